Source: an optimization exercise on an open RTL-to-GDS flow (aim: small area, a short achievable clock period and few clock cycles). Production flows keep margins and buffers that such runs may drop.
The RTL was checked by simulation tests, not by an equivalence proof against the original design.
The runs stand in the order in which they began. Some may have run side by side, so a run need not build on the results above it, and the first need not be the original design.
Not every run is shown, and edits may drop behaviour that the tests do not exercise.
No activity file was given, so power comes from the tool's default toggle rates.

===== flow/design.v =====
package nphf_pkg;
  localparam int MAX_POINTS  = 64;
  localparam int STORE_DEPTH = 64;
  localparam int CAPACITY    = (MAX_POINTS < STORE_DEPTH) ? MAX_POINTS : STORE_DEPTH;
  localparam int IDX_W       = 6;
  localparam int CNT_W       = IDX_W + 1;
  localparam logic [1:0] REG_BOND_DIST = 2'd0;
  localparam logic [1:0] REG_TOLERANCE = 2'd1;
  localparam logic [1:0] REG_HOP_AMP   = 2'd2;
  localparam logic [14:0] BOND_RESET = 15'd256;
  localparam logic [15:0] TOL_RESET  = 16'd655;
  localparam logic [15:0] HOP_RESET  = 16'd256;
  typedef struct packed {
    logic signed [15:0] coord_x;
    logic signed [15:0] coord_y;
    logic               first_point;
  } point_in_t;
  typedef struct packed {
    logic [IDX_W-1:0]   row_index;
    logic [IDX_W-1:0]   col_index;
    logic signed [15:0] hop_value;
    logic               pair_found;
    logic               dropped;
    logic               last_result;
  } result_t;
  typedef enum logic [2:0] {
    ST_IDLE,
    ST_CUT,
    ST_SQUARE,
    ST_SCAN,
    ST_FLUSH,
    ST_DROP
  } state_t;
  typedef struct packed {
    logic accept;
    logic calc_cut;
    logic calc_sq;
    logic issue;
    logic flush_emit;
    logic drop_emit;
  } ctrl_cmd_t;
  typedef struct packed {
    logic full;
    logic adv;
    logic scan_done;
    logic pipe_empty;
  } dp_status_t;
endpackage
module nphf_ctrl (
  input  logic       clk,
  input  logic       rst,
  input  logic       point_valid,
  output logic       point_stall,
  input  nphf_pkg::dp_status_t status,
  output nphf_pkg::ctrl_cmd_t  cmd
);
  nphf_pkg::state_t state;
  nphf_pkg::state_t state_next;
  always_ff @(posedge clk) begin
    if (rst) begin
      state <= nphf_pkg::ST_IDLE;
    end else begin
      state <= state_next;
    end
  end
  always_comb begin
    state_next  = state;
    cmd         = '0;
    point_stall = 1'b1;
    unique case (state)
      nphf_pkg::ST_IDLE: begin
        point_stall = 1'b0;
        if (point_valid) begin
          cmd.accept = 1'b1;
          state_next = status.full ? nphf_pkg::ST_DROP : nphf_pkg::ST_CUT;
        end
      end
      nphf_pkg::ST_CUT: begin
        cmd.calc_cut = 1'b1;
        state_next   = nphf_pkg::ST_SQUARE;
      end
      nphf_pkg::ST_SQUARE: begin
        cmd.calc_sq = 1'b1;
        state_next  = nphf_pkg::ST_SCAN;
      end
      nphf_pkg::ST_SCAN: begin
        if (status.scan_done) begin
          state_next = nphf_pkg::ST_FLUSH;
        end else begin
          cmd.issue = status.adv;
        end
      end
      nphf_pkg::ST_FLUSH: begin
        if (status.pipe_empty && status.adv) begin
          cmd.flush_emit = 1'b1;
          state_next     = nphf_pkg::ST_IDLE;
        end
      end
      nphf_pkg::ST_DROP: begin
        if (status.adv) begin
          cmd.drop_emit = 1'b1;
          state_next    = nphf_pkg::ST_IDLE;
        end
      end
      default: begin
        state_next = nphf_pkg::ST_IDLE;
      end
    endcase
  end
endmodule
module nphf_datapath (
  input  logic       clk,
  input  logic       rst,
  input  nphf_pkg::point_in_t  point_data,
  output nphf_pkg::result_t    result_data,
  output logic       result_valid,
  input  logic       result_stall,
  input  logic       cfg_valid,
  output logic       cfg_ready,
  input  logic [1:0] cfg_index,
  input  logic [15:0] cfg_data,
  input  nphf_pkg::ctrl_cmd_t  cmd,
  output nphf_pkg::dp_status_t status
);
  logic [14:0] bond_dist;
  logic [15:0] tolerance_fraction;
  logic [15:0] hop_amplitude;
  logic [31:0]      store [nphf_pkg::STORE_DEPTH];
  logic [nphf_pkg::CNT_W-1:0] count;
  logic [nphf_pkg::CNT_W-1:0] cnt_eff;
  logic [nphf_pkg::IDX_W-1:0] col;
  logic [nphf_pkg::CNT_W-1:0] rd_ptr;
  logic [15:0]      px;
  logic [15:0]      py;
  logic [16:0] tol_plus;
  logic [31:0] cut_prod;
  logic [31:0] cut;
  logic [63:0] cut_sq;
  logic [31:0] cut2_hi;
  logic             adv;
  logic             s1_v;
  logic [nphf_pkg::IDX_W-1:0] s1_row;
  logic [31:0]      s1_pt;
  logic signed [16:0] dx;
  logic signed [16:0] dy;
  logic signed [33:0] dx_sq;
  logic signed [33:0] dy_sq;
  logic             s2_v;
  logic [nphf_pkg::IDX_W-1:0] s2_row;
  logic [31:0]      sq_x;
  logic [31:0]      sq_y;
  logic [32:0]      r2;
  logic             match;
  logic             pend_v;
  logic [nphf_pkg::IDX_W-1:0] pend_row;
  logic    out_load;
  nphf_pkg::result_t result_next;
  assign cfg_ready = 1'b1;
  always_ff @(posedge clk) begin
    if (rst) begin
      bond_dist          <= nphf_pkg::BOND_RESET;
      tolerance_fraction <= nphf_pkg::TOL_RESET;
      hop_amplitude      <= nphf_pkg::HOP_RESET;
    end else if (cfg_valid) begin
      unique case (cfg_index)
        nphf_pkg::REG_BOND_DIST: bond_dist          <= cfg_data[14:0];
        nphf_pkg::REG_TOLERANCE: tolerance_fraction <= cfg_data;
        nphf_pkg::REG_HOP_AMP:   hop_amplitude      <= cfg_data;
        default: ;
      endcase
    end
  end
  always_comb begin
    cnt_eff = point_data.first_point ? '0 : count;
  end
  assign adv               = !result_valid || !result_stall;
  assign status.full       = (cnt_eff >= nphf_pkg::CNT_W'(nphf_pkg::CAPACITY));
  assign status.adv        = adv;
  assign status.scan_done  = (rd_ptr == {1'b0, col});
  assign status.pipe_empty = !s1_v && !s2_v;
  always_ff @(posedge clk) begin
    if (rst) begin
      count <= '0;
    end else if (cmd.accept && !status.full) begin
      count <= cnt_eff + nphf_pkg::CNT_W'(1);
    end
  end
  always_ff @(posedge clk) begin
    if (cmd.accept && !status.full) begin
      store[cnt_eff[nphf_pkg::IDX_W-1:0]] <= {point_data.coord_y, point_data.coord_x};
      col <= cnt_eff[nphf_pkg::IDX_W-1:0];
      px  <= point_data.coord_x;
      py  <= point_data.coord_y;
    end
  end
  always_ff @(posedge clk) begin
    if (rst) begin
      rd_ptr <= '0;
    end else if (cmd.accept) begin
      rd_ptr <= '0;
    end else if (cmd.issue) begin
      rd_ptr <= rd_ptr + nphf_pkg::CNT_W'(1);
    end
  end
  assign tol_plus = {1'b0, tolerance_fraction} + 17'h10000;
  assign cut_prod = 32'(bond_dist) * 32'(tol_plus);
  assign cut_sq   = 64'(cut) * 64'(cut);
  always_ff @(posedge clk) begin
    if (cmd.calc_cut) begin
      cut <= cut_prod;
    end
    if (cmd.calc_sq) begin
      cut2_hi <= cut_sq[63:32];
    end
  end
  always_ff @(posedge clk) begin
    if (rst) begin
      s1_v <= 1'b0;
    end else if (adv) begin
      s1_v <= cmd.issue;
    end
  end
  always_ff @(posedge clk) begin
    if (cmd.issue) begin
      s1_pt  <= store[rd_ptr[nphf_pkg::IDX_W-1:0]];
      s1_row <= rd_ptr[nphf_pkg::IDX_W-1:0];
    end
  end
  assign dx    = $signed({s1_pt[15], s1_pt[15:0]}) - $signed({px[15], px});
  assign dy    = $signed({s1_pt[31], s1_pt[31:16]}) - $signed({py[15], py});
  assign dx_sq = 34'(dx) * 34'(dx);
  assign dy_sq = 34'(dy) * 34'(dy);
  always_ff @(posedge clk) begin
    if (rst) begin
      s2_v <= 1'b0;
    end else if (adv) begin
      s2_v <= s1_v;
    end
  end
  always_ff @(posedge clk) begin
    if (adv) begin
      sq_x   <= dx_sq[31:0];
      sq_y   <= dy_sq[31:0];
      s2_row <= s1_row;
    end
  end
  assign r2    = {1'b0, sq_x} + {1'b0, sq_y};
  assign match = s2_v && (r2 <= {1'b0, cut2_hi});
  always_ff @(posedge clk) begin
    if (rst) begin
      pend_v <= 1'b0;
    end else if (adv && match) begin
      pend_v <= 1'b1;
    end else if (cmd.flush_emit) begin
      pend_v <= 1'b0;
    end
  end
  always_ff @(posedge clk) begin
    if (adv && match) begin
      pend_row <= s2_row;
    end
  end
  always_comb begin
    out_load    = 1'b0;
    result_next = '0;
    if (cmd.drop_emit) begin
      out_load                = 1'b1;
      result_next.dropped     = 1'b1;
      result_next.last_result = 1'b1;
    end else if (cmd.flush_emit) begin
      out_load                = 1'b1;
      result_next.col_index   = col;
      result_next.last_result = 1'b1;
      if (pend_v) begin
        result_next.row_index  = pend_row;
        result_next.hop_value  = hop_amplitude;
        result_next.pair_found = 1'b1;
      end
    end else if (adv && match && pend_v) begin
      out_load               = 1'b1;
      result_next.row_index  = pend_row;
      result_next.col_index  = col;
      result_next.hop_value  = hop_amplitude;
      result_next.pair_found = 1'b1;
    end
  end
  always_ff @(posedge clk) begin
    if (rst) begin
      result_valid <= 1'b0;
    end else if (out_load) begin
      result_valid <= 1'b1;
    end else if (result_valid && !result_stall) begin
      result_valid <= 1'b0;
    end
  end
  always_ff @(posedge clk) begin
    if (out_load) begin
      result_data <= result_next;
    end
  end
endmodule
module neighbor_pair_hopping_finder_top (
  input  logic        clk,
  input  logic        rst,
  input  logic        point_valid,
  output logic        point_stall,
  input  logic [32:0] point_data,
  output logic        result_valid,
  input  logic        result_stall,
  output logic [30:0] result_data,
  input  logic        cfg_valid,
  output logic        cfg_ready,
  input  logic [1:0]  cfg_index,
  input  logic [15:0] cfg_data
);
  nphf_pkg::ctrl_cmd_t  cmd;
  nphf_pkg::dp_status_t status;
  nphf_pkg::point_in_t  point_s;
  nphf_pkg::result_t    result_s;
  assign point_s     = nphf_pkg::point_in_t'(point_data);
  assign result_data = result_s;
  nphf_ctrl u_ctrl (
    .clk         (clk),
    .rst         (rst),
    .point_valid (point_valid),
    .point_stall (point_stall),
    .status      (status),
    .cmd         (cmd)
  );
  nphf_datapath u_datapath (
    .clk          (clk),
    .rst          (rst),
    .point_data   (point_s),
    .result_data  (result_s),
    .result_valid (result_valid),
    .result_stall (result_stall),
    .cfg_valid    (cfg_valid),
    .cfg_ready    (cfg_ready),
    .cfg_index    (cfg_index),
    .cfg_data     (cfg_data),
    .cmd          (cmd),
    .status       (status)
  );
endmodule

===== flow/config.mk =====
export PLATFORM = sky130hd
export DESIGN_NAME = neighbor_pair_hopping_finder_top
export DESIGN_NICKNAME = neighbor_pair_hopping_finder_top
export VERILOG_FILES = /design/flow/design.v
export SDC_FILE = /design/flow/constraint.sdc
export NUM_CORES = 4
export LEC_CHECK = 0
export CAP_MARGIN = 20
export CORE_MARGIN = 2
export CORE_UTILIZATION = 40
export SLEW_MARGIN = 20

===== flow/run.sh =====
#!/bin/bash
# synth_recipe.tcl (not shown) runs the flow's synth.tcl, then flattens the netlist and writes it again
# the make line also repeats each setting of config.mk as NAME=value (left out here)
make -C /OpenROAD-flow-scripts/flow DESIGN_CONFIG=/design/flow/config.mk WORK_HOME=/design/flow/orfs CLKGATE_MAP_FILE= SYNTH_SCRIPT=/design/flow/synth_recipe.tcl finish

===== flow/constraint.sdc =====
create_clock -name core_clock -period 10.0 [get_ports {clk}]
set_input_delay 2.0000 -clock core_clock [delete_from_list [all_inputs] [get_ports {clk}]]
set_output_delay 2.0000 -clock core_clock [all_outputs]
set_load 0.01 [all_outputs]

==> results of run 1 <==
==> cells by family after synthesis <==
group                    share of synthesized area
adder cells (fa/ha/maj)                     0.2617
AND/OR/NAND/NOR                            0.05389
XOR/XNOR                                   0.01346
other                                   0.00002573
multiplexers                                0.1041
AO/OA/AOI/OAI                              0.02436
flip-flops                                  0.4817
buffers and inverters                      0.06072
==> worst max-delay path: cells and delay by family (launching register included) <==
family / cells / cell delay, ns
buf+inv: 7 / 0.81
compound gates: 14 / 3.17
fa+ha+maj: 9 / 3.95
flops: 1 / 0.35
xor+xnor: 2 / 0.28
simple gates: 2 / 0.33
==> per-stage QoR <==
stage	cell area (um^2)	util	worst slack (ns)
floorplan	145800	-	1.866
global placement	153100	0.4223	0.9666
detailed placement	153100	0.4223	0.8954
CTS	160500	0.4426	0.8658
global route	160600	0.4430	0.3460
finish	160600	0.4430	0.8344
==> area by class of cell <==
class	count	area share
inverters	1982	0.04633
repair buffers	280	0.01456
clock buffers	286	0.03820
diodes	9	0.0001402
multi-input cells	5324	0.4184
flip-flops and latches	2361	0.4373
clock inverters	143	0.007658
well taps	4794	0.03735
==> per-layer routing <==
metal | GRT usage | vias to the layer above
li1 | - | 34370
met1 | 0.2514 | 42250
met2 | 0.3390 | 2281
met3 | 0.02259 | 445
met4 | 0.04745 | 4
met5 | 0 | -
==> worst min-delay path by stage <==
stage / from / end / slack (ns)
CTS: u_datapath.s2_row[5] / u_datapath.pend_row[5] / 0.42
global placement: u_datapath.s2_row[5] / u_datapath.pend_row[5] / 0.41
detailed placement: u_datapath.s2_row[0] / u_datapath.pend_row[0] / 0.41
global route: u_datapath.s2_row[3] / u_datapath.pend_row[3] / 0.42
finish: u_datapath.s2_row[5] / u_datapath.pend_row[5] / 0.42
floorplan: u_datapath.s2_row[0] / u_datapath.pend_row[0] / 0.40
==> placed cells by master, fill, tap and decap left out, drive strengths merged, types with 39 or more instances in the layout <==
cell type      instances
clkinv               126
xor2                  58
buf                  225
a21oi                212
nand2                771
clkdlybuf4s50         55
xnor2                166
dfxtp                 68
and2                 289
o21ai                 84
nor3                  39
fa                  1517
ha                   621
inv                 1973
mux4                 672
nor2                 402
a21o                  77
o21a                  40
edfxtp              2293
clkbuf               286
==> registers in the layout, indices dropped and copies added, names as in the netlist, 3 cells and up <==
name	flops
u_datapath.store	2048
u_datapath.cut2_hi	32
u_datapath.cut	32
u_datapath.s1_pt	32
u_datapath.result_data	31
u_datapath.sq_x	31
u_datapath.sq_y	31
u_datapath.hop_amplitude	16
u_datapath.px	16
u_datapath.py	16
u_datapath.tolerance_fraction	16
u_datapath.bond_dist	15
u_datapath.count	7
u_datapath.rd_ptr	7
u_datapath.col	6
u_datapath.pend_row	6
u_datapath.s1_row	6
u_datapath.s2_row	6
u_ctrl.state	3
==> cells in the mapped netlist (12+ instances only) <==
library cell     n
nor2_1         402
fa_1          1517
o21bai_1        12
ha_1           621
o21a_1          40
or2_2           13
nand2_1        771
and3_1          21
inv_1         1961
nor3_1          38
o21ai_0         78
xnor2_1        166
o211ai_1        18
buf_2           26
xor2_1          58
nand4_1         23
mux4_2         672
and2_1         288
a21o_1          74
a31oi_1         15
edfxtp_1      2293
a211oi_1        27
clkbuf_1       300
nand2b_1        30
or3_1           20
clkinv_1        14
buf_1           36
nor2b_1         38
nand3b_1        16
a21oi_1        210
dfxtp_1         68
nand3_1         38
==> results.toml, run 1 <==
[clocking]
cts_buffers = 237
path_clk_slew_ns = 0.06
worstSkewPairLatency_ns = 0.93
clock_path_buffers = 4
cts_hold_buf = 0
cts_setup_buffers = 0
cts_resized = 0
clkSinkCount = 2361
cts_tree = "built"
root_buffer = "clkbuf_16"
h-tree-depth = 4

[timing]
rsz0062_at_grt = "no"
skew_ns = 0.08922
drv_slew = 0
hold_viol = 0
worstMarginPinSlew_ns = 1.145
post-route-min-period_ns = 9.166
timing.setup.tns_ns = 0
relSlewSlack = 0.2369
whs_ns = 0.4194
fmax_mhz = 109.1
setup_viol = 0
fin_crit_sh = 0.9166

[drt]
finalWirelength_um = 348000
wl_met1_um = 141400
drt-pass1-iter-count = 6
avgViaCountPerCell = 5.228
drt_iter0_markers = 6377
drc = 0
highest_layer = "met5"
ant_nets = 0
route.met2.wl_um = 178800
wl_met3_um = 19060
wl_per_cell_um = 22.92
num_vias = 79350

[setup_path]
startpoint_type = "flop"
cp_common_cell = "fa_1"
rr_startpoint = "u_datapath.s1_pt[0]"
slowest_delay_ns = 0.56
cp_max_fo = 11
reg2reg_to = "u_datapath.sq_x[31]"
startpoint = "u_datapath.s1_pt[0]"
cp_data_required_time_ns = 10.59
path_class = "flop to flop"
slowest_stage = "fa_1"
arrival_ns = 9.75
rr_worst_depth = 34
endpoint_kind = "flop"
cp-endpoint = "u_datapath.sq_x[31]"
ff2ff_setup_slack_ns = 0.83

[outcome]
status = "complete, no violations"

[floorplan]
start_util = 0.4021
core-area_um2 = 362500
io-pin-count = 90
die_w_um = 607.6
die_y_um = 607.6
dieArea_um2 = 369200
row_count = 221

[logic_synthesis]
synthArstFlopShare = 0
synth_area_leader_cell = "edfxtp_1"
yosysUniqueCellTypes = 85
ys_seq_area_frac = 0.4817
syn-num-nets = 12230
synthTopCellsByArea = "edfxtp_1 47%, fa_1 21%, mux4_2 10%"
ys.flop_type = "edfxtp_1"
synth.top_cell.area_share = 0.4724
ys_seq_elements = 2361
postSynthCellCount = 10030
netlist_area_um2 = 145800
synth_edf_count = 2293
syn_avg_cell_area_um2 = 14.53
yosysWarnings = 2

[global_route]
grt_pass1_vias = 87710
grt_max_degree = 124
grt_util_all_layers = 0.1918
grt_pass1_wl_um = 538700
grt_overflow = 0
antenna_found_initial = 12

[finish]
area_growth_pct = 10.19
regArea_um2 = 70240
drive_gt1_frac = 0.1294
n_fill_cell = 31980
multi_input_area_um2 = 67200
nets = 12380
layoutNonFillerInstCount = 15180

[placement]
dp.cells = 14740
dp_hpwl_um = 237200
port_buffers = 88
place_congestion = 0.9117

[min_path]
hold_path_class = "flop to flop"
hold_path_depth = 0

[flow_run]
maxCapViolCount = 0
Testbench counts, summed over its fixed seeds: cycles 92,765.
Power of run 1 is left out: the tool's default activity adds up to more than one toggle a clock period on the data nets, which glitch-free logic cannot reach.
==> inputs of run 2 (changes only) <==
==> flow/design.v (replaced) <==
package nphf_pkg;
  localparam int NSLOT = 64;
  localparam int IDX_W = 6;
  localparam int CS = 5;
  localparam int CW = 16 - CS;
  localparam logic [1:0] REG_BOND_DIST = 2'd0;
  localparam logic [1:0] REG_TOLERANCE = 2'd1;
  localparam logic [1:0] REG_HOP_AMP   = 2'd2;
  localparam logic [14:0] BOND_RESET = 15'd256;
  localparam logic [15:0] TOL_RESET  = 16'd655;
  localparam logic [15:0] HOP_RESET  = 16'd256;
  localparam logic [31:0] CUT_RESET  = 32'd16944896;   
  localparam logic [31:0] KLIM_RESET = 32'd66852;      
  localparam logic [11:0] RC_RESET   = 12'd9;          
  localparam logic [1:0] TK_CAND = 2'd0;
  localparam logic [1:0] TK_NULL = 2'd1;
  localparam logic [1:0] TK_DROP = 2'd2;
endpackage
module nphf_ctrl (
  input  logic        clk,
  input  logic        rst,
  input  logic        cfg_we,
  input  logic [1:0]  cfg_idx,
  input  logic [15:0] cfg_wdata,
  output logic [15:0] hop_amp,
  output logic [31:0] k_lim,
  output logic [11:0] r_coarse,
  output logic        busy
);
  logic [14:0] bond;
  logic [15:0] tol;
  logic [31:0] cut;
  logic        phase;
  logic [4:0]  it;
  logic [32:0] acc_sum;
  logic [16:0] r_round;
  assign acc_sum = {1'b0, k_lim} + (cut[it] ? {1'b0, cut} : 33'd0);
  assign r_round = {1'b0, cut[31:16]} + 17'd31;
  always_ff @(posedge clk) begin
    if (rst) begin
      bond     <= nphf_pkg::BOND_RESET;
      tol      <= nphf_pkg::TOL_RESET;
      hop_amp  <= nphf_pkg::HOP_RESET;
      cut      <= nphf_pkg::CUT_RESET;
      k_lim    <= nphf_pkg::KLIM_RESET;
      r_coarse <= nphf_pkg::RC_RESET;
      busy     <= 1'b0;
      phase    <= 1'b0;
      it       <= '0;
    end else begin
      if (cfg_we) begin
        case (cfg_idx)
          nphf_pkg::REG_BOND_DIST: bond    <= cfg_wdata[14:0];
          nphf_pkg::REG_TOLERANCE: tol     <= cfg_wdata;
          nphf_pkg::REG_HOP_AMP:   hop_amp <= cfg_wdata;
          default: ;
        endcase
      end
      if (cfg_we && (cfg_idx == nphf_pkg::REG_BOND_DIST || cfg_idx == nphf_pkg::REG_TOLERANCE)) begin
        busy  <= 1'b1;
        phase <= 1'b0;
        it    <= 5'd14;
        cut   <= '0;
      end else if (busy) begin
        if (!phase) begin
          cut <= {cut[30:0], 1'b0} + (bond[it[3:0]] ? {15'd0, 1'b1, tol} : 32'd0);
          if (it == 5'd0) begin
            phase <= 1'b1;
            k_lim <= '0;
          end else begin
            it <= it - 5'd1;
          end
        end else begin
          k_lim <= acc_sum[32:1];
          it    <= it + 5'd1;
          if (it == 5'd31) begin
            busy     <= 1'b0;
            r_coarse <= r_round[16:5];
          end
        end
      end
    end
  end
endmodule
module nphf_datapath (
  input  logic        clk,
  input  logic        rst,
  input  logic        point_valid,
  output logic        point_stall,
  input  logic [32:0] point_data,
  output logic        result_valid,
  input  logic        result_stall,
  output logic [30:0] result_data,
  input  logic        cfg_block,
  input  logic [15:0] hop_amp,
  input  logic [31:0] k_lim,
  input  logic [11:0] r_coarse
);
  localparam int CS = nphf_pkg::CS;
  localparam int CW = nphf_pkg::CW;
  localparam int NS = nphf_pkg::NSLOT;
  typedef struct packed {
    logic [15:0]          x;
    logic [15:0]          y;
    logic                 first;
    logic signed [CW-1:0] xlo;
    logic signed [CW-1:0] xhi;
    logic signed [CW-1:0] ylo;
    logic signed [CW-1:0] yhi;
  } pt_t;
  localparam logic signed [CW+2:0] CMAX = (1 << (CW-1)) - 1;
  localparam logic signed [CW+2:0] CMIN = -(1 << (CW-1));
  function automatic logic signed [CW-1:0] clampc(input logic signed [CW+2:0] v);
    logic signed [CW-1:0] r;
    if (v > CMAX)
      r = CMAX[CW-1:0];
    else if (v < CMIN)
      r = CMIN[CW-1:0];
    else
      r = v[CW-1:0];
    clampc = r;
  endfunction
  pt_t port_pt;
  logic signed [CW+2:0] cx_in, cy_in, rc_s;
  always_comb begin
    port_pt.x     = point_data[32:17];
    port_pt.y     = point_data[16:1];
    port_pt.first = point_data[0];
    cx_in = (CW+3)'($signed(point_data[32:17+CS]));
    cy_in = (CW+3)'($signed(point_data[16:1+CS]));
    rc_s  = $signed({1'b0, r_coarse});
    port_pt.xlo = clampc(cx_in - rc_s);
    port_pt.xhi = clampc(cx_in + rc_s);
    port_pt.ylo = clampc(cy_in - rc_s);
    port_pt.yhi = clampc(cy_in + rc_s);
  end
  pt_t  in_r, q1_r, src;
  logic v_in, v_q1;
  logic stall_r;
  logic accept;
  logic entry;
  logic run;
  assign point_stall = stall_r;
  assign accept      = point_valid && !stall_r;
  always_ff @(posedge clk) begin
    if (!(v_in && v_q1 && !entry)) in_r <= port_pt;
    if (!v_q1 || entry)            q1_r <= in_r;
  end
  logic [1:0] pts_next;
  always_comb begin
    pts_next = 2'(v_in) + 2'(v_q1) + 2'(accept) - 2'(entry);
  end
  always_ff @(posedge clk) begin
    if (rst) begin
      v_in    <= 1'b0;
      v_q1    <= 1'b0;
      stall_r <= 1'b0;
    end else begin
      v_in    <= (v_in && v_q1 && !entry) ? 1'b1 : accept;
      v_q1    <= v_q1 ? (entry ? v_in : 1'b1) : (entry ? 1'b0 : v_in);
      stall_r <= (pts_next >= 2'd2) || cfg_block;
    end
  end
  assign src = v_q1 ? q1_r : in_r;
  logic [NS-1:0][15:0] sx;
  logic [NS-1:0][15:0] sy;
  logic [NS-1:0]       occ;
  logic [6:0]          cnt;
  logic                wr_pend;
  logic [5:0]          cur_col;
  logic [15:0]         cur_x, cur_y;
  logic                cur_v, cur_drop;
  logic [NS-1:0]       mask;
  logic [NS-1:0] we_oh;
  always_comb begin
    we_oh = '0;
    we_oh[cur_col] = wr_pend;
  end
  always_ff @(posedge clk) begin
    if (run) begin
      for (int i = 0; i < NS; i++) begin
        if (we_oh[i]) begin
          sx[i] <= cur_x;
          sy[i] <= cur_y;
        end
      end
    end
  end
  function automatic logic inbox(input logic [15:0] px, input logic [15:0] py,
                                  input logic [4*CW-1:0] bnd);
    logic signed [CW-1:0] cx, cy;
    logic signed [CW-1:0] xlo, xhi, ylo, yhi;
    cx  = px[15:CS];
    cy  = py[15:CS];
    xlo = bnd[4*CW-1:3*CW];
    xhi = bnd[3*CW-1:2*CW];
    ylo = bnd[2*CW-1:CW];
    yhi = bnd[CW-1:0];
    inbox = (cx >= xlo) && (cx <= xhi) && (cy >= ylo) && (cy <= yhi);
  endfunction
  logic [NS-1:0] filt;
  logic          byp;
  logic [NS-1:0] new_mask;
  always_comb begin
    byp = inbox(cur_x, cur_y, {src.xlo, src.xhi, src.ylo, src.yhi});
    for (int i = 0; i < NS; i++) begin
      filt[i] = we_oh[i] ? byp : inbox(sx[i], sy[i], {src.xlo, src.xhi, src.ylo, src.yhi});
    end
    new_mask = src.first ? '0 : (occ & filt);
  end
  logic [NS-1:0] m_low, m_rest;
  logic          m_single, m_empty;
  logic          last_issue;
  logic [5:0]    m_idx;
  logic          src_v, src_full;
  always_comb begin
    m_low    = mask & (~mask + NS'(1));
    m_rest   = mask & ~m_low;
    m_single = (m_rest == '0);
    m_empty  = (mask == '0);
    m_idx    = '0;
    for (int i = 0; i < NS; i++) begin
      if (m_low[i]) m_idx = m_idx | 6'(i);
    end
    last_issue = cur_v && m_single;
    src_v      = v_in || v_q1;
    src_full   = !src.first && cnt[6];
    entry      = run && src_v && (!cur_v || m_single);
  end
  logic        e1_v, e1_last;
  logic [1:0]  e1_kind;
  logic [5:0]  e1_idx, e1_col;
  logic [15:0] e1_px, e1_py;
  always_ff @(posedge clk) begin
    if (rst) begin
      cur_v   <= 1'b0;
      wr_pend <= 1'b0;
      cnt     <= '0;
      occ     <= '0;
      e1_v    <= 1'b0;
    end else if (run) begin
      e1_v <= cur_v;
      if (entry) begin
        cur_v <= 1'b1;
        if (src_full) begin
          wr_pend <= 1'b0;
        end else begin
          wr_pend <= 1'b1;
          cnt     <= src.first ? 7'd1 : cnt + 7'd1;
          occ     <= src.first ? NS'(1) : {occ[NS-2:0], 1'b1};
        end
      end else begin
        wr_pend <= 1'b0;
        if (last_issue) cur_v <= 1'b0;
      end
    end
  end
  always_ff @(posedge clk) begin
    if (run) begin
      e1_last <= m_single;
      e1_kind <= cur_drop ? nphf_pkg::TK_DROP : (m_empty ? nphf_pkg::TK_NULL : nphf_pkg::TK_CAND);
      e1_idx  <= m_idx;
      e1_col  <= cur_col;
      e1_px   <= cur_x;
      e1_py   <= cur_y;
      if (entry) begin
        mask     <= src_full ? '0 : new_mask;
        cur_drop <= src_full;
        cur_col  <= src.first ? 6'd0 : cnt[5:0];
        cur_x    <= src.x;
        cur_y    <= src.y;
      end else if (cur_v) begin
        mask <= m_rest;
      end
    end
  end
  logic [NS-1:0] rd_sel;
  logic [15:0]   rd_x, rd_y;
  logic signed [16:0] dx, dy;
  logic [15:0]   ax, ay;
  always_comb begin
    rd_sel = '0;
    rd_sel[e1_idx] = 1'b1;
    rd_x = '0;
    rd_y = '0;
    for (int i = 0; i < NS; i++) begin
      rd_x = rd_x | (sx[i] & {16{rd_sel[i]}});
      rd_y = rd_y | (sy[i] & {16{rd_sel[i]}});
    end
    dx = $signed({rd_x[15], rd_x}) - $signed({e1_px[15], e1_px});
    dy = $signed({rd_y[15], rd_y}) - $signed({e1_py[15], e1_py});
    ax = dx[16] ? 16'(-dx) : dx[15:0];
    ay = dy[16] ? 16'(-dy) : dy[15:0];
  end
  logic        e2_v, e2_last;
  logic [1:0]  e2_kind;
  logic [5:0]  e2_idx, e2_col;
  logic [15:0] e2_ax, e2_ay;
  always_ff @(posedge clk) begin
    if (rst) begin
      e2_v <= 1'b0;
    end else if (run) begin
      e2_v <= e1_v;
    end
  end
  always_ff @(posedge clk) begin
    if (run) begin
      e2_last <= e1_last;
      e2_kind <= e1_kind;
      e2_idx  <= e1_idx;
      e2_col  <= e1_col;
      e2_ax   <= ax;
      e2_ay   <= ay;
    end
  end
  logic        e3_v, e3_last;
  logic [1:0]  e3_kind;
  logic [5:0]  e3_idx, e3_col;
  logic [32:0] e3_r2;
  always_ff @(posedge clk) begin
    if (rst) begin
      e3_v <= 1'b0;
    end else if (run) begin
      e3_v <= e2_v;
    end
  end
  always_ff @(posedge clk) begin
    if (run) begin
      e3_last <= e2_last;
      e3_kind <= e2_kind;
      e3_idx  <= e2_idx;
      e3_col  <= e2_col;
      e3_r2   <= {1'b0, 32'(e2_ax * e2_ax)} + {1'b0, 32'(e2_ay * e2_ay)};
    end
  end
  logic        pend_v;
  logic [5:0]  pend_row;
  logic        match;
  logic [1:0]  np;
  logic [14:0] p0, p1;
  logic        pend_v_next;
  always_comb begin
    match       = (e3_r2 <= {1'b0, k_lim});
    np          = 2'd0;
    p0          = '0;
    p1          = '0;
    pend_v_next = pend_v;
    if (run && e3_v) begin
      if (e3_kind == nphf_pkg::TK_DROP) begin
        np = 2'd1;
        p0 = {6'd0, 6'd0, 1'b0, 1'b1, 1'b1};
      end else if (e3_kind == nphf_pkg::TK_CAND && !e3_last) begin
        if (match) begin
          pend_v_next = 1'b1;
          if (pend_v) begin
            np = 2'd1;
            p0 = {pend_row, e3_col, 1'b1, 1'b0, 1'b0};
          end
        end
      end else begin
        pend_v_next = 1'b0;
        if (pend_v && e3_kind == nphf_pkg::TK_CAND && match) begin
          np = 2'd2;
          p0 = {pend_row, e3_col, 1'b1, 1'b0, 1'b0};
          p1 = {e3_idx, e3_col, 1'b1, 1'b0, 1'b1};
        end else if (pend_v) begin
          np = 2'd1;
          p0 = {pend_row, e3_col, 1'b1, 1'b0, 1'b1};
        end else if (e3_kind == nphf_pkg::TK_CAND && match) begin
          np = 2'd1;
          p0 = {e3_idx, e3_col, 1'b1, 1'b0, 1'b1};
        end else begin
          np = 2'd1;
          p0 = {6'd0, e3_col, 1'b0, 1'b0, 1'b1};
        end
      end
    end
  end
  always_ff @(posedge clk) begin
    if (rst) begin
      pend_v <= 1'b0;
    end else begin
      pend_v <= pend_v_next;
    end
  end
  always_ff @(posedge clk) begin
    if (run && e3_v && e3_kind == nphf_pkg::TK_CAND && !e3_last && match) begin
      pend_row <= e3_idx;
    end
  end
  logic [3:0][14:0] qi;
  logic [3:0][14:0] qi_next;
  logic [2:0]       qn, qn_next;
  logic             pop;
  logic [2:0]       qm;
  logic [15:0]      q0_hop;
  always_comb begin
    pop = result_valid && !result_stall;
    qm  = qn - 3'(pop);
    for (int k = 0; k < 4; k++) begin
      qi_next[k] = qi[k];
      if (3'(k) < qm) begin
        qi_next[k] = pop ? ((k < 3) ? qi[(k < 3) ? k + 1 : k] : qi[k]) : qi[k];
      end else if (3'(k) == qm && np != 2'd0) begin
        qi_next[k] = p0;
      end else if (3'(k) == qm + 3'd1 && np == 2'd2) begin
        qi_next[k] = p1;
      end
    end
    qn_next = qm + 3'(np);
  end
  always_ff @(posedge clk) begin
    if (rst) begin
      qn           <= '0;
      result_valid <= 1'b0;
      run          <= 1'b1;
    end else begin
      qn           <= qn_next;
      result_valid <= (qn_next != 3'd0);
      run          <= (qn_next <= 3'd2);
    end
  end
  always_ff @(posedge clk) begin
    qi     <= qi_next;
    q0_hop <= qi_next[0][2] ? hop_amp : 16'd0;
  end
  assign result_data = {qi[0][14:3], q0_hop, qi[0][2:0]};
endmodule
module neighbor_pair_hopping_finder_top (
  input  logic        clk,
  input  logic        rst,
  input  logic        point_valid,
  output logic        point_stall,
  input  logic [32:0] point_data,
  output logic        result_valid,
  input  logic        result_stall,
  output logic [30:0] result_data,
  input  logic        cfg_valid,
  output logic        cfg_ready,
  input  logic [1:0]  cfg_index,
  input  logic [15:0] cfg_data
);
  logic        cfg_we_r;
  logic [1:0]  cfg_idx_r;
  logic [15:0] cfg_data_r;
  logic [15:0] hop_amp;
  logic [31:0] k_lim;
  logic [11:0] r_coarse;
  logic        busy;
  logic        cfg_block;
  assign cfg_ready = 1'b1;
  always_ff @(posedge clk) begin
    if (rst) begin
      cfg_we_r <= 1'b0;
    end else begin
      cfg_we_r <= cfg_valid;
    end
    cfg_idx_r  <= cfg_index;
    cfg_data_r <= cfg_data;
  end
  assign cfg_block = (cfg_valid && !cfg_index[1])
                  || (cfg_we_r && !cfg_idx_r[1])
                  || busy;
  nphf_ctrl u_ctrl (
    .clk       (clk),
    .rst       (rst),
    .cfg_we    (cfg_we_r),
    .cfg_idx   (cfg_idx_r),
    .cfg_wdata (cfg_data_r),
    .hop_amp   (hop_amp),
    .k_lim     (k_lim),
    .r_coarse  (r_coarse),
    .busy      (busy)
  );
  nphf_datapath u_datapath (
    .clk          (clk),
    .rst          (rst),
    .point_valid  (point_valid),
    .point_stall  (point_stall),
    .point_data   (point_data),
    .result_valid (result_valid),
    .result_stall (result_stall),
    .result_data  (result_data),
    .cfg_block    (cfg_block),
    .hop_amp      (hop_amp),
    .k_lim        (k_lim),
    .r_coarse     (r_coarse)
  );
endmodule
==> run 2 against run 1 <==
Compared with the run above: the layout now fails its checks (capacitance limit, slew limit); global-route usage increased by 26 points; synthesized cell count rose by 61%; clock skew rose by 0.065 ns; via count grew 110%; wire length rose to 3.2 times the previous value; sequential cell count up 402; sequential share of layout area down 5.8 points; register-to-register slack gained 0.21 ns; synthesized area rose by 28%; die area is 28% higher; setup slack better by 0.21 ns; final cell count is 54% higher.
==> results.toml, run 2 <==
[outcome]
status = "complete, but fails checks"
violatedChecks = "capacitance limit, slew limit"

[drt]
num_vias = 164100
drt_iter0_markers = 30010
ant_nets = 0
avgViaCountPerCell = 7.024
finalWirelength_um = 1108000
drc = 0
wl_per_cell_um = 47.44
drt-pass1-iter-count = 12

[clocking]
cts_buffers = 334
cts_resized = 0
path_clk_slew_ns = 0.07
h-tree-depth = 5
clock_path_buffers = 4
cts_hold_buf = 0
clkSinkCount = 2763
root_buffer = "clkbuf_16"
worstSkewPairLatency_ns = 1.16
cts_setup_buffers = 0
cts_tree = "built"

[timing]
rsz0062_at_grt = "no"
worstMarginPinSlew_ns = 1.564
drv_slew = 26
skew_ns = 0.1545
hold_viol = 0
relSlewSlack = -0.04321
fin_crit_sh = 0.8956
post-route-min-period_ns = 8.956
timing.setup.tns_ns = 0
fmax_mhz = 111.7
setup_viol = 0

[logic_synthesis]
syn-num-nets = 19840
yosysWarnings = 3
synthArstFlopShare = 0
synthTopCellsByCount = "3229 x ha_1, 2512 x edfxtp_1, 1008 x inv_1, 815 x nand2_1, 788 x o21ai_0"
syn_avg_cell_area_um2 = 11.55
netlist_area_um2 = 186500
synthTopCellsByArea = "edfxtp_1 40%, ha_1 22%, fa_1 4.3%"
ys_seq_area_frac = 0.4314
yosysUniqueCellTypes = 96
synth_edf_count = 2512
ys_seq_elements = 2763
postSynthCellCount = 16150
synth_area_leader_cell = "edfxtp_1"
ys.flop_type = "edfxtp_1"
synth.top_cell.area_share = 0.4045
synth.most_common_cell = "ha_1"

[finish]
nets = 20400
post-route-util = 0.4569
layout_common_cells = "3229 x ha_1, 2512 x edfxtp_1, 1006 x inv_1, 814 x nand2_1, 765 x o21ai_0"
layout_commonest_cell = "ha_1"
drive_gt1_frac = 0.08434
n_fill_cell = 42310
layoutNonFillerInstCount = 23360
area_growth_pct = 13.63
largestRegisters = "u_datapath.sx (1024), u_datapath.sy (1024)"

[setup_path]
cp_data_required_time_ns = 10.76
rr_startpoint = "u_datapath.e1_idx[0]"
endpoint_kind = "flop"
cp_max_fo = 13
startpoint_type = "flop"
path_class = "flop to flop"
arrival_ns = 9.72
ff2ff_setup_slack_ns = 1.04
rr_worst_depth = 22
cp-endpoint = "u_datapath.e2_ax[4]"
reg2reg_to = "u_datapath.e2_ax[4]"
startpoint = "u_datapath.e1_idx[0]"

[placement]
dp.cells = 22540
place_congestion = 1.211
dp_hpwl_um = 832900
port_buffers = 88

[floorplan]
dieArea_um2 = 471700
row_count = 250
start_util = 0.4020
die_w_um = 686.8
core-area_um2 = 463900
io-pin-count = 90
die_y_um = 686.8

[global_route]
grt_overflow = 0
grt_util_all_layers = 0.4566
grt_pass1_vias = 149100
grt_pass1_wl_um = 1425000
grt_max_degree = 69
antenna_found_initial = 214

[min_path]
hold_path_class = "flop to flop"

[flow_run]
maxCapViolCount = 2
run 2: cell types whose count changed after synthesis, sizes merged, moves of 253 or more:
cell,delta
o21a,+490
nand2b,+282
fa,-1118
nor2b,+371
ha,+2608
nand3,+314
nand4,+499
a21oi,+479
nor2,+253
o21ai,+708
a22oi,+479
mux4,-660
inv,-959
run 2: per-stage QoR:
step	setup WS (ns)	cell area, um^2	hold slack (ns)
2_1_floorplan	2.317	186500	0.4003
3_3_place_gp	1.285	199800	0.4003
3_5_place_dp	1.366	199900	0.4045
4_1_cts	1.366	211000	0.4093
5_1_grt	0.7871	211600	0.4097
6_report	1.044	211900	0.3912
run 2: per-layer routing:
metal / GRT usage / part of all wire / vias up
met1: 0.5279 / 0.35 / 81060
met2: 0.6051 / 0.38 / 14550
met5: 0.04776 / 0.0025 / -
met3: 0.2250 / 0.15 / 4157
met4: 0.4249 / 0.12 / 84
li1: - / - / 64250
run 2: cell type report:
class / instances / area [um^2] / area share
Timing Repair Buffer: 646 / 5512 / 0.02601
Clock inverter: 205 / 2384 / 0.01125
Antenna cell: 211 / 528.0 / 0.002491
Tap cell: 6174 / 7725 / 0.03645
Inverter: 1010 / 3794 / 0.01790
Clock buffer: 394 / 8748 / 0.04128
Multi-Input combinational cell: 11960 / 102800 / 0.4849
Sequential cell: 2763 / 80470 / 0.3797
run 2: worst min-delay path by stage:
stage	start	cells after the start	slack (ns)	to
after floorplan	u_datapath.e1_col[0]	0	0.40	u_datapath.e2_col[0]
after detailed placement	u_datapath.e1_col[2]	0	0.40	u_datapath.e2_col[2]
after global placement	u_datapath.e1_kind[0]	0	0.40	u_datapath.e2_kind[0]
after CTS	u_datapath.e1_kind[1]	0	0.41	u_datapath.e2_kind[1]
final	u_datapath.e1_kind[1]	0	0.39	u_datapath.e2_kind[1]
after global routing	u_datapath.e1_kind[1]	0	0.41	u_datapath.e2_kind[1]
run 2: cell families after synthesis:
kind of cell               after synthesis  share of synthesized area
muxes                                  130                   0.008111
DFF                                   2763                     0.4314
adders and majority gates             3632                     0.2597
and+or+nand+nor                       3831                     0.1077
buffers and inverters                 1429                    0.02941
AOI/OAI and AO/OA                     4161                     0.1540
xor gates and xnor gates               206                   0.009674
other                                    1                 0.00002011
run 2: worst max-delay path, stage by stage (launching register included):
cell and delay, ns:
edfxtp_1 0.50, nor2_1 0.21, or4b_2 0.66, xnor2_1 0.17, nand2_1 0.64, buf_4 0.40
nor2_4 0.27, buf_4 0.34, a22oi_1 0.25, nand3_1 0.25, a221oi_1 0.67, nand4_1 0.27
a2111oi_0 0.58, nand2_1 0.55, ha_1 0.57, a41oi_1 0.17, a221oi_1 0.42, a21o_1 0.18
a21oi_1 0.09, o21ai_0 0.42, xor2_1 0.53, o21ai_0 0.23, xnor2_1 0.17
Testbench counts for the RTL of run 2, summed over its fixed seeds: cycles 9,774.
Power of run 2 is left out for the same reason.
==> inputs of run 3 (changes only) <==
==> flow/design.v (replaced) <==
package nphf_pkg;
  localparam int NSLOT = 64;
  localparam int IDX_W = 6;
  localparam int CS = 5;
  localparam int CW = 16 - CS;
  localparam logic [1:0] REG_BOND_DIST = 2'd0;
  localparam logic [1:0] REG_TOLERANCE = 2'd1;
  localparam logic [1:0] REG_HOP_AMP   = 2'd2;
  localparam logic [14:0] BOND_RESET = 15'd256;
  localparam logic [15:0] TOL_RESET  = 16'd655;
  localparam logic [15:0] HOP_RESET  = 16'd256;
  localparam logic [31:0] CUT_RESET  = 32'd16944896;   
  localparam logic [31:0] KLIM_RESET = 32'd66852;      
  localparam logic [11:0] RC_RESET   = 12'd9;          
  localparam logic [1:0] TK_CAND = 2'd0;
  localparam logic [1:0] TK_NULL = 2'd1;
  localparam logic [1:0] TK_DROP = 2'd2;
endpackage
module nphf_ctrl (
  input  logic        clk,
  input  logic        rst,
  input  logic        cfg_we,
  input  logic [1:0]  cfg_idx,
  input  logic [15:0] cfg_wdata,
  output logic [15:0] hop_amp,
  output logic [31:0] k_lim,
  output logic [11:0] r_coarse,
  output logic        busy
);
  logic [14:0] bond;
  logic [15:0] tol;
  logic [31:0] cut;
  logic        phase;
  logic [3:0]  it;
  logic [1:0]  mdig;        
  logic [3:0]  it_next;
  logic [16:0] vmul;        
  logic [1:0]  bdig;        
  logic [31:0] cut_next;
  logic [33:0] acc_sum;
  logic [16:0] r_round;
  always_comb begin
    vmul     = {1'b1, tol};
    bdig     = {(it == 4'd7) ? 1'b0 : bond[{it[2:0], 1'b1}], bond[{it[2:0], 1'b0}]};
    cut_next = {cut[29:0], 2'b00} + (bdig[0] ? 32'(vmul) : 32'd0)
                                  + (bdig[1] ? {14'd0, vmul, 1'b0} : 32'd0);
    acc_sum  = {2'b00, k_lim} + (mdig[0] ? {2'b00, cut} : 34'd0)
                              + (mdig[1] ? {1'b0, cut, 1'b0} : 34'd0);
    r_round  = {1'b0, cut[31:16]} + 17'd31;
    it_next  = phase ? it + 4'd1 : it - 4'd1;
  end
  always_ff @(posedge clk) begin
    if (rst) begin
      bond     <= nphf_pkg::BOND_RESET;
      tol      <= nphf_pkg::TOL_RESET;
      hop_amp  <= nphf_pkg::HOP_RESET;
      cut      <= nphf_pkg::CUT_RESET;
      k_lim    <= nphf_pkg::KLIM_RESET;
      r_coarse <= nphf_pkg::RC_RESET;
      busy     <= 1'b0;
      phase    <= 1'b0;
      it       <= '0;
      mdig     <= '0;
    end else begin
      if (cfg_we) begin
        case (cfg_idx)
          nphf_pkg::REG_BOND_DIST: bond    <= cfg_wdata[14:0];
          nphf_pkg::REG_TOLERANCE: tol     <= cfg_wdata;
          nphf_pkg::REG_HOP_AMP:   hop_amp <= cfg_wdata;
          default: ;
        endcase
      end
      if (cfg_we && (cfg_idx == nphf_pkg::REG_BOND_DIST || cfg_idx == nphf_pkg::REG_TOLERANCE)) begin
        busy  <= 1'b1;
        phase <= 1'b0;
        it    <= 4'd7;
        cut   <= '0;
      end else if (busy) begin
        if (!phase) begin
          cut <= cut_next;
          if (it == 4'd0) begin
            phase <= 1'b1;
            k_lim <= '0;
          end else begin
            it <= it_next;
          end
        end else begin
          k_lim <= acc_sum[33:2];
          it    <= it_next;
          if (it == 4'd15) begin
            busy     <= 1'b0;
            r_coarse <= r_round[16:5];
          end
        end
      end
      mdig <= phase ? {cut[{it_next, 1'b1}], cut[{it_next, 1'b0}]} : cut_next[1:0];
    end
  end
endmodule
module nphf_datapath (
  input  logic        clk,
  input  logic        rst,
  input  logic        point_valid,
  output logic        point_stall,
  input  logic [32:0] point_data,
  output logic        result_valid,
  input  logic        result_stall,
  output logic [30:0] result_data,
  input  logic        cfg_block,
  input  logic [15:0] hop_amp,
  input  logic [31:0] k_lim,
  input  logic [11:0] r_coarse
);
  localparam int CS = nphf_pkg::CS;
  localparam int CW = nphf_pkg::CW;
  localparam int NS = nphf_pkg::NSLOT;
  localparam int BW = CW + 2;    
  function automatic logic ge_b(input logic [BW-1:0] a, input logic [BW-1:0] b);
    logic c;
    c = 1'b1;
    for (int i = 0; i < BW; i++) begin
      c = (a[i] & ~b[i]) | (a[i] & c) | (~b[i] & c);
    end
    ge_b = c;
  endfunction
  typedef struct packed {
    logic [15:0]   x;
    logic [15:0]   y;
    logic          first;
    logic [BW-1:0] xlo;
    logic [BW-1:0] xhi1;
    logic [BW-1:0] ylo;
    logic [BW-1:0] yhi1;
  } pt_t;
  localparam logic [BW-1:0] FLIP = 1 << (BW-1);
  pt_t port_pt;
  logic [BW-1:0] cx_in, cy_in, rc_w;
  always_comb begin
    port_pt.x     = point_data[32:17];
    port_pt.y     = point_data[16:1];
    port_pt.first = point_data[0];
    cx_in = BW'($signed(point_data[32:17+CS]));
    cy_in = BW'($signed(point_data[16:1+CS]));
    rc_w  = BW'(r_coarse);
    port_pt.xlo  = (cx_in - rc_w) ^ FLIP;
    port_pt.xhi1 = (cx_in + rc_w + BW'(1)) ^ FLIP;
    port_pt.ylo  = (cy_in - rc_w) ^ FLIP;
    port_pt.yhi1 = (cy_in + rc_w + BW'(1)) ^ FLIP;
  end
  pt_t  in_r, q1_r, src;
  logic v_in, v_q1;
  logic stall_r;
  logic accept;
  logic entry;
  logic run;
  assign point_stall = stall_r;
  assign accept      = point_valid && !stall_r;
  always_ff @(posedge clk) begin
    if (!(v_in && v_q1 && !entry)) in_r <= port_pt;
    if (ld_q1)                     q1_r <= in_r;
  end
  logic [1:0] pts_next;
  always_comb begin
    pts_next = 2'(v_in) + 2'(v_q1) + 2'(accept) - 2'(entry);
  end
  always_ff @(posedge clk) begin
    if (rst) begin
      v_in    <= 1'b0;
      v_q1    <= 1'b0;
      stall_r <= 1'b0;
    end else begin
      v_in    <= (v_in && v_q1 && !entry) ? 1'b1 : accept;
      v_q1    <= v_q1_nx;
      stall_r <= (pts_next >= 2'd2) || cfg_block;
    end
  end
  assign src = v_q1 ? q1_r : in_r;
  logic [4*BW-1:0] bnd_r;
  logic            v_q1_nx, ld_q1;
  pt_t             q1_nx, in_nx;
  always_comb begin
    ld_q1   = !v_q1 || entry;
    v_q1_nx = v_q1 ? (entry ? v_in : 1'b1) : (entry ? 1'b0 : v_in);
    q1_nx   = ld_q1 ? in_r : q1_r;
    in_nx   = (v_in && v_q1 && !entry) ? in_r : port_pt;
  end
  always_ff @(posedge clk) begin
    bnd_r <= v_q1_nx ? {q1_nx.xlo, q1_nx.xhi1, q1_nx.ylo, q1_nx.yhi1}
                     : {in_nx.xlo, in_nx.xhi1, in_nx.ylo, in_nx.yhi1};
  end
  logic [NS-1:0][15:0] sx;
  logic [NS-1:0][15:0] sy;
  logic [NS-1:0]       occ;
  logic [6:0]          cnt;
  logic                wr_pend;
  logic [5:0]          cur_col;
  logic [15:0]         cur_x, cur_y;
  logic                cur_v, cur_drop;
  logic [NS-1:0]       mask;
  logic [NS-1:0] we_oh;
  always_comb begin
    for (int i = 0; i < NS; i++) we_oh[i] = wr_pend && (cur_col == 6'(i));
  end
  always_ff @(posedge clk) begin
    if (run) begin
      for (int i = 0; i < NS; i++) begin
        if (we_oh[i]) begin
          sx[i] <= cur_x;
          sy[i] <= cur_y;
        end
      end
    end
  end
  function automatic logic inbox(input logic [15:0] px, input logic [15:0] py,
                                 input logic [4*BW-1:0] bnd);
    logic [BW-1:0] cx, cy;
    cx = BW'($signed(px[15:CS])) ^ FLIP;
    cy = BW'($signed(py[15:CS])) ^ FLIP;
    inbox = ge_b(cx, bnd[4*BW-1:3*BW]) && !ge_b(cx, bnd[3*BW-1:2*BW])
         && ge_b(cy, bnd[2*BW-1:BW])   && !ge_b(cy, bnd[BW-1:0]);
  endfunction
  logic [NS-1:0]   filt;
  logic            byp;
  logic [NS-1:0]   new_mask;
  always_comb begin
    byp = inbox(cur_x, cur_y, bnd_r);
    for (int i = 0; i < NS; i++) begin
      filt[i] = we_oh[i] ? byp : inbox(sx[i], sy[i], bnd_r);
    end
    new_mask = src.first ? '0 : (occ & filt);
  end
  logic [NS-1:0] pa, pb;    
  logic [NS-1:0] m_low1, m_low2, m_rest;
  logic          m_le2, m_empty, m_two;
  logic [5:0]    m_idx1, m_idx2;
  logic          src_v, src_full;
  always_comb begin
    logic [NS-1:0] a, b, an, bn;
    logic [NS-1:0] r1, r2, r3, n1, n2, n3;
    a = {mask[NS-2:0], 1'b0};
    b = '0;
    for (int w = 1; w < NS; w = w * 2) begin
      an = a | (a << w);
      bn = b | (b << w) | (a & (a << w));
      a  = an;
      b  = bn;
    end
    pa     = a;
    pb     = b;
    m_low1 = mask & ~pa;
    m_low2 = mask & pa & ~pb;
    m_rest = mask & pb;
    r1 = mask;
    r2 = '0;
    r3 = '0;
    for (int w = 1; w < NS; w = w * 2) begin
      n1 = r1;
      n2 = r2;
      n3 = r3;
      for (int i = 0; i < NS; i = i + 2 * w) begin
        n1[i] = r1[i] | r1[i + w];
        n2[i] = r2[i] | r2[i + w] | (r1[i] & r1[i + w]);
        n3[i] = r3[i] | r3[i + w] | (r1[i] & r2[i + w]) | (r2[i] & r1[i + w]);
      end
      r1 = n1;
      r2 = n2;
      r3 = n3;
    end
    m_empty = ~r1[0];
    m_two   = r2[0];
    m_le2   = ~r3[0];
    for (int bt = 0; bt < 6; bt++) begin
      logic [NS-1:0] sel;
      for (int i = 0; i < NS; i++) sel[i] = ((i >> bt) & 1) == 1;
      m_idx1[bt] = |(m_low1 & sel);
      m_idx2[bt] = |(m_low2 & sel);
    end
    src_v    = v_in || v_q1;
    src_full = !src.first && cnt[6];
    entry    = run && src_v && (!cur_v || m_le2);
  end
  typedef struct packed {
    logic       v;
    logic       last;
    logic [1:0] kind;
    logic [5:0] idx1;
    logic       v2;
    logic [5:0] idx2;
    logic [5:0] col;
  } tok_t;
  tok_t        t1, t2, t3, t4, t5;
  logic [15:0] e1_px, e1_py;
  always_ff @(posedge clk) begin
    if (rst) begin
      cur_v   <= 1'b0;
      wr_pend <= 1'b0;
      cnt     <= '0;
      occ     <= '0;
      t1.v    <= 1'b0;
    end else if (run) begin
      t1.v <= cur_v;
      if (entry) begin
        cur_v <= 1'b1;
        if (src_full) begin
          wr_pend <= 1'b0;
        end else begin
          wr_pend <= 1'b1;
          cnt     <= src.first ? 7'd1 : cnt + 7'd1;
          occ     <= src.first ? NS'(1) : {occ[NS-2:0], 1'b1};
        end
      end else begin
        wr_pend <= 1'b0;
        if (m_le2) cur_v <= 1'b0;
      end
    end
  end
  always_ff @(posedge clk) begin
    if (run) begin
      t1.last <= m_le2;
      t1.kind <= cur_drop ? nphf_pkg::TK_DROP : (m_empty ? nphf_pkg::TK_NULL : nphf_pkg::TK_CAND);
      t1.idx1 <= m_idx1;
      t1.v2   <= m_two && !cur_drop;
      t1.idx2 <= m_idx2;
      t1.col  <= cur_col;
      e1_px   <= cur_x;
      e1_py   <= cur_y;
      if (entry) begin
        mask     <= src_full ? '0 : new_mask;
        cur_drop <= src_full;
        cur_col  <= src.first ? 6'd0 : cnt[5:0];
        cur_x    <= src.x;
        cur_y    <= src.y;
      end else begin
        mask <= m_rest;
      end
    end
  end
  logic [NS-1:0] rd_sel1, rd_sel2;
  logic [15:0]   rd_x1, rd_y1, rd_x2, rd_y2;
  always_comb begin
    for (int i = 0; i < NS; i++) begin
      rd_sel1[i] = (t1.idx1 == 6'(i));
      rd_sel2[i] = (t1.idx2 == 6'(i));
    end
    rd_x1 = '0;
    rd_y1 = '0;
    rd_x2 = '0;
    rd_y2 = '0;
    for (int i = 0; i < NS; i++) begin
      rd_x1 = rd_x1 | (sx[i] & {16{rd_sel1[i]}});
      rd_y1 = rd_y1 | (sy[i] & {16{rd_sel1[i]}});
      rd_x2 = rd_x2 | (sx[i] & {16{rd_sel2[i]}});
      rd_y2 = rd_y2 | (sy[i] & {16{rd_sel2[i]}});
    end
  end
  localparam int TW = 23;   
  logic [15:0] e2_rx1, e2_ry1, e2_rx2, e2_ry2, e2_px, e2_py;
  always_ff @(posedge clk) begin
    if (rst) begin
      t2.v <= 1'b0;
      t3.v <= 1'b0;
      t4.v <= 1'b0;
      t5.v <= 1'b0;
    end else if (run) begin
      t2.v <= t1.v;
      t3.v <= t2.v;
      t4.v <= t3.v;
      t5.v <= t4.v;
    end
  end
  always_ff @(posedge clk) begin
    if (run) begin
      t2[TW-2:0] <= t1[TW-2:0];
      t3[TW-2:0] <= t2[TW-2:0];
      t4[TW-2:0] <= t3[TW-2:0];
      t5[TW-2:0] <= t4[TW-2:0];
      e2_rx1 <= rd_x1;
      e2_ry1 <= rd_y1;
      e2_rx2 <= rd_x2;
      e2_ry2 <= rd_y2;
      e2_px  <= e1_px;
      e2_py  <= e1_py;
    end
  end
  function automatic logic [15:0] absdiff(input logic [15:0] a, input logic [15:0] b);
    logic [16:0] d1, d2;
    d1 = {a[15], a} - {b[15], b};
    d2 = {b[15], b} - {a[15], a};
    absdiff = d1[16] ? d2[15:0] : d1[15:0];
  endfunction
  logic [15:0] e3_ax1, e3_ay1, e3_ax2, e3_ay2;
  always_ff @(posedge clk) begin
    if (run) begin
      e3_ax1 <= absdiff(e2_rx1, e2_px);
      e3_ay1 <= absdiff(e2_ry1, e2_py);
      e3_ax2 <= absdiff(e2_rx2, e2_px);
      e3_ay2 <= absdiff(e2_ry2, e2_py);
    end
  end
  logic [15:0] e4_xhh1, e4_xhl1, e4_xll1, e4_yhh1, e4_yhl1, e4_yll1;
  logic [15:0] e4_xhh2, e4_xhl2, e4_xll2, e4_yhh2, e4_yhl2, e4_yll2;
  function automatic logic [15:0] sq8(input logic [7:0] a);
    logic [15:0] s;
    s = '0;
    for (int i = 0; i < 8; i++) begin
      logic [15:0] r;
      r = '0;
      r[2*i] = a[i];
      for (int j = i + 1; j < 8; j++) r[i+j+1] = a[i] & a[j];
      s = s + r;
    end
    sq8 = s;
  endfunction
  function automatic logic [15:0] mul8(input logic [7:0] a, input logic [7:0] b);
    logic [15:0] s;
    s = '0;
    for (int i = 0; i < 8; i++) begin
      s = s + ((a[i] ? {8'd0, b} : 16'd0) << i);
    end
    mul8 = s;
  endfunction
  always_ff @(posedge clk) begin
    if (run) begin
      e4_xhh1 <= sq8(e3_ax1[15:8]);
      e4_xhl1 <= mul8(e3_ax1[15:8], e3_ax1[7:0]);
      e4_xll1 <= sq8(e3_ax1[7:0]);
      e4_yhh1 <= sq8(e3_ay1[15:8]);
      e4_yhl1 <= mul8(e3_ay1[15:8], e3_ay1[7:0]);
      e4_yll1 <= sq8(e3_ay1[7:0]);
      e4_xhh2 <= sq8(e3_ax2[15:8]);
      e4_xhl2 <= mul8(e3_ax2[15:8], e3_ax2[7:0]);
      e4_xll2 <= sq8(e3_ax2[7:0]);
      e4_yhh2 <= sq8(e3_ay2[15:8]);
      e4_yhl2 <= mul8(e3_ay2[15:8], e3_ay2[7:0]);
      e4_yll2 <= sq8(e3_ay2[7:0]);
    end
  end
  logic [32:0] e5_r2a, e5_r2b;
  always_ff @(posedge clk) begin
    if (run) begin
      e5_r2a <= {1'b0, e4_xhh1, 16'd0} + {8'd0, e4_xhl1, 9'd0} + {17'd0, e4_xll1}
              + {1'b0, e4_yhh1, 16'd0} + {8'd0, e4_yhl1, 9'd0} + {17'd0, e4_yll1};
      e5_r2b <= {1'b0, e4_xhh2, 16'd0} + {8'd0, e4_xhl2, 9'd0} + {17'd0, e4_xll2}
              + {1'b0, e4_yhh2, 16'd0} + {8'd0, e4_yhl2, 9'd0} + {17'd0, e4_yll2};
    end
  end
  tok_t t6;
  logic e6_ma, e6_mb;
  always_ff @(posedge clk) begin
    if (rst) begin
      t6.v <= 1'b0;
    end else if (run) begin
      t6.v <= t5.v;
    end
  end
  always_ff @(posedge clk) begin
    if (run) begin
      t6[TW-2:0] <= t5[TW-2:0];
      e6_ma <= (e5_r2a <= {1'b0, k_lim}) && (t5.kind == nphf_pkg::TK_CAND);
      e6_mb <= (e5_r2b <= {1'b0, k_lim}) && t5.v2;
    end
  end
  logic        pend_v;
  logic [5:0]  pend_row;
  logic [1:0]  np;
  logic [14:0] p0, p1, p2;
  logic        pend_v_next;
  logic [5:0]  pend_row_next;
  logic [1:0]  nm;
  logic [5:0]  row0, row1, row2, row_last;
  always_comb begin
    np            = 2'd0;
    p0            = '0;
    p1            = '0;
    p2            = '0;
    pend_v_next   = pend_v;
    pend_row_next = pend_row;
    nm            = 2'(pend_v) + 2'(e6_ma) + 2'(e6_mb);
    row0 = t6.idx2;
    row1 = t6.idx2;
    row2 = t6.idx2;
    if (pend_v) begin
      row0 = pend_row;
      row1 = e6_ma ? t6.idx1 : t6.idx2;
    end else if (e6_ma) begin
      row0 = t6.idx1;
    end
    row_last = (nm == 2'd3) ? row2 : ((nm == 2'd2) ? row1 : row0);
    if (run && t6.v) begin
      if (t6.kind == nphf_pkg::TK_DROP) begin
        np = 2'd1;
        p0 = {6'd0, 6'd0, 1'b0, 1'b1, 1'b1};
      end else if (!t6.last) begin
        if (nm != 2'd0) begin
          pend_v_next   = 1'b1;
          pend_row_next = row_last;
          np            = nm - 2'd1;
          p0            = {row0, t6.col, 1'b1, 1'b0, 1'b0};
          p1            = {row1, t6.col, 1'b1, 1'b0, 1'b0};
        end
      end else begin
        pend_v_next = 1'b0;
        if (nm == 2'd0) begin
          np = 2'd1;
          p0 = {6'd0, t6.col, 1'b0, 1'b0, 1'b1};
        end else begin
          np = nm;
          p0 = {row0, t6.col, 1'b1, 1'b0, nm == 2'd1};
          p1 = {row1, t6.col, 1'b1, 1'b0, nm == 2'd2};
          p2 = {row2, t6.col, 1'b1, 1'b0, 1'b1};
        end
      end
    end
  end
  always_ff @(posedge clk) begin
    if (rst) begin
      pend_v <= 1'b0;
    end else begin
      pend_v <= pend_v_next;
    end
  end
  always_ff @(posedge clk) begin
    pend_row <= pend_row_next;
  end
  localparam int QD = 5;
  logic [QD-1:0][14:0] qi;
  logic [QD-1:0][14:0] qi_next;
  logic [2:0]          qn, qn_next;
  logic                pop;
  logic [2:0]          qm;
  logic [15:0]         q0_hop;
  always_comb begin
    pop = result_valid && !result_stall;
    qm  = qn - 3'(pop);
    for (int k = 0; k < QD; k++) begin
      qi_next[k] = qi[k];
      if (3'(k) < qm) begin
        if (pop && k < QD - 1) qi_next[k] = qi[(k < QD - 1) ? k + 1 : k];
      end else if (3'(k) == qm && np != 2'd0) begin
        qi_next[k] = p0;
      end else if (3'(k) == qm + 3'd1 && np >= 2'd2) begin
        qi_next[k] = p1;
      end else if (3'(k) == qm + 3'd2 && np == 2'd3) begin
        qi_next[k] = p2;
      end
    end
    qn_next = qm + 3'(np);
  end
  always_ff @(posedge clk) begin
    if (rst) begin
      qn           <= '0;
      result_valid <= 1'b0;
      run          <= 1'b1;
    end else begin
      qn           <= qn_next;
      result_valid <= (qn_next != 3'd0);
      run          <= (qn_next <= 3'(QD - 3));
    end
  end
  always_ff @(posedge clk) begin
    qi     <= qi_next;
    q0_hop <= qi_next[0][2] ? hop_amp : 16'd0;
  end
  assign result_data = {qi[0][14:3], q0_hop, qi[0][2:0]};
endmodule
module neighbor_pair_hopping_finder_top (
  input  logic        clk,
  input  logic        rst,
  input  logic        point_valid,
  output logic        point_stall,
  input  logic [32:0] point_data,
  output logic        result_valid,
  input  logic        result_stall,
  output logic [30:0] result_data,
  input  logic        cfg_valid,
  output logic        cfg_ready,
  input  logic [1:0]  cfg_index,
  input  logic [15:0] cfg_data
);
  logic        cfg_we_r;
  logic [1:0]  cfg_idx_r;
  logic [15:0] cfg_data_r;
  logic [15:0] hop_amp;
  logic [31:0] k_lim;
  logic [11:0] r_coarse;
  logic        busy;
  logic        cfg_block;
  assign cfg_ready = 1'b1;
  always_ff @(posedge clk) begin
    if (rst) begin
      cfg_we_r <= 1'b0;
    end else begin
      cfg_we_r <= cfg_valid;
    end
    cfg_idx_r  <= cfg_index;
    cfg_data_r <= cfg_data;
  end
  assign cfg_block = (cfg_valid && !cfg_index[1])
                  || (cfg_we_r && !cfg_idx_r[1])
                  || busy;
  nphf_ctrl u_ctrl (
    .clk       (clk),
    .rst       (rst),
    .cfg_we    (cfg_we_r),
    .cfg_idx   (cfg_idx_r),
    .cfg_wdata (cfg_data_r),
    .hop_amp   (hop_amp),
    .k_lim     (k_lim),
    .r_coarse  (r_coarse),
    .busy      (busy)
  );
  nphf_datapath u_datapath (
    .clk          (clk),
    .rst          (rst),
    .point_valid  (point_valid),
    .point_stall  (point_stall),
    .point_data   (point_data),
    .result_valid (result_valid),
    .result_stall (result_stall),
    .result_data  (result_data),
    .cfg_block    (cfg_block),
    .hop_amp      (hop_amp),
    .k_lim        (k_lim),
    .r_coarse     (r_coarse)
  );
endmodule
--- a/flow/config.mk
+++ b/flow/config.mk
@@ -5,7 +5,9 @@
 export SDC_FILE = /design/flow/constraint.sdc
 export NUM_CORES = 4
 export LEC_CHECK = 0
-export CAP_MARGIN = 20
+export ABC_CLOCK_PERIOD_IN_PS = 3500
+export CAP_MARGIN = 35
 export CORE_MARGIN = 2
-export CORE_UTILIZATION = 40
-export SLEW_MARGIN = 20
+export CORE_UTILIZATION = 55
+export SETUP_SLACK_MARGIN = 5
+export SLEW_MARGIN = 35
==> run 3 against run 2 <==
Compared with the run above: the flow now stops in global routing (5_1_grt); synthesized area is 11% higher; synthesized cell count up 20%.
==> results.toml, run 3 <==
[logic_synthesis]
netlist_area_um2 = 206400
postSynthCellCount = 19430
ys_seq_area_frac = 0.4578
synth_edf_count = 2872
yosysWarnings = 3
synthTopCellsByCount = "2872 x edfxtp_1, 1277 x maj3_1, 1219 x nand2_1, 1203 x inv_1, 1144 x clkbuf_1"
synthTopCellsByArea = "edfxtp_1 42%, maj3_1 6.2%, ha_1 4.7%"
syn_avg_cell_area_um2 = 10.62
synthArstFlopShare = 0
ys.flop_type = "edfxtp_1"
synth.top_cell.area_share = 0.4179
syn-num-nets = 20600
ys_seq_elements = 3283
yosysUniqueCellTypes = 105
synth_area_leader_cell = "edfxtp_1"
synth.most_common_cell = "edfxtp_1"

[placement]
dp_hpwl_um = 969300
place_congestion = 1.254
port_buffers = 88

[global_route]
grt_max_degree = 180
grt_overflow = 26
grt_pass1_wl_um = 2064000
grt_util_all_layers = 0.8040
grt_pass1_vias = 216800

[clocking]
root_buffer = "clkbuf_16"
cts_buffers = 358
h-tree-depth = 5
clkSinkCount = 3283
cts_hold_buf = 0
clock_path_buffers = 4

[floorplan]
die_w_um = 616.5
die_y_um = 616.5
row_count = 224
io-pin-count = 90
start_util = 0.5536

[outcome]
stop_stage = "global routing (5_1_grt)"
status = "aborted with a tool error"
error = "[ERROR GRT-0116] Global routing finished with congestion. Check the congestion regions in the DRC Viewer."
## run 3: cell count changes after synthesis, moves of 404 or more
cell / change
clkbuf_1: +809
o21a_1: -444
a221oi_1: +899
ha_1: -2458
maj3_1: +1273
a22o_1: +813
nand2_1: +404
## run 3: logic make-up after synthesis
group | share of synthesized area
AND/OR/NAND/NOR | 0.1132
other | 0.00001817
flip-flops | 0.4578
buffers and inverters | 0.04758
multiplexers | 0.01447
adder cells (fa/ha/maj) | 0.1420
XOR/XNOR | 0.01498
AO/OA/AOI/OAI | 0.2099
## run 3: worst min-delay path by stage
stage | slack, ns | cells past startpoint | end | startpoint
CTS | 0.40 | 0 | u_datapath.t3[4] | u_datapath.t2[4]
floorplan | 0.40 | 0 | u_datapath.e2_px[0] | u_datapath.e1_px[0]
detailed placement | 0.40 | 0 | u_datapath.e2_px[7] | u_datapath.e1_px[7]
global placement | 0.40 | 0 | u_datapath.t4[15] | u_datapath.t3[15]
## run 3: timing repair
action                     in CTS
gates resized for setup       223
setup buffers                 197
cloned                          6
pin swaps                      44
setup endpoints to repair     335
hold endpoints to repair        0
## run 3: per-layer routing
layer / GRT overflow / global-route usage
met3: 1 / 0.6880
met5: 1 / 0.5234
met4: 16 / 0.7736
met1: 3 / 0.8224
met2: 5 / 0.9137
## run 3: stage by stage
stage | cells | util | instance area (um^2) | worst slack, ns
4_1_cts | 24700 | 0.6205 | 231300 | 4.989
3_5_place_dp | 23830 | 0.5804 | 216300 | 3.605
3_3_place_gp | 23790 | 0.5770 | 215100 | 3.184
2_1_floorplan | 19430 | - | 206600 | 2.911
Testbench counts for the RTL of run 3, summed over its fixed seeds: cycles 6,730.
==> inputs of run 4 (changes only) <==
--- a/flow/design.v
+++ b/flow/design.v
@@ -31,24 +31,14 @@
   logic [15:0] tol;
   logic [31:0] cut;
   logic        phase;
-  logic [3:0]  it;
-  logic [1:0]  mdig;        
-  logic [3:0]  it_next;
-  logic [16:0] vmul;        
-  logic [1:0]  bdig;        
-  logic [31:0] cut_next;
-  logic [33:0] acc_sum;
+  logic [4:0]  it;
+  logic        mbit;        
+  logic [32:0] acc_sum;
   logic [16:0] r_round;
-  always_comb begin
-    vmul     = {1'b1, tol};
-    bdig     = {(it == 4'd7) ? 1'b0 : bond[{it[2:0], 1'b1}], bond[{it[2:0], 1'b0}]};
-    cut_next = {cut[29:0], 2'b00} + (bdig[0] ? 32'(vmul) : 32'd0)
-                                  + (bdig[1] ? {14'd0, vmul, 1'b0} : 32'd0);
-    acc_sum  = {2'b00, k_lim} + (mdig[0] ? {2'b00, cut} : 34'd0)
-                              + (mdig[1] ? {1'b0, cut, 1'b0} : 34'd0);
-    r_round  = {1'b0, cut[31:16]} + 17'd31;
-    it_next  = phase ? it + 4'd1 : it - 4'd1;
-  end
+  logic [4:0]  it_next;
+  assign acc_sum = {1'b0, k_lim} + (mbit ? {1'b0, cut} : 33'd0);
+  assign r_round = {1'b0, cut[31:16]} + 17'd31;
+  assign it_next = phase ? it + 5'd1 : it - 5'd1;
   always_ff @(posedge clk) begin
     if (rst) begin
       bond     <= nphf_pkg::BOND_RESET;
@@ -60,7 +50,7 @@
       busy     <= 1'b0;
       phase    <= 1'b0;
       it       <= '0;
-      mdig     <= '0;
+      mbit     <= 1'b0;
     end else begin
       if (cfg_we) begin
         case (cfg_idx)
@@ -73,27 +63,27 @@
       if (cfg_we && (cfg_idx == nphf_pkg::REG_BOND_DIST || cfg_idx == nphf_pkg::REG_TOLERANCE)) begin
         busy  <= 1'b1;
         phase <= 1'b0;
-        it    <= 4'd7;
+        it    <= 5'd14;
         cut   <= '0;
       end else if (busy) begin
         if (!phase) begin
-          cut <= cut_next;
-          if (it == 4'd0) begin
+          cut <= {cut[30:0], 1'b0} + (bond[it[3:0]] ? {15'd0, 1'b1, tol} : 32'd0);
+          if (it == 5'd0) begin
             phase <= 1'b1;
             k_lim <= '0;
           end else begin
             it <= it_next;
           end
         end else begin
-          k_lim <= acc_sum[33:2];
+          k_lim <= acc_sum[32:1];
           it    <= it_next;
-          if (it == 4'd15) begin
+          if (it == 5'd31) begin
             busy     <= 1'b0;
             r_coarse <= r_round[16:5];
           end
         end
       end
-      mdig <= phase ? {cut[{it_next, 1'b1}], cut[{it_next, 1'b0}]} : cut_next[1:0];
+      mbit <= phase ? cut[it_next] : (bond[it[3:0]] & tol[0]);
     end
   end
 endmodule
@@ -229,63 +219,45 @@
     end
     new_mask = src.first ? '0 : (occ & filt);
   end
-  logic [NS-1:0] pa, pb;    
-  logic [NS-1:0] m_low1, m_low2, m_rest;
-  logic          m_le2, m_empty, m_two;
-  logic [5:0]    m_idx1, m_idx2;
+  logic [NS-1:0] pre;       
+  logic [NS-1:0] m_low, m_rest;
+  logic          m_single, m_empty;
+  logic [5:0]    m_idx;
   logic          src_v, src_full;
   always_comb begin
-    logic [NS-1:0] a, b, an, bn;
-    logic [NS-1:0] r1, r2, r3, n1, n2, n3;
-    a = {mask[NS-2:0], 1'b0};
-    b = '0;
+    logic [NS-1:0] p;
+    logic [NS-1:0] t_any, t_mul;
+    p = {mask[NS-2:0], 1'b0};
     for (int w = 1; w < NS; w = w * 2) begin
-      an = a | (a << w);
-      bn = b | (b << w) | (a & (a << w));
-      a  = an;
-      b  = bn;
-    end
-    pa     = a;
-    pb     = b;
-    m_low1 = mask & ~pa;
-    m_low2 = mask & pa & ~pb;
-    m_rest = mask & pb;
-    r1 = mask;
-    r2 = '0;
-    r3 = '0;
+      p = p | (p << w);
+    end
+    pre    = p;
+    m_low  = mask & ~pre;
+    m_rest = mask & pre;
+    t_any  = mask;
+    t_mul  = '0;
     for (int w = 1; w < NS; w = w * 2) begin
-      n1 = r1;
-      n2 = r2;
-      n3 = r3;
       for (int i = 0; i < NS; i = i + 2 * w) begin
-        n1[i] = r1[i] | r1[i + w];
-        n2[i] = r2[i] | r2[i + w] | (r1[i] & r1[i + w]);
-        n3[i] = r3[i] | r3[i + w] | (r1[i] & r2[i + w]) | (r2[i] & r1[i + w]);
+        t_mul[i] = t_mul[i] | t_mul[i + w] | (t_any[i] & t_any[i + w]);
+        t_any[i] = t_any[i] | t_any[i + w];
       end
-      r1 = n1;
-      r2 = n2;
-      r3 = n3;
-    end
-    m_empty = ~r1[0];
-    m_two   = r2[0];
-    m_le2   = ~r3[0];
-    for (int bt = 0; bt < 6; bt++) begin
+    end
+    m_single = ~t_mul[0];
+    m_empty  = ~t_any[0];
+    for (int b = 0; b < 6; b++) begin
       logic [NS-1:0] sel;
-      for (int i = 0; i < NS; i++) sel[i] = ((i >> bt) & 1) == 1;
-      m_idx1[bt] = |(m_low1 & sel);
-      m_idx2[bt] = |(m_low2 & sel);
+      for (int i = 0; i < NS; i++) sel[i] = ((i >> b) & 1) == 1;
+      m_idx[b] = |(m_low & sel);
     end
     src_v    = v_in || v_q1;
     src_full = !src.first && cnt[6];
-    entry    = run && src_v && (!cur_v || m_le2);
+    entry    = run && src_v && (!cur_v || m_single);
   end
   typedef struct packed {
     logic       v;
     logic       last;
     logic [1:0] kind;
-    logic [5:0] idx1;
-    logic       v2;
-    logic [5:0] idx2;
+    logic [5:0] idx;
     logic [5:0] col;
   } tok_t;
   tok_t        t1, t2, t3, t4, t5;
@@ -310,17 +282,15 @@
         end
       end else begin
         wr_pend <= 1'b0;
-        if (m_le2) cur_v <= 1'b0;
+        if (m_single) cur_v <= 1'b0;
       end
     end
   end
   always_ff @(posedge clk) begin
     if (run) begin
-      t1.last <= m_le2;
+      t1.last <= m_single;
       t1.kind <= cur_drop ? nphf_pkg::TK_DROP : (m_empty ? nphf_pkg::TK_NULL : nphf_pkg::TK_CAND);
-      t1.idx1 <= m_idx1;
-      t1.v2   <= m_two && !cur_drop;
-      t1.idx2 <= m_idx2;
+      t1.idx  <= m_idx;
       t1.col  <= cur_col;
       e1_px   <= cur_x;
       e1_py   <= cur_y;
@@ -335,26 +305,18 @@
       end
     end
   end
-  logic [NS-1:0] rd_sel1, rd_sel2;
-  logic [15:0]   rd_x1, rd_y1, rd_x2, rd_y2;
+  logic [NS-1:0] rd_sel;
+  logic [15:0]   rd_x, rd_y;
   always_comb begin
+    for (int i = 0; i < NS; i++) rd_sel[i] = (t1.idx == 6'(i));
+    rd_x = '0;
+    rd_y = '0;
     for (int i = 0; i < NS; i++) begin
-      rd_sel1[i] = (t1.idx1 == 6'(i));
-      rd_sel2[i] = (t1.idx2 == 6'(i));
-    end
-    rd_x1 = '0;
-    rd_y1 = '0;
-    rd_x2 = '0;
-    rd_y2 = '0;
-    for (int i = 0; i < NS; i++) begin
-      rd_x1 = rd_x1 | (sx[i] & {16{rd_sel1[i]}});
-      rd_y1 = rd_y1 | (sy[i] & {16{rd_sel1[i]}});
-      rd_x2 = rd_x2 | (sx[i] & {16{rd_sel2[i]}});
-      rd_y2 = rd_y2 | (sy[i] & {16{rd_sel2[i]}});
+      rd_x = rd_x | (sx[i] & {16{rd_sel[i]}});
+      rd_y = rd_y | (sy[i] & {16{rd_sel[i]}});
     end
   end
-  localparam int TW = 23;   
-  logic [15:0] e2_rx1, e2_ry1, e2_rx2, e2_ry2, e2_px, e2_py;
+  logic [15:0] e2_rx, e2_ry, e2_px, e2_py;
   always_ff @(posedge clk) begin
     if (rst) begin
       t2.v <= 1'b0;
@@ -370,35 +332,31 @@
   end
   always_ff @(posedge clk) begin
     if (run) begin
-      t2[TW-2:0] <= t1[TW-2:0];
-      t3[TW-2:0] <= t2[TW-2:0];
-      t4[TW-2:0] <= t3[TW-2:0];
-      t5[TW-2:0] <= t4[TW-2:0];
-      e2_rx1 <= rd_x1;
-      e2_ry1 <= rd_y1;
-      e2_rx2 <= rd_x2;
-      e2_ry2 <= rd_y2;
-      e2_px  <= e1_px;
-      e2_py  <= e1_py;
-    end
-  end
-  function automatic logic [15:0] absdiff(input logic [15:0] a, input logic [15:0] b);
-    logic [16:0] d1, d2;
-    d1 = {a[15], a} - {b[15], b};
-    d2 = {b[15], b} - {a[15], a};
-    absdiff = d1[16] ? d2[15:0] : d1[15:0];
-  endfunction
-  logic [15:0] e3_ax1, e3_ay1, e3_ax2, e3_ay2;
+      t2[14:0] <= t1[14:0];
+      t3[14:0] <= t2[14:0];
+      t4[14:0] <= t3[14:0];
+      t5[14:0] <= t4[14:0];
+      e2_rx <= rd_x;
+      e2_ry <= rd_y;
+      e2_px <= e1_px;
+      e2_py <= e1_py;
+    end
+  end
+  logic [16:0] dx1, dx2, dy1, dy2;
+  logic [15:0] e3_ax, e3_ay;
+  always_comb begin
+    dx1 = {e2_rx[15], e2_rx} - {e2_px[15], e2_px};
+    dx2 = {e2_px[15], e2_px} - {e2_rx[15], e2_rx};
+    dy1 = {e2_ry[15], e2_ry} - {e2_py[15], e2_py};
+    dy2 = {e2_py[15], e2_py} - {e2_ry[15], e2_ry};
+  end
   always_ff @(posedge clk) begin
     if (run) begin
-      e3_ax1 <= absdiff(e2_rx1, e2_px);
-      e3_ay1 <= absdiff(e2_ry1, e2_py);
-      e3_ax2 <= absdiff(e2_rx2, e2_px);
-      e3_ay2 <= absdiff(e2_ry2, e2_py);
+      e3_ax <= dx1[16] ? dx2[15:0] : dx1[15:0];
+      e3_ay <= dy1[16] ? dy2[15:0] : dy1[15:0];
     end
   end
-  logic [15:0] e4_xhh1, e4_xhl1, e4_xll1, e4_yhh1, e4_yhl1, e4_yll1;
-  logic [15:0] e4_xhh2, e4_xhl2, e4_xll2, e4_yhh2, e4_yhl2, e4_yll2;
+  logic [15:0] e4_xhh, e4_xhl, e4_xll, e4_yhh, e4_yhl, e4_yll;
   function automatic logic [15:0] sq8(input logic [7:0] a);
     logic [15:0] s;
     s = '0;
@@ -421,31 +379,23 @@
   endfunction
   always_ff @(posedge clk) begin
     if (run) begin
-      e4_xhh1 <= sq8(e3_ax1[15:8]);
-      e4_xhl1 <= mul8(e3_ax1[15:8], e3_ax1[7:0]);
-      e4_xll1 <= sq8(e3_ax1[7:0]);
-      e4_yhh1 <= sq8(e3_ay1[15:8]);
-      e4_yhl1 <= mul8(e3_ay1[15:8], e3_ay1[7:0]);
-      e4_yll1 <= sq8(e3_ay1[7:0]);
-      e4_xhh2 <= sq8(e3_ax2[15:8]);
-      e4_xhl2 <= mul8(e3_ax2[15:8], e3_ax2[7:0]);
-      e4_xll2 <= sq8(e3_ax2[7:0]);
-      e4_yhh2 <= sq8(e3_ay2[15:8]);
-      e4_yhl2 <= mul8(e3_ay2[15:8], e3_ay2[7:0]);
-      e4_yll2 <= sq8(e3_ay2[7:0]);
+      e4_xhh <= sq8(e3_ax[15:8]);
+      e4_xhl <= mul8(e3_ax[15:8], e3_ax[7:0]);
+      e4_xll <= sq8(e3_ax[7:0]);
+      e4_yhh <= sq8(e3_ay[15:8]);
+      e4_yhl <= mul8(e3_ay[15:8], e3_ay[7:0]);
+      e4_yll <= sq8(e3_ay[7:0]);
     end
   end
-  logic [32:0] e5_r2a, e5_r2b;
+  logic [32:0] e5_r2;
   always_ff @(posedge clk) begin
     if (run) begin
-      e5_r2a <= {1'b0, e4_xhh1, 16'd0} + {8'd0, e4_xhl1, 9'd0} + {17'd0, e4_xll1}
-              + {1'b0, e4_yhh1, 16'd0} + {8'd0, e4_yhl1, 9'd0} + {17'd0, e4_yll1};
-      e5_r2b <= {1'b0, e4_xhh2, 16'd0} + {8'd0, e4_xhl2, 9'd0} + {17'd0, e4_xll2}
-              + {1'b0, e4_yhh2, 16'd0} + {8'd0, e4_yhl2, 9'd0} + {17'd0, e4_yll2};
+      e5_r2 <= {1'b0, e4_xhh, 16'd0} + {8'd0, e4_xhl, 9'd0} + {17'd0, e4_xll}
+             + {1'b0, e4_yhh, 16'd0} + {8'd0, e4_yhl, 9'd0} + {17'd0, e4_yll};
     end
   end
   tok_t t6;
-  logic e6_ma, e6_mb;
+  logic e6_match;
   always_ff @(posedge clk) begin
     if (rst) begin
       t6.v <= 1'b0;
@@ -455,59 +405,47 @@
   end
   always_ff @(posedge clk) begin
     if (run) begin
-      t6[TW-2:0] <= t5[TW-2:0];
-      e6_ma <= (e5_r2a <= {1'b0, k_lim}) && (t5.kind == nphf_pkg::TK_CAND);
-      e6_mb <= (e5_r2b <= {1'b0, k_lim}) && t5.v2;
+      t6[14:0] <= t5[14:0];
+      e6_match <= (e5_r2 <= {1'b0, k_lim}) && (t5.kind == nphf_pkg::TK_CAND);
     end
   end
   logic        pend_v;
   logic [5:0]  pend_row;
   logic [1:0]  np;
-  logic [14:0] p0, p1, p2;
+  logic [14:0] p0, p1;
   logic        pend_v_next;
-  logic [5:0]  pend_row_next;
-  logic [1:0]  nm;
-  logic [5:0]  row0, row1, row2, row_last;
   always_comb begin
-    np            = 2'd0;
-    p0            = '0;
-    p1            = '0;
-    p2            = '0;
-    pend_v_next   = pend_v;
-    pend_row_next = pend_row;
-    nm            = 2'(pend_v) + 2'(e6_ma) + 2'(e6_mb);
-    row0 = t6.idx2;
-    row1 = t6.idx2;
-    row2 = t6.idx2;
-    if (pend_v) begin
-      row0 = pend_row;
-      row1 = e6_ma ? t6.idx1 : t6.idx2;
-    end else if (e6_ma) begin
-      row0 = t6.idx1;
-    end
-    row_last = (nm == 2'd3) ? row2 : ((nm == 2'd2) ? row1 : row0);
+    np          = 2'd0;
+    p0          = '0;
+    p1          = '0;
+    pend_v_next = pend_v;
     if (run && t6.v) begin
       if (t6.kind == nphf_pkg::TK_DROP) begin
         np = 2'd1;
         p0 = {6'd0, 6'd0, 1'b0, 1'b1, 1'b1};
       end else if (!t6.last) begin
-        if (nm != 2'd0) begin
-          pend_v_next   = 1'b1;
-          pend_row_next = row_last;
-          np            = nm - 2'd1;
-          p0            = {row0, t6.col, 1'b1, 1'b0, 1'b0};
-          p1            = {row1, t6.col, 1'b1, 1'b0, 1'b0};
+        if (e6_match) begin
+          pend_v_next = 1'b1;
+          if (pend_v) begin
+            np = 2'd1;
+            p0 = {pend_row, t6.col, 1'b1, 1'b0, 1'b0};
+          end
         end
       end else begin
         pend_v_next = 1'b0;
-        if (nm == 2'd0) begin
+        if (pend_v && e6_match) begin
+          np = 2'd2;
+          p0 = {pend_row, t6.col, 1'b1, 1'b0, 1'b0};
+          p1 = {t6.idx, t6.col, 1'b1, 1'b0, 1'b1};
+        end else if (pend_v) begin
           np = 2'd1;
-          p0 = {6'd0, t6.col, 1'b0, 1'b0, 1'b1};
+          p0 = {pend_row, t6.col, 1'b1, 1'b0, 1'b1};
+        end else if (e6_match) begin
+          np = 2'd1;
+          p0 = {t6.idx, t6.col, 1'b1, 1'b0, 1'b1};
         end else begin
-          np = nm;
-          p0 = {row0, t6.col, 1'b1, 1'b0, nm == 2'd1};
-          p1 = {row1, t6.col, 1'b1, 1'b0, nm == 2'd2};
-          p2 = {row2, t6.col, 1'b1, 1'b0, 1'b1};
+          np = 2'd1;
+          p0 = {6'd0, t6.col, 1'b0, 1'b0, 1'b1};
         end
       end
     end
@@ -520,28 +458,27 @@
     end
   end
   always_ff @(posedge clk) begin
-    pend_row <= pend_row_next;
+    if (run && t6.v && !t6.last && e6_match) begin
+      pend_row <= t6.idx;
+    end
   end
-  localparam int QD = 5;
-  logic [QD-1:0][14:0] qi;
-  logic [QD-1:0][14:0] qi_next;
-  logic [2:0]          qn, qn_next;
-  logic                pop;
-  logic [2:0]          qm;
-  logic [15:0]         q0_hop;
+  logic [3:0][14:0] qi;
+  logic [3:0][14:0] qi_next;
+  logic [2:0]       qn, qn_next;
+  logic             pop;
+  logic [2:0]       qm;
+  logic [15:0]      q0_hop;
   always_comb begin
     pop = result_valid && !result_stall;
     qm  = qn - 3'(pop);
-    for (int k = 0; k < QD; k++) begin
+    for (int k = 0; k < 4; k++) begin
       qi_next[k] = qi[k];
       if (3'(k) < qm) begin
-        if (pop && k < QD - 1) qi_next[k] = qi[(k < QD - 1) ? k + 1 : k];
+        if (pop && k < 3) qi_next[k] = qi[(k < 3) ? k + 1 : k];
       end else if (3'(k) == qm && np != 2'd0) begin
         qi_next[k] = p0;
-      end else if (3'(k) == qm + 3'd1 && np >= 2'd2) begin
+      end else if (3'(k) == qm + 3'd1 && np == 2'd2) begin
         qi_next[k] = p1;
-      end else if (3'(k) == qm + 3'd2 && np == 2'd3) begin
-        qi_next[k] = p2;
       end
     end
     qn_next = qm + 3'(np);
@@ -554,7 +491,7 @@
     end else begin
       qn           <= qn_next;
       result_valid <= (qn_next != 3'd0);
-      run          <= (qn_next <= 3'(QD - 3));
+      run          <= (qn_next <= 3'd2);
     end
   end
   always_ff @(posedge clk) begin
--- a/flow/config.mk
+++ b/flow/config.mk
@@ -7,7 +7,10 @@
 export LEC_CHECK = 0
 export ABC_CLOCK_PERIOD_IN_PS = 3500
 export CAP_MARGIN = 35
+export CELL_PAD_IN_SITES_DETAIL_PLACEMENT = 2
+export CELL_PAD_IN_SITES_GLOBAL_PLACEMENT = 2
 export CORE_MARGIN = 2
-export CORE_UTILIZATION = 55
+export CORE_UTILIZATION = 30
+export PLACE_DENSITY = 0.45
 export SETUP_SLACK_MARGIN = 5
 export SLEW_MARGIN = 35
==> run 4 against run 3 <==
Compared with the run above: the run now finishes clean; synthesized cell count decreased by 22%; synthesized area decreased by 18%.
==> results.toml, run 4 <==
[min_path]
min-delay-start = "u_datapath.e1_px[10]"
hold_path_class = "flop to flop"

[power_and_ir_drop]
comb_power_share = 0.462
pwr-share-seq = 0.291
peakVddDrop_v = 0.0005901
p_per_area_nw_per_um2 = 303.2
power_frac_clock = 0.246
p_switching_mw = 25.69
power_switching_share = 0.4265
p_total_mw = 60.23
power.leakage_nw = 68.49
p_int_mw = 34.54

[logic_synthesis]
yosysUniqueCellTypes = 111
synth_area_leader_cell = "edfxtp_1"
synthTopCellsByArea = "edfxtp_1 47%, maj3_1 5.2%, dfxtp_1 4.9%"
ys_seq_elements = 3037
synth.top_cell.area_share = 0.4682
synth_edf_count = 2626
ys.flop_type = "edfxtp_1"
yosysWarnings = 3
synthTopCellsByCount = "2626 x edfxtp_1, 985 x nand2_1, 939 x inv_1, 912 x nor2_1, 880 x a21oi_1"
netlist_area_um2 = 168400
syn-num-nets = 15860
postSynthCellCount = 15220
syn_avg_cell_area_um2 = 11.07
ys_seq_area_frac = 0.5171
synth.most_common_cell = "edfxtp_1"
synthArstFlopShare = 0

[global_route]
antenna_found_initial = 215
grt_pass1_wl_um = 1559000
grt_util_all_layers = 0.4118
grt_pass1_vias = 151600
grt_overflow = 0
grt_max_degree = 91

[floorplan]
core-area_um2 = 560200
io-pin-count = 90
row_count = 275
die_y_um = 753.2
die_w_um = 753.2
dieArea_um2 = 567400
start_util = 0.3006

[setup_path]
cp_data_required_time_ns = 10.90
arrival_ns = 6.35
cp_max_fo = 38
endpoint_kind = "flop"
startpoint = "u_datapath.bnd_r[47]"
path_class = "flop to flop"
startpoint_type = "flop"
rr_startpoint = "u_datapath.bnd_r[47]"

[drt]
drt-pass1-iter-count = 9
drt_iter0_markers = 23660
drc = 0
avgViaCountPerCell = 6.626
num_vias = 156800
finalWirelength_um = 1217000
wl_per_cell_um = 51.44
ant_nets = 0

[clocking]
path_clk_slew_ns = 0.07
clkSinkCount = 3037
root_buffer = "clkbuf_16"
cts_tree = "built"
worstSkewPairLatency_ns = 1.10
clock_path_buffers = 4
cts_hold_buf = 0
h-tree-depth = 5
cts_buffers = 386

[placement]
dp_slack_ns = 3.950
place_congestion = 1.037
dp_hpwl_um = 875500
port_buffers = 88
dp.cells = 22410

[finish]
area_growth_pct = 17.96
nets = 16120
post-route-util = 0.3546
largestRegisters = "u_datapath.sx (1024), u_datapath.sy (1024)"
layout_commonest_cell = "edfxtp_1"
regArea_um2 = 87180
multi_input_area_um2 = 76470
layout_common_cells = "2626 x edfxtp_1, 966 x nand2_1, 908 x inv_1, 868 x maj3_1, 834 x a21oi_1"
n_fill_cell = 58810
drive_gt1_frac = 0.1393
layoutNonFillerInstCount = 23670

[timing]
post-route-min-period_ns = 5.451
relSlewSlack = 0.2676
fin_crit_sh = 0.5451
rsz0062_at_grt = "yes"
setup_viol = 0
worstMarginPinSlew_ns = 1.096
hold_viol = 0
fin_ws_ns = 4.549
timing.setup.tns_ns = 0
drv_slew = 0
fmax_mhz = 183.4
skew_ns = 0.1389

[flow_run]
maxCapViolCount = 0

[outcome]
status = "complete, no violations"
## run 4: changes by cell type after synthesis, moves of 124 or more
cell      previous run  this run
a22o_1            1038       569
a221oi_1          1077       616
maj3_1            1277       869
clkbuf_1          1144       738
ha_1               771       436
inv_1             1203       939
edfxtp_1          2872      2626
nand2_1           1219       985
fa_1               343       152
nor2_1            1045       912
nand4_1            332       200
a21oi_1           1004       880
## run 4: power groups by stage
stage | Combinational (mW) | Clock, mW | Sequential, mW
floorplan | 14.8 | 0 | 17.2
global placement | 24.9 | 0 | 18.1
detailed placement | 25.3 | 0 | 18.2
CTS | 26.5 | 14.9 | 17.7
global route | 29.9 | 15.4 | 17.6
finish | 27.9 | 14.8 | 17.5
## run 4: kinds of logic (layout without fill, tap and decap cells)
| kind of cell | Yosys count | after routing | share of synthesized area |
|---|---|---|---|
| other | 1 | 387 | 0.00002227 |
| AOI/OAI and AO/OA | 4619 | 4619 | 0.1971 |
| buffers and inverters | 1948 | 2529 | 0.04482 |
| and+or+nand+nor | 3613 | 3614 | 0.1053 |
| DFF | 3037 | 3037 | 0.5171 |
| muxes | 193 | 193 | 0.01356 |
| adders and majority gates | 1573 | 1573 | 0.1099 |
| xor gates and xnor gates | 235 | 235 | 0.01222 |
## run 4: worst paths after layout
path	depth (start not counted)	to	slack (ns)
max	11	u_datapath.mask[58]	4.55
min	0	u_datapath.e2_px[10]	0.41
max reg2reg	11	u_datapath.mask[58]	4.55
min reg2reg	0	u_datapath.e2_px[10]	0.41
## run 4: timing repair
item	in CTS	in global routing
gates resized for setup	108	133
gates cloned	0	1
pin swaps	21	66
setup buffers	100	35
endpoints found under the setup margin	176	205
## run 4: area by class of cell
| type | instances | share of cell area |
|---|---|---|
| Timing Repair Buffer | 861 | 0.04061 |
| Tap cell | 7479 | 0.04711 |
| Clock inverter | 240 | 0.01309 |
| Multi-Input combinational cell | 10240 | 0.3850 |
| Clock buffer | 475 | 0.05239 |
| Sequential cell | 3037 | 0.4388 |
| Antenna cell | 386 | 0.004862 |
| Inverter | 953 | 0.01815 |
## run 4: layer usage
metal | global-route usage | vias to the layer above | part of all wire | routed length (um)
met2 | 0.6172 | 10570 | 0.43 | 519700
met3 | 0.1282 | 2881 | 0.11 | 132600
met5 | 0.001347 | - | 0.00080 | 971
li1 | - | 59650 | - | -
met4 | 0.2742 | 68 | 0.082 | 100200
met1 | 0.5092 | 83630 | 0.38 | 464000
## run 4: stage by stage
stage	cell area [um^2]	hold slack [ns]
2_1_floorplan	168800	0.4003
3_3_place_gp	180600	0.4003
3_5_place_dp	181900	0.4052
4_1_cts	196200	0.3716
5_1_grt	198500	0.3837
6_report	198700	0.4069
## run 4: critical path, cell delays in order, from the launching register on
cell and delay [ns]:
dfxtp_2 0.31, buf_4 0.31, inv_2 0.14, buf_4 0.62
o22ai_1 0.17, nand2_1 0.77, o2111ai_1 0.55, nor3_2 0.92
nand3_1 0.48, a21oi_1 0.44, a31oi_1 0.33, o21ai_1 0.19
Testbench counts for the RTL of run 4, summed over its fixed seeds: cycles 9,798.
==> inputs of run 5 (changes only) <==
--- a/flow/design.v
+++ b/flow/design.v
@@ -31,14 +31,24 @@
   logic [15:0] tol;
   logic [31:0] cut;
   logic        phase;
-  logic [4:0]  it;
-  logic        mbit;        
-  logic [32:0] acc_sum;
+  logic [3:0]  it;
+  logic [1:0]  mdig;        
+  logic [3:0]  it_next;
+  logic [16:0] vmul;        
+  logic [1:0]  bdig;        
+  logic [31:0] cut_next;
+  logic [33:0] acc_sum;
   logic [16:0] r_round;
-  logic [4:0]  it_next;
-  assign acc_sum = {1'b0, k_lim} + (mbit ? {1'b0, cut} : 33'd0);
-  assign r_round = {1'b0, cut[31:16]} + 17'd31;
-  assign it_next = phase ? it + 5'd1 : it - 5'd1;
+  always_comb begin
+    vmul     = {1'b1, tol};
+    bdig     = {(it == 4'd7) ? 1'b0 : bond[{it[2:0], 1'b1}], bond[{it[2:0], 1'b0}]};
+    cut_next = {cut[29:0], 2'b00} + (bdig[0] ? 32'(vmul) : 32'd0)
+                                  + (bdig[1] ? {14'd0, vmul, 1'b0} : 32'd0);
+    acc_sum  = {2'b00, k_lim} + (mdig[0] ? {2'b00, cut} : 34'd0)
+                              + (mdig[1] ? {1'b0, cut, 1'b0} : 34'd0);
+    r_round  = {1'b0, cut[31:16]} + 17'd31;
+    it_next  = phase ? it + 4'd1 : it - 4'd1;
+  end
   always_ff @(posedge clk) begin
     if (rst) begin
       bond     <= nphf_pkg::BOND_RESET;
@@ -50,7 +60,7 @@
       busy     <= 1'b0;
       phase    <= 1'b0;
       it       <= '0;
-      mbit     <= 1'b0;
+      mdig     <= '0;
     end else begin
       if (cfg_we) begin
         case (cfg_idx)
@@ -63,27 +73,27 @@
       if (cfg_we && (cfg_idx == nphf_pkg::REG_BOND_DIST || cfg_idx == nphf_pkg::REG_TOLERANCE)) begin
         busy  <= 1'b1;
         phase <= 1'b0;
-        it    <= 5'd14;
+        it    <= 4'd7;
         cut   <= '0;
       end else if (busy) begin
         if (!phase) begin
-          cut <= {cut[30:0], 1'b0} + (bond[it[3:0]] ? {15'd0, 1'b1, tol} : 32'd0);
-          if (it == 5'd0) begin
+          cut <= cut_next;
+          if (it == 4'd0) begin
             phase <= 1'b1;
             k_lim <= '0;
           end else begin
             it <= it_next;
           end
         end else begin
-          k_lim <= acc_sum[32:1];
+          k_lim <= acc_sum[33:2];
           it    <= it_next;
-          if (it == 5'd31) begin
+          if (it == 4'd15) begin
             busy     <= 1'b0;
             r_coarse <= r_round[16:5];
           end
         end
       end
-      mbit <= phase ? cut[it_next] : (bond[it[3:0]] & tol[0]);
+      mdig <= phase ? {cut[{it_next, 1'b1}], cut[{it_next, 1'b0}]} : cut_next[1:0];
     end
   end
 endmodule
==> run 5 against run 4 <==
Compared with the run above: still clean on timing, DRC and antenna; clock power is essentially flat; sequential cell count is the same; non-clock buffer count increased by 73; utilization increased by 0.26 points; worst hold slack improved by 0.0062 ns; critical endpoint is now u_datapath.mask[59]; largest power group unchanged; highest routed layer unchanged.
==> results.toml, run 5 <==
[timing]
relSlewSlack = 0.2440
fmax_mhz = 187.2
skew_ns = 0.1578
rsz0062_at_grt = "yes"
timing.setup.tns_ns = 0
post-route-min-period_ns = 5.343
drv_slew = 0
hold_viol = 0
setup_viol = 0
worstMarginPinSlew_ns = 1.120
fin_crit_sh = 0.5343

[setup_path]
reg2reg_to = "u_datapath.mask[59]"
rr_worst_depth = 13
cp_data_required_time_ns = 10.74
arrival_ns = 6.08
rr_startpoint = "u_datapath.bnd_r[2]"
cp-endpoint = "u_datapath.mask[59]"
endpoint_kind = "flop"
startpoint_type = "flop"
ff2ff_setup_slack_ns = 4.66
path_class = "flop to flop"
startpoint = "u_datapath.bnd_r[2]"
cp_max_fo = 28

[clocking]
path_clk_slew_ns = 0.06
cts_tree = "built"
h-tree-depth = 5
cts_buffers = 389
cts_hold_buf = 0
clock_path_buffers = 4
clkSinkCount = 3037
root_buffer = "clkbuf_16"
worstSkewPairLatency_ns = 1.13

[logic_synthesis]
synthArstFlopShare = 0
syn_avg_cell_area_um2 = 11.19
synth.top_cell.area_share = 0.4683
synthTopCellsByCount = "2626 x edfxtp_1, 974 x nand2_1, 935 x maj3_1, 931 x inv_1, 899 x nor2_1"
syn-num-nets = 15740
synthTopCellsByArea = "edfxtp_1 47%, maj3_1 5.6%, dfxtp_1 4.9%"
synth_area_leader_cell = "edfxtp_1"
yosysWarnings = 3
ys_seq_elements = 3037
postSynthCellCount = 15050
netlist_area_um2 = 168400
ys.flop_type = "edfxtp_1"
synth.most_common_cell = "edfxtp_1"
yosysUniqueCellTypes = 105
synth_edf_count = 2626
ys_seq_area_frac = 0.5172

[drt]
num_vias = 153800
drt_iter0_markers = 22920
avgViaCountPerCell = 6.553
drt-pass1-iter-count = 7
finalWirelength_um = 1192000
drc = 0
ant_nets = 0
wl_per_cell_um = 50.77

[floorplan]
core-area_um2 = 559800
dieArea_um2 = 567200
die_y_um = 753.2
io-pin-count = 90
start_util = 0.3008
die_w_um = 753.2
row_count = 275

[global_route]
grt_max_degree = 144
antenna_found_initial = 185
grt_pass1_vias = 149700
grt_util_all_layers = 0.4035
grt_overflow = 0
grt_pass1_wl_um = 1531000

[finish]
nets = 16090
multi_input_area_um2 = 77240
drive_gt1_frac = 0.1522
post-route-util = 0.3573
layout_commonest_cell = "edfxtp_1"
n_fill_cell = 58520
area_growth_pct = 18.79
largestRegisters = "u_datapath.sx (1024), u_datapath.sy (1024)"
layout_common_cells = "2626 x edfxtp_1, 956 x nand2_1, 930 x maj3_1, 894 x inv_1, 823 x a21oi_1"
regArea_um2 = 87160

[power_and_ir_drop]
power.leakage_nw = 69.04
p_per_area_nw_per_um2 = 317.4
p_total_mw = 63.48
peakVddDrop_v = 0.0007367

[min_path]
hold_path_class = "flop to flop"

[flow_run]
maxCapViolCount = 0

[outcome]
status = "complete, no violations"

[placement]
dp_hpwl_um = 866600
place_congestion = 1.033
port_buffers = 88
==> run 5: cell types whose count changed after synthesis, sizes merged, moves of 24 or more <==
cell,delta
a2111oi,-26
a211oi,-25
a221oi,-49
a31oi,+24
buf,-44
clkbuf,+24
fa,+46
maj3,+114
nand2b,-25
nand3,-27
nor3,-31
o21a,+54
o21ai,-33
o22ai,-46
==> run 5: metrics by stage <==
step	cells	hold slack, ns	area [um^2]	setup slack, ns
2_1_floorplan	15050	0.4003	168700	4.626
3_3_place_gp	22180	0.4011	180300	3.151
3_5_place_dp	22270	0.4056	182500	3.614
4_1_cts	23130	0.4079	197500	5.001
5_1_grt	23400	0.4143	199800	4.903
6_report	23470	0.4131	200000	4.657
==> run 5: cell families after synthesis <==
| kind of cell | synth area share |
|---|---|
| xor+xnor | 0.01160 |
| simple gates | 0.1000 |
| other cells | 0.00002227 |
| fa+ha+maj | 0.1227 |
| flops | 0.5172 |
| compound gates | 0.1894 |
| buf+inv | 0.04442 |
| mux | 0.01460 |
==> run 5: worst min path at each step <==
stage,start,end,slack (ns),depth (start not counted)
2_1_floorplan,u_datapath.e1_px[0],u_datapath.e2_px[0],0.40,0
3_3_place_gp,u_datapath.t5[6],u_datapath.t6[6],0.40,0
3_5_place_dp,u_datapath.e1_px[12],u_datapath.e2_px[12],0.41,0
4_1_cts,u_datapath.e1_py[0],u_datapath.e2_py[0],0.41,0
5_1_grt,u_datapath.t5[9],u_datapath.t6[9],0.41,0
6_report,u_datapath.e1_py[12],u_datapath.e2_py[12],0.41,0
==> run 5: layout make-up <==
class,count,share of cell area
diodes,258,0.003228
clock buffers,499,0.05249
clock inverters,228,0.01130
inverters,959,0.01845
multi-input cells,10080,0.3862
flip-flops and latches,3037,0.4358
well taps,7479,0.04679
repair buffers,934,0.04581
==> run 5: report_power, final <==
group          switching [mW]  internal [mW]  leakage [nW]
logic                    20.7           11.0          35.0
clock network            6.42           8.20          6.18
registers                1.05           16.2          27.8
==> run 5: what timing repair did <==
| action | CTS | global route |
|---|---|---|
| setup buffers | 136 | 58 |
| cloned | 3 | 2 |
| setup endpoints to repair | 301 | 151 |
| gates resized for setup | 229 | 198 |
| pin swaps | 36 | 115 |
| hold endpoints to repair | 0 | 0 |
==> run 5: routing by layer <==
layer / track usage / up-vias / wire, um
met5: 0.001094 / - / 838
met4: 0.2736 / 88 / 95980
met3: 0.1172 / 2724 / 125500
met2: 0.5966 / 10120 / 506200
met1: 0.5092 / 82140 / 463200
li1: - / 58750 / -
==> run 5: critical path, stage by stage (launching register included) <==
cell      delay (ns)
dfxtp_1         0.36
buf_8           0.32
inv_4           0.19
buf_6           0.26
buf_6           0.26
a221oi_2        0.53
o221ai_1        0.23
a32oi_1         0.58
a21oi_1         0.09
nor3_1          0.16
a211oi_1        0.14
a22oi_2         0.81
nand4_1         0.51
o21ai_1         0.48
Testbench counts for the RTL of run 5, summed over its fixed seeds: cycles 9,614.

what the ideal ports hide:
In the flow no input, the clock included, has a driving cell. The finished layouts below were timed again as built, in two steps.
Step 1, drivers: a clkbuf_16 drives clk and a buf_2 each remaining input, both assumed.
Step 2, shift: input delay + t, output delay - t, t = (earliest + latest rising clock arrival at the registers) / 2. This alone moves slack from input paths to output paths.
Three values: ideal ports, drivers, drivers and shift; two values: the first two.
| run | t (ns) | slack for setup (ns) | worst setup path at the end | cell pins on the clock port's net |
|---|---|---|---|---|
| run 1 | 0.982 | 0.834 / 0.834 / 0.834 | register to register | 1 |
| run 2 | 1.212 | 1.044 / 1.044 / 1.044 | register to register | 1 |
| run 4 | 1.168 | 4.549 / 4.549 / 4.490 | input to register | 1 |
| run 5 | 1.183 | 4.657 / 4.657 / 4.079 | input to register | 1 |
For run 5, which loses most, drivers alone change the setup slack by 0.000 ns; drivers and shift together by -0.578 ns.
